Context: an optimization exercise on an open-source flow, tuned for small area and a short achievable clock period. The choices shown serve that exercise and are no tape-out recipe. In this exercise RTL edits were held to simulation tests only and were not proved equivalent to the original. Runs are listed by start time; runs that overlapped did not see each other's results, and the first one shown may already differ from the original design. Some runs may be left out. An edit can pass the tests and still lose a function that they never use. Power figures rest on the tool's default switching activity, not on a simulated workload.

## design/flow/constraint.sdc

```tcl
create_clock -name core_clock -period 4.0 [get_ports {clk}]
set_input_delay 0.8000 -clock core_clock [delete_from_list [all_inputs] [get_ports {clk}]]
set_output_delay 0.8000 -clock core_clock [all_outputs]
set_load 0.01 [all_outputs]
```

## design/flow/config.mk

```make
export PLATFORM = sky130hd
export DESIGN_NAME = four_bank_mem
export DESIGN_NICKNAME = four_bank_mem
export VERILOG_FILES = /design/flow/design.v
export SDC_FILE = /design/flow/constraint.sdc
export NUM_CORES = 4
export LEC_CHECK = 0
export CAP_MARGIN = 20
export CORE_MARGIN = 2
export CORE_UTILIZATION = 40
export SLEW_MARGIN = 20
```

## design/flow/run.sh

```bash
#!/bin/bash
# synth_recipe.tcl (not shown) runs the flow's synth.tcl, then flattens the netlist and writes it again
# the make line also repeats each setting of config.mk as NAME=value (left out here)
make -C /OpenROAD-flow-scripts/flow DESIGN_CONFIG=/design/flow/config.mk WORK_HOME=/design/flow/orfs CLKGATE_MAP_FILE= SYNTH_SCRIPT=/design/flow/synth_recipe.tcl finish
```

## design/flow/design.v

```verilog
module four_bank_mem #(
  parameter int unsigned BANK_AW = 6
) (
  input  logic        clk,
  input  logic        rst,
  input  logic [15:0] bus_addr,
  input  logic [15:0] bus_data_in,
  input  logic        bus_wr,
  input  logic        bus_rd,
  output logic [15:0] bus_data_out,
  output logic        bus_rd_valid,
  output logic        bus_stall,
  output logic [3:0]  bus_busy,
  output logic        bus_err
);
  localparam int unsigned NBANK = 4;
  localparam int unsigned DEPTH = 2 ** BANK_AW;
  localparam int unsigned DW    = 16;
  logic [DW-1:0]      mem [NBANK][DEPTH];
  logic [1:0]         cnt [NBANK];
  logic [NBANK-1:0]   busy_c;
  logic [1:0]         bank_c;
  logic [BANK_AW-1:0] row_c;
  logic               req_c;
  logic               acc_c;
  logic               s1_valid;
  logic [DW-1:0]      s1_data;
  logic               addr_unused_c;
  always_comb begin
    bank_c = bus_addr[2:1];
    row_c  = bus_addr[BANK_AW+2:3];
    req_c  = bus_rd ^ bus_wr;
    for (int b = 0; b < int'(NBANK); b++) begin
      busy_c[b] = (cnt[b] != 2'd0);
    end
    acc_c  = req_c & ~busy_c[bank_c];
  end
  assign addr_unused_c = ^{bus_addr[15:BANK_AW+3], bus_addr[0]};
  assign bus_busy  = busy_c;
  assign bus_stall = req_c & busy_c[bank_c];
  assign bus_err   = bus_rd & bus_wr;
  always_ff @(posedge clk or posedge rst) begin
    if (rst) begin
      for (int b = 0; b < int'(NBANK); b++) begin
        cnt[b] <= 2'd0;
      end
    end else begin
      for (int b = 0; b < int'(NBANK); b++) begin
        if (acc_c && (bank_c == 2'(b))) begin
          cnt[b] <= 2'd3;
        end else if (cnt[b] != 2'd0) begin
          cnt[b] <= cnt[b] - 2'd1;
        end
      end
    end
  end
  always_ff @(posedge clk) begin
    if (acc_c && bus_wr) begin
      mem[bank_c][row_c] <= bus_data_in;
    end
  end
  always_ff @(posedge clk or posedge rst) begin
    if (rst) begin
      s1_valid     <= 1'b0;
      s1_data      <= '0;
      bus_rd_valid <= 1'b0;
      bus_data_out <= '0;
    end else begin
      s1_valid     <= acc_c & bus_rd;
      s1_data      <= (acc_c && bus_rd) ? mem[bank_c][row_c] : '0;
      bus_rd_valid <= s1_valid;
      bus_data_out <= s1_valid ? s1_data : '0;
    end
  end
endmodule
```

==> results of run 1 <==
==> stage by stage <==
stage / setup TNS (ps) / setup slack [ps] / hold slack, ps / util (%)
after floorplan: 0 / 433.5 / 424.8 / -
after global placement: -1977 / -603.5 / 460.2 / 43.59
after detailed placement: -2188 / -589.0 / 477.2 / 43.59
after CTS: 0 / 55.36 / 227.9 / 46.80
after global routing: 0 / 31.50 / 261.8 / 46.80
final: 0 / 114.5 / 275.6 / 46.81
==> how the worst max path moves through the flow <==
stage,startpoint,end,slack [ps],depth (start not counted)
4_1_cts,cnt[1][0],bus_stall,60,6
2_1_floorplan,bus_addr[4],mem[144][0],430,10
3_3_place_gp,bus_addr[3],s1_data[15],-600,12
3_5_place_dp,bus_addr[8],s1_data[15],-590,12
6_report,cnt[1][0],bus_stall,110,6
5_1_grt,cnt[1][0],bus_stall,30,6
==> registers in the layout, summed over array words and instances, names as in the netlist <==
signal	flops
mem	4096
s1_valid	1
bus_data_out	16
s1_data	16
bus_rd_valid	1
cnt	8
==> cell usage after synthesis, types with 17 or more instances <==
| master | count |
|---|---|
| sky130_fd_sc_hd__a21oi_1 | 57 |
| sky130_fd_sc_hd__a22oi_1 | 396 |
| sky130_fd_sc_hd__a32oi_1 | 33 |
| sky130_fd_sc_hd__and2_1 | 18 |
| sky130_fd_sc_hd__and3_1 | 69 |
| sky130_fd_sc_hd__and4_1 | 31 |
| sky130_fd_sc_hd__buf_1 | 22 |
| sky130_fd_sc_hd__buf_2 | 240 |
| sky130_fd_sc_hd__buf_4 | 29 |
| sky130_fd_sc_hd__buf_6 | 18 |
| sky130_fd_sc_hd__clkbuf_1 | 164 |
| sky130_fd_sc_hd__dfrtp_1 | 42 |
| sky130_fd_sc_hd__edfxtp_1 | 4096 |
| sky130_fd_sc_hd__mux2i_1 | 992 |
| sky130_fd_sc_hd__mux4_2 | 540 |
| sky130_fd_sc_hd__nand2_1 | 72 |
| sky130_fd_sc_hd__nand3_1 | 101 |
| sky130_fd_sc_hd__nand4_1 | 32 |
| sky130_fd_sc_hd__nor2_1 | 304 |
| sky130_fd_sc_hd__nor4_1 | 63 |
| sky130_fd_sc_hd__o211ai_1 | 93 |
| sky130_fd_sc_hd__o21ai_0 | 65 |
| sky130_fd_sc_hd__o22ai_1 | 244 |
| sky130_fd_sc_hd__or3_1 | 17 |
==> power groups by stage <==
stage	logic [mW]	registers, mW	clock network (mW)
2_1_floorplan	2.13	48.7	0
3_3_place_gp	4.46	48.7	0
3_5_place_dp	4.56	48.7	0
4_1_cts	4.57	47.8	37.4
5_1_grt	4.77	47.7	39.0
6_report	4.55	47.8	36.8
==> cells by family after synthesis <==
group                    count (synthesis)  synth area share (%)
flip-flops                            4138                 78.15
multiplexers                          1532                 13.92
AO/OA/AOI/OAI                          932                 4.060
AND/OR/NAND/NOR                        744                 2.333
buffers and inverters                  488                 1.497
adder cells (fa/ha/maj)                  5               0.03941
==> layout make-up <==
type | count | area, um^2
antenna | 8 | 20.02
sequential | 4138 | 124000
tap | 5242 | 6559
timing repair buffer | 911 | 9234
clock buffer | 497 | 10570
multi-input combinational | 3213 | 32440
inverter | 15 | 57.56
clock inverter | 241 | 2131
fill | 32790 | 210300
==> what timing repair did <==
| item | in CTS | in global routing |
|---|---|---|
| gates resized for setup | 2 | 0 |
| endpoints found under the setup margin | 1 | 0 |
| endpoints found under the hold margin | 0 | 0 |
==> worst register-to-register path: cells and delay by family (launching register included) <==
kind            cells  cell delay (ps)
buf+inv             4              700
flops               1              380
compound gates      1              150
fa+ha+maj           1              240
mux                 1              500
simple gates        5             1320
==> cell usage in the layout, fill, tap and decap left out, types with 63 or more instances in the layout <==
master	n
sky130_fd_sc_hd__a22oi_1	396
sky130_fd_sc_hd__and3_1	69
sky130_fd_sc_hd__buf_12	174
sky130_fd_sc_hd__buf_4	687
sky130_fd_sc_hd__clkbuf_1	85
sky130_fd_sc_hd__clkbuf_16	407
sky130_fd_sc_hd__clkinv_1	94
sky130_fd_sc_hd__clkinv_2	78
sky130_fd_sc_hd__edfxtp_1	4096
sky130_fd_sc_hd__mux2i_1	992
sky130_fd_sc_hd__mux4_2	540
sky130_fd_sc_hd__nand3_1	101
sky130_fd_sc_hd__nor2_1	293
sky130_fd_sc_hd__nor4_1	63
sky130_fd_sc_hd__o211ai_1	93
sky130_fd_sc_hd__o21ai_0	65
sky130_fd_sc_hd__o22ai_1	244
==> routing by layer <==
metal | part of all wire (%) | GRT usage (%) | wire length (um) | vias to the layer above
li1 | - | - | - | 34340
met1 | 41 | 28.50 | 173300 | 43210
met2 | 48 | 33.79 | 204900 | 3109
met3 | 6.9 | 2.822 | 29170 | 634
met4 | 3.7 | 7.348 | 15680 | 6
met5 | 0.0095 | 0 | 40 | -
==> flow_metrics.env, run 1 <==
export IMPL_clock_sinks=4138
export IMPL_synth_warning_count=2
export IMPL_initial_core_util_pct=40.14
export IMPL_drcViolationCount=0
export IMPL_power_report_internal_total_mw=69.87
export IMPL_critical_path_reg2reg_endpoint="s1_data[15]"
export IMPL_firstDrtPassIters=5
export IMPL_timing_final_setup_violations=0
export IMPL_die_w_um=633.9
export IMPL_timing_max_cap_violations=0
export IMPL_synth_nets=7880
export IMPL_critical_path_top_delay_family="buffers and inverters"
export IMPL_ant_nets=0
export IMPL_crit_arrival_ps=3090
export IMPL_placedCellCount=13520
export IMPL_cp_end_kind="output port"
export IMPL_cts_hold_buffers=0
export IMPL_leakagePower_nw=60.80
export IMPL_drive_above_1_share_pct=22.48
export IMPL_async_reset_ff_share_pct=1.015
export IMPL_cts_root_buffer="sky130_fd_sc_hd__clkbuf_16"
export IMPL_grt_first_pass_wirelength_um=597600
export IMPL_globalRoute_totalOverflow=0
export IMPL_synth_top_cell_by_area="sky130_fd_sc_hd__edfxtp_1"
export IMPL_critical_path_max_stage_delay_ps=570
export IMPL_grt_max_degree=120
export IMPL_timing_critical_path_slowest_stage_cell="sky130_fd_sc_hd__clkdlybuf4s50_1"
export IMPL_r2r_cells=12
export IMPL_cts_setup_buffers=0
export IMPL_synth_enable_flop_cells=4096
export IMPL_netlist_instances=7839
export IMPL_finalClockSkew_ps=52.69
export IMPL_power_switching_share_pct=21.61
export IMPL_clock_power_share_pct=41.3
export IMPL_stdcell_area_mm2=0.1851
export IMPL_placeableCoreArea_mm2=0.3954
export IMPL_die_height_um=633.9
export IMPL_crit_path_max_fanout=3
export IMPL_wl_per_cell_um=29.65
export IMPL_critical_path_reg2reg_startpoint="cnt[1][0]"
export IMPL_hold_vio_cnt_final=0
export IMPL_synth_sequential_area_ratio_pct=78.15
export IMPL_ys_types=49
export IMPL_post_detailed_placement_half_perimeter_wirelength_um=257800
export IMPL_floorplan_io_pins=59
export IMPL_first_global_vias=80660
export IMPL_critical_path_startpoint_type="flip-flop"
export IMPL_groute_usage_overall_pct=20.69
export IMPL_avgSynthCellArea_um2=20.25
export IMPL_port_buffers=50
export IMPL_cts_made_buffers=404
export IMPL_combinationalPowerShare_pct=5.1
export IMPL_timing_critical_path_cells="inv_1 > ha_1 > mux4_2 > buf_4 > nor2b_4 > clkdlybuf4s50_1"
export IMPL_syn2layout_area_growth_pct=16.59
export IMPL_max_slew_margin_pct=11.45
export IMPL_ys_ff_latch=4138
export IMPL_timing_worst_slew_pin_value_ps=1328
export IMPL_drt_iter0_drc=9856
export IMPL_power_frac_seq_pct=53.6
export IMPL_timing_hold_worst_class="in -> async"
export IMPL_setup_worst_path_class="reg -> out"
export IMPL_peakVddDrop_uv=373.8
export IMPL_routed_via_density=5.699
export IMPL_yosysTopAreaCellShare_pct=77.49
export IMPL_place_congestion=0.8420
export IMPL_instances_no_fill=14270
export IMPL_grt_setup_unrepaired="false"
export IMPL_total_power_mw=89.13
export IMPL_die_area_mm2=0.4019
export IMPL_critical_path_required_ps=3200
export IMPL_grt_antenna_before_repair=28
export IMPL_detailroute_via_count=81300
export IMPL_placed_cell_area_mm2=0.1723
export IMPL_synthTopCellsByArea="sky130_fd_sc_hd__edfxtp_1 77%, sky130_fd_sc_hd__mux4_2 7.7%, sky130_fd_sc_hd__mux2i_1 6.3%"
export IMPL_post_route_period_util_pct=97.14
export IMPL_clock_path_buffers=4
export IMPL_power_density_mw_per_mm2=481.6
export IMPL_clk_pin_slew_ps=70
export IMPL_run_status="finished clean"
export IMPL_synthesis_area_mm2=0.1587
export IMPL_std_cell_rows=231
export IMPL_totalWireLength_um=423000
export IMPL_switching_power_of_the_nets_mw=19.26
export IMPL_cts_max_level=5
export IMPL_finish_net_count=8724
export IMPL_worstPathBufferInverterCount=3
export IMPL_worst_r2r_setup_slack_ps=590
export IMPL_cts_tree="done"
export IMPL_timing_max_transition_violations_final=0
export IMPL_clock_latency_ps=980
export IMPL_final_period_minus_worst_setup_slack_ps=3885
export IMPL_yosys_most_used_dff="sky130_fd_sc_hd__edfxtp_1"
export IMPL_fmaxAchievable_mhz=257.4
==> run 2, diff against run 1 <==
==> design/flow/design.v (replaced) <==
module four_bank_mem_hold (
  input  logic we,
  input  logic we_n,
  input  logic d,
  input  logic q,
  output logic nxt
);
  assign nxt = (we & d) | (we_n & q);
endmodule
module four_bank_mem_rd3 (
  input  logic [2:0] sel,
  input  logic [2:0] q,
  output logic       y_n
);
  assign y_n = ~(|(sel & q));
endmodule
module four_bank_mem #(
  parameter int unsigned BANK_AW = 6
) (
  input  logic        clk,
  input  logic        rst,
  input  logic [15:0] bus_addr,
  input  logic [15:0] bus_data_in,
  input  logic        bus_wr,
  input  logic        bus_rd,
  output logic [15:0] bus_data_out,
  output logic        bus_rd_valid,
  output logic        bus_stall,
  output logic [3:0]  bus_busy,
  output logic        bus_err
);
  localparam int unsigned NBANK = 4;
  localparam int unsigned AW    = BANK_AW + 2;
  localparam int unsigned WORDS = 2 ** AW;
  localparam int unsigned DW    = 16;
  localparam int unsigned NG    = WORDS / 3;
  logic [1:0]       cnt [NBANK];
  logic [NBANK-1:0] busy_c;
  logic [1:0]       bank_c;
  logic             req_c;
  logic             acc_c;
  always_comb begin
    bank_c = bus_addr[2:1];
    req_c  = bus_rd ^ bus_wr;
    for (int b = 0; b < int'(NBANK); b++) begin
      busy_c[b] = (cnt[b] != 2'd0);
    end
    acc_c  = req_c & ~busy_c[bank_c];
  end
  assign bus_busy  = busy_c;
  assign bus_stall = req_c & busy_c[bank_c];
  assign bus_err   = bus_rd & bus_wr;
  always_ff @(posedge clk or posedge rst) begin
    if (rst) begin
      for (int b = 0; b < int'(NBANK); b++) begin
        cnt[b] <= 2'd0;
      end
    end else begin
      for (int b = 0; b < int'(NBANK); b++) begin
        if (acc_c && (bank_c == 2'(b))) begin
          cnt[b] <= 2'd3;
        end else if (cnt[b] != 2'd0) begin
          cnt[b] <= cnt[b] - 2'd1;
        end
      end
    end
  end
  logic [AW-1:0] a_r;
  logic [DW-1:0] d_r;
  logic          w_r;
  logic          r_r;
  always_ff @(posedge clk) begin
    a_r <= bus_addr[AW:1];
    d_r <= bus_data_in;
    w_r <= acc_c & bus_wr;
  end
  always_ff @(posedge clk or posedge rst) begin
    if (rst) r_r <= 1'b0;
    else     r_r <= acc_c & bus_rd;
  end
  logic [WORDS*DW-1:0] mem_q;
  logic [WORDS*DW-1:0] mem_d;
  logic [WORDS-1:0]    wl;
  logic [WORDS-1:0]    we;
  logic [WORDS-1:0]    re;
  always_comb begin
    for (int w = 0; w < int'(WORDS); w++) begin
      wl[w] = (a_r == AW'(w));
      we[w] = wl[w] & w_r;
      re[w] = wl[w] & r_r;
    end
  end
  for (genvar w = 0; w < int'(WORDS); w++) begin : g_word
    for (genvar i = 0; i < int'(DW); i++) begin : g_bit
      four_bank_mem_hold u_hold (
        .we  (we[w]),
        .we_n(~we[w]),
        .d   (d_r[i]),
        .q   (mem_q[w*DW+i]),
        .nxt (mem_d[w*DW+i])
      );
    end
  end
  always_ff @(posedge clk) begin
    mem_q <= mem_d;
  end
  logic [DW-1:0] grp_n [NG];
  logic [DW-1:0] last_n;
  logic [DW-1:0] rdata;
  for (genvar g = 0; g < int'(NG); g++) begin : g_rd
    for (genvar i = 0; i < int'(DW); i++) begin : g_bit
      four_bank_mem_rd3 u_rd (
        .sel(re[3*g +: 3]),
        .q  ({mem_q[(3*g+2)*DW+i], mem_q[(3*g+1)*DW+i], mem_q[(3*g+0)*DW+i]}),
        .y_n(grp_n[g][i])
      );
    end
  end
  always_comb begin
    last_n = '1;
    for (int w = 3 * int'(NG); w < int'(WORDS); w++) begin
      last_n = last_n & ~({DW{re[w]}} & mem_q[w*DW +: DW]);
    end
    rdata = ~last_n;
    for (int g = 0; g < int'(NG); g++) begin
      rdata = rdata | ~grp_n[g];
    end
  end
  always_ff @(posedge clk or posedge rst) begin
    if (rst) begin
      bus_rd_valid <= 1'b0;
      bus_data_out <= '0;
    end else begin
      bus_rd_valid <= r_r;
      bus_data_out <= rdata;
    end
  end
endmodule
--- a/design/flow/config.mk
+++ b/design/flow/config.mk
@@ -9,3 +9,4 @@
 export CORE_MARGIN = 2
 export CORE_UTILIZATION = 40
 export SLEW_MARGIN = 20
+export SYNTH_HIERARCHICAL = 1
==> flow_metrics.env, run 2 <==
export IMPL_run_status="failed layout checks"
export IMPL_so_violations="negative setup slack"
export IMPL_grt_util_met1_pct=40.83
export IMPL_finalClockSkew_ps=106.8
export IMPL_synth_most_common_cell="sky130_fd_sc_hd__dfxtp_1"
export IMPL_floorplan_io_pins=59
export IMPL_clock_latency_ps=1000
export IMPL_timing_worst_slew_pin_value_ps=1228
export IMPL_yosys_most_used_dff="sky130_fd_sc_hd__dfxtp_1"
export IMPL_die_w_um=594.9
export IMPL_netlist_instances=11080
export IMPL_drive_above_1_share_pct=13.48
export IMPL_std_cell_rows=216
export IMPL_synth_warning_count=10
export IMPL_clock_path_buffers=4
export IMPL_place_congestion=0.9258
export IMPL_avgSynthCellArea_um2=12.61
export IMPL_async_reset_ff_share_pct=0.6270
export IMPL_postLayoutSetupSlackWorst_ps=-50.37
export IMPL_synth_top_cell_by_area="sky130_fd_sc_hd__dfxtp_1"
export IMPL_met2_usage_grt_pct=43.45
export IMPL_peakVddDrop_uv=387.1
export IMPL_clk_pin_slew_ps=60
export IMPL_initial_core_util_pct=40.28
export IMPL_ys_types=36
export IMPL_synth_enable_flop_cells=0
export IMPL_crit_path_max_fanout=16
export IMPL_timing_hold_worst_class="in -> reg"
export IMPL_detailroute_via_count=121400
export IMPL_ys_ff_latch=4147
export IMPL_placedCellCount=16410
export IMPL_die_area_mm2=0.3539
export IMPL_fin_util_pct=48.33
export IMPL_clock_sinks=4147
export IMPL_placeableCoreArea_mm2=0.3467
export IMPL_synth_cell_count_leaders="4,121 x sky130_fd_sc_hd__dfxtp_1, 4,096 x sky130_fd_sc_hd__a22o_1, 1,360 x sky130_fd_sc_hd__a222oi_1, 333 x sky130_fd_sc_hd__nand2_1, 321 x sky130_fd_sc_hd__nand4_1"
export IMPL_critical_path_required_ps=4810
export IMPL_synthesis_area_mm2=0.1397
export IMPL_synth_nets=11120
export IMPL_port_buffers=50
export IMPL_first_global_vias=114200
export IMPL_drt_iter0_drc=24130
export IMPL_finish_net_count=12320
export IMPL_max_slew_margin_pct=17.86
export IMPL_die_height_um=594.9
export IMPL_post_route_period_util_pct=101.3
export IMPL_crit_arrival_ps=4860
export IMPL_globalRoute_totalOverflow=0
export IMPL_ant_nets=0
export IMPL_instances_no_fill=17240
export IMPL_synthTopCellsByArea="sky130_fd_sc_hd__dfxtp_1 59%, sky130_fd_sc_hd__a22o_1 26%, sky130_fd_sc_hd__a222oi_1 9.7%"
export IMPL_placement_setup_worst_slack_ps=-701.9
export IMPL_firstDrtPassIters=12
export IMPL_total_power_mw=85.11
export IMPL_critical_path_max_stage_delay_ps=710
export IMPL_most_common_layout_cells="4,098 x sky130_fd_sc_hd__dfxtp_1, 4,096 x sky130_fd_sc_hd__a22o_1, 1,360 x sky130_fd_sc_hd__a222oi_1"
export IMPL_cts_hold_buffers=0
export IMPL_cts_root_buffer="sky130_fd_sc_hd__clkbuf_16"
export IMPL_totalWireLength_um=558900
export IMPL_cts_made_buffers=422
export IMPL_grt_max_degree=97
export IMPL_syn2layout_area_growth_pct=20.00
export IMPL_grt_use_met3_pct=6.434
export IMPL_setup_worst_path_class="reg -> reg"
export IMPL_yosysTopAreaCellShare_pct=59.07
export IMPL_cts_tree="done"
export IMPL_fmaxAchievable_mhz=246.9
export IMPL_post_detailed_placement_half_perimeter_wirelength_um=347800
export IMPL_synth_sequential_area_ratio_pct=59.54
export IMPL_top_register="mem_q"
export IMPL_timing_final_setup_violations=3
export IMPL_cts_max_level=5
export IMPL_timing_max_cap_violations=0
export IMPL_path_common_cell="sky130_fd_sc_hd__buf_4"
export IMPL_layout_commonest_cell="sky130_fd_sc_hd__dfxtp_1"
export IMPL_groute_usage_overall_pct=29.68
export IMPL_hold_vio_cnt_final=0
export IMPL_wl_per_cell_um=32.42
export IMPL_grt_antenna_before_repair=23
export IMPL_power_density_mw_per_mm2=507.8
export IMPL_leakagePower_nw=64.99
export IMPL_drcViolationCount=0
export IMPL_largest_registers="mem_q: 4096 flops, bus_data_out: 16 flops, d_r: 16 flops"
export IMPL_flip_flop_count_of_the_largest_register_after_layout=4096
export IMPL_cp_end_kind="flip-flop"
export IMPL_grt_first_pass_wirelength_um=803900
export IMPL_gr_max_usage_layer="met2"
export IMPL_timing_max_transition_violations_final=0
export IMPL_grt_setup_unrepaired="true"
export IMPL_final_period_minus_worst_setup_slack_ps=4050
export IMPL_timing_critical_path_slowest_stage_cell="sky130_fd_sc_hd__a222oi_1"
export IMPL_timing_critical_path_cells="and3b_1 > nand2_1 > buf_12 > nor2_1 > buf_4 > a222oi_1 > nand4_1 > nor4_1 > buf_4 > o2111ai_1 > or4_1"
export IMPL_critical_path_startpoint_type="flip-flop"
export IMPL_setup_tns_ps=-91.46
export IMPL_routed_via_density=7.043
[run 2: layout make-up]
type | instances | area, um^2
timing repair buffer | 858 | 7721
tap | 4578 | 5728
antenna | 32 | 80.08
inverter | 269 | 1010
clock inverter | 138 | 1476
fill | 30210 | 179200
clock buffer | 635 | 12490
multi-input combinational | 6584 | 55860
sequential | 4147 | 83220
[run 2: kinds of logic (layout without fill, tap and decap cells)]
logic type / Yosys count / count (layout) / share of synthesized area, %
AO/OA/AOI/OAI: 5480 / 5480 / 35.57
flip-flops: 4147 / 4147 / 59.54
AND/OR/NAND/NOR: 1098 / 1098 / 3.867
buffers and inverters: 344 / 1900 / 0.9658
adder cells (fa/ha/maj): 5 / 5 / 0.04480
multiplexers: 1 / 1 / 0.01613
other: 0 / 32 / 0
[run 2: power by group]
part	switching [mW]	internal, mW	leakage [nW]
clock	17.0	22.9	6.91
sequential	0.647	42.1	33.6
combinational	1.60	0.872	24.5
[run 2: per-module statistics from Yosys (local to each module, per instance)]
module              times used  cell area (um^2)
four_bank_mem_hold        4096             8.758
four_bank_mem                1             90170
four_bank_mem_rd3         1360             10.01
[run 2: per-layer routing]
metal | share of wire (%) | vias up
li1 | - | 50600
met5 | 0.013 | -
met3 | 12 | 1245
met4 | 5.7 | 12
met1 | 40 | 60960
met2 | 43 | 8611
[run 2: path summary, 6_finish.rpt]
| path | slack [ps] | start | cells past startpoint | endpoint |
|---|---|---|---|---|
| setup / recovery | -50 | a_r[6] | 11 | bus_data_out[8] |
| min in group asynchronous | 510 | rst | 3 | bus_data_out[9] |
| setup reg to reg | -50 | a_r[6] | 11 | bus_data_out[8] |
| hold / removal | 250 | bus_data_in[4] | 1 | d_r[4] |
| hold reg to reg | 470 | mem_q[3004] | 1 | mem_q[3004] |
| max in group asynchronous | 3090 | rst | 3 | bus_data_out[12] |
[run 2: worst max-delay path, delay by kind of cell (launching register included)]
kind                   cells  cell delay, ps
AO/OA/AOI/OAI              2            1000
flip-flops                 1             450
buffers and inverters      3             680
AND/OR/NAND/NOR            6            1770
[run 2: what timing repair did]
| action | 4_1_cts | 5_1_grt |
|---|---|---|
| setup endpoints to repair | 11 | 15 |
| gates cloned | 0 | 2 |
| setup buffers | 0 | 23 |
| resized for setup | 18 | 37 |
| pin swaps | 13 | 35 |
[run 2: metrics by stage]
step	cell area, um^2	hold slack [ps]
after detailed placement	152800	441.3
after floorplan	139700	394.3
after global routing	167600	230.1
after CTS	166900	182.9
final	167600	245.9
after global placement	152600	418.4
==> run 3, diff against run 2 <==
==> design/flow/design.v (replaced) <==
module four_bank_mem_hold (
  input  logic we,
  input  logic we_n,
  input  logic d,
  input  logic q,
  output logic nxt
);
  assign nxt = (we & d) | (we_n & q);
endmodule
module four_bank_mem_rd3 (
  input  logic [2:0] sel,
  input  logic [2:0] q,
  output logic       y_n
);
  assign y_n = ~(|(sel & q));
endmodule
module four_bank_mem_nand #(
  parameter int unsigned N = 2
) (
  input  logic [N-1:0] a,
  output logic         y
);
  assign y = ~(&a);
endmodule
module four_bank_mem_nor #(
  parameter int unsigned N = 2
) (
  input  logic [N-1:0] a,
  output logic         y
);
  assign y = ~(|a);
endmodule
module four_bank_mem #(
  parameter int unsigned BANK_AW = 6
) (
  input  logic        clk,
  input  logic        rst,
  input  logic [15:0] bus_addr,
  input  logic [15:0] bus_data_in,
  input  logic        bus_wr,
  input  logic        bus_rd,
  output logic [15:0] bus_data_out,
  output logic        bus_rd_valid,
  output logic        bus_stall,
  output logic [3:0]  bus_busy,
  output logic        bus_err
);
  localparam int unsigned NBANK = 4;
  localparam int unsigned AW    = BANK_AW + 2;
  localparam int unsigned WORDS = 2 ** AW;
  localparam int unsigned DW    = 16;
  localparam int unsigned RLO   = 3;               
  localparam int unsigned RHI   = BANK_AW - RLO;   
  localparam int unsigned N1 = (WORDS + 2) / 3;
  localparam int unsigned N2 = (N1 + 2) / 3;
  localparam int unsigned N3 = (N2 + 2) / 3;
  localparam int unsigned N4 = (N3 + 3) / 4;
  logic [1:0]       cnt [NBANK];
  logic [NBANK-1:0] busy_r;
  logic [NBANK-1:0] sel_c;
  logic [1:0]       bank_c;
  logic             req_c;
  logic             acc_c;
  always_comb begin
    bank_c = bus_addr[2:1];
    req_c  = bus_rd ^ bus_wr;
    for (int b = 0; b < int'(NBANK); b++) begin
      sel_c[b] = req_c & (bank_c == 2'(b));
    end
  end
  assign bus_busy  = busy_r;
  assign bus_stall = |(sel_c & busy_r);
  assign bus_err   = bus_rd & bus_wr;
  assign acc_c     = req_c & ~bus_stall;
  always_ff @(posedge clk or posedge rst) begin
    if (rst) begin
      for (int b = 0; b < int'(NBANK); b++) begin
        cnt[b] <= 2'd0;
      end
      busy_r <= '0;
    end else begin
      for (int b = 0; b < int'(NBANK); b++) begin
        if (sel_c[b] && !busy_r[b]) begin
          cnt[b]    <= 2'd3;
          busy_r[b] <= 1'b1;
        end else begin
          if (busy_r[b]) begin
            cnt[b] <= cnt[b] - 2'd1;
          end
          busy_r[b] <= cnt[b][1];
        end
      end
    end
  end
  logic [DW-1:0]       d_n_r;
  logic [2**RLO-1:0]   row_lo_r;
  logic [2**RHI-1:0]   row_hi_r;
  logic [NBANK-1:0]    bank_wr_r;
  logic [NBANK-1:0]    bank_rd_r;
  logic                r_r;
  always_ff @(posedge clk) begin
    d_n_r <= ~bus_data_in;
    for (int i = 0; i < 2**RLO; i++) begin
      row_lo_r[i] <= (bus_addr[3 +: RLO] == RLO'(i));
    end
    for (int i = 0; i < 2**RHI; i++) begin
      row_hi_r[i] <= (bus_addr[3+RLO +: RHI] == RHI'(i));
    end
    for (int b = 0; b < int'(NBANK); b++) begin
      bank_wr_r[b] <= sel_c[b] & ~busy_r[b] & bus_wr;
    end
  end
  always_ff @(posedge clk or posedge rst) begin
    if (rst) begin
      bank_rd_r <= '0;
      r_r       <= 1'b0;
    end else begin
      for (int b = 0; b < int'(NBANK); b++) begin
        bank_rd_r[b] <= sel_c[b] & ~busy_r[b] & bus_rd;
      end
      r_r <= acc_c & bus_rd;
    end
  end
  logic [WORDS*DW-1:0] mem_q;
  logic [WORDS*DW-1:0] mem_d;
  logic [WORDS-1:0]    we;
  logic [WORDS-1:0]    re;
  always_comb begin
    for (int w = 0; w < int'(WORDS); w++) begin
      we[w] = row_hi_r[w >> (2+RLO)] & row_lo_r[(w >> 2) % (2**RLO)] & bank_wr_r[w % NBANK];
      re[w] = row_hi_r[w >> (2+RLO)] & row_lo_r[(w >> 2) % (2**RLO)] & bank_rd_r[w % NBANK];
    end
  end
  for (genvar w = 0; w < int'(WORDS); w++) begin : g_word
    for (genvar i = 0; i < int'(DW); i++) begin : g_bit
      four_bank_mem_hold u_hold (
        .we  (we[w]),
        .we_n(~we[w]),
        .d   (d_n_r[i]),
        .q   (mem_q[w*DW+i]),
        .nxt (mem_d[w*DW+i])
      );
    end
  end
  always_ff @(posedge clk) begin
    mem_q <= mem_d;
  end
  logic [N1-1:0] l1 [DW];
  logic [N2-1:0] l2 [DW];
  logic [N3-1:0] l3 [DW];
  logic [N4-1:0] l4 [DW];
  logic [DW-1:0] rdata;
  for (genvar i = 0; i < int'(DW); i++) begin : g_rbit
    for (genvar g = 0; g < int'(N1); g++) begin : g_l1
      localparam int unsigned K = (3*g + 3 <= WORDS) ? 3 : WORDS - 3*g;
      if (K == 3) begin : g_full
        four_bank_mem_rd3 u_rd (
          .sel(re[3*g +: 3]),
          .q  ({mem_q[(3*g+2)*DW+i], mem_q[(3*g+1)*DW+i], mem_q[(3*g)*DW+i]}),
          .y_n(l1[i][g])
        );
      end else begin : g_one
        four_bank_mem_nand #(.N(2)) u_rd (
          .a({re[3*g], mem_q[(3*g)*DW+i]}),
          .y(l1[i][g])
        );
      end
    end
    for (genvar g = 0; g < int'(N2); g++) begin : g_l2
      localparam int unsigned K = (3*g + 3 <= N1) ? 3 : N1 - 3*g;
      four_bank_mem_nand #(.N(K)) u_g (.a(l1[i][3*g +: K]), .y(l2[i][g]));
    end
    for (genvar g = 0; g < int'(N3); g++) begin : g_l3
      localparam int unsigned K = (3*g + 3 <= N2) ? 3 : N2 - 3*g;
      four_bank_mem_nor #(.N(K)) u_g (.a(l2[i][3*g +: K]), .y(l3[i][g]));
    end
    for (genvar g = 0; g < int'(N4); g++) begin : g_l4
      localparam int unsigned K = (4*g + 4 <= N3) ? 4 : N3 - 4*g;
      four_bank_mem_nand #(.N(K)) u_g (.a(l3[i][4*g +: K]), .y(l4[i][g]));
    end
    four_bank_mem_nor #(.N(N4+1)) u_l5 (.a({~r_r, l4[i]}), .y(rdata[i]));
  end
  always_ff @(posedge clk or posedge rst) begin
    if (rst) begin
      bus_rd_valid <= 1'b0;
      bus_data_out <= '0;
    end else begin
      bus_rd_valid <= r_r;
      bus_data_out <= rdata;
    end
  end
endmodule
--- a/design/flow/config.mk
+++ b/design/flow/config.mk
@@ -7,6 +7,9 @@
 export LEC_CHECK = 0
 export CAP_MARGIN = 20
 export CORE_MARGIN = 2
-export CORE_UTILIZATION = 40
+export CORE_UTILIZATION = 60
+export CTS_CLUSTER_DIAMETER = 100
+export CTS_CLUSTER_SIZE = 25
+export SETUP_SLACK_MARGIN = 1.5
 export SLEW_MARGIN = 20
 export SYNTH_HIERARCHICAL = 1
==> flow_metrics.env, run 3 <==
export IMPL_clk_pin_slew_ps=100
export IMPL_async_reset_ff_share_pct=0.8161
export IMPL_crit_path_max_fanout=14
export IMPL_cts_made_buffers=184
export IMPL_synth_simple_gate_area_share_pct=5.288
export IMPL_clock_sinks=4166
export IMPL_leakagePower_nw=62.77
export IMPL_most_common_layout_cells="4,096 x sky130_fd_sc_hd__a22o_1, 4,096 x sky130_fd_sc_hd__dfxtp_1, 1,360 x sky130_fd_sc_hd__a222oi_1"
export IMPL_finish_net_count=12040
export IMPL_cp_end_kind="flip-flop"
export IMPL_synth_fa_ha_area_share_pct=0.008783
export IMPL_globalRoute_totalOverflow=0
export IMPL_power_density_mw_per_mm2=428.3
export IMPL_groute_usage_overall_pct=39.74
export IMPL_place_congestion=0.9043
export IMPL_timing_worst_slew_pin_value_ps=967.8
export IMPL_critical_path_depth=9
export IMPL_timing_final_setup_violations=0
export IMPL_die_w_um=491.3
export IMPL_synth_enable_flop_cells=0
export IMPL_netlist_instances=11340
export IMPL_post_detailed_placement_half_perimeter_wirelength_um=298400
export IMPL_synth_xor_area_share_pct=0
export IMPL_r2r_cells=9
export IMPL_fmaxAchievable_mhz=282.1
export IMPL_routed_via_density=7.891
export IMPL_fin_util_pct=67.15
export IMPL_crit_arrival_ps=4320
export IMPL_clock_path_buffers=3
export IMPL_flip_flop_count_of_the_largest_register_after_layout=4096
export IMPL_cts_hold_buffers=0
export IMPL_yosysTopAreaCellShare_pct=58.06
export IMPL_placedCellCount=14840
export IMPL_placeableCoreArea_mm2=0.2356
export IMPL_drt_iter0_drc=22590
export IMPL_timing_critical_path_slowest_stage_cell="sky130_fd_sc_hd__dfxtp_4"
export IMPL_wl_per_cell_um=33.67
export IMPL_timing_max_cap_violations=0
export IMPL_synth_top_cell_by_area="sky130_fd_sc_hd__dfxtp_1"
export IMPL_ys_ff_latch=4166
export IMPL_first_global_vias=112000
export IMPL_cts_tree="done"
export IMPL_worst_r2r_setup_slack_ps=460
export IMPL_synth_most_common_cell="sky130_fd_sc_hd__dfxtp_1"
export IMPL_run_status="finished clean"
export IMPL_combinational_family_with_the_most_area_after_synthesis="compound AO/OA/AOI/OAI gates"
export IMPL_grt_first_pass_wirelength_um=745600
export IMPL_drcViolationCount=0
export IMPL_finalClockSkew_ps=30.26
export IMPL_initial_core_util_pct=60.46
export IMPL_timing_critical_path_cells="buf_12 > and3_4 > a222oi_1 > nand3_1 > nor3_4 > buf_4 > nand4_1 > buf_4 > nor4_4"
export IMPL_synth_compound_area_share_pct=34.74
export IMPL_worstPathBufferInverterCount=3
export IMPL_grt_max_degree=120
export IMPL_peakVddDrop_uv=491.1
export IMPL_final_period_minus_worst_setup_slack_ps=3544
export IMPL_cts_max_level=4
export IMPL_critical_path_max_stage_delay_ps=580
export IMPL_std_cell_rows=178
export IMPL_grt_antenna_before_repair=22
export IMPL_drive_above_1_share_pct=10.19
export IMPL_instances_no_fill=15190
export IMPL_cts_root_buffer="sky130_fd_sc_hd__clkbuf_16"
export IMPL_synthTopCellsByArea="sky130_fd_sc_hd__dfxtp_1 58%, sky130_fd_sc_hd__a22o_1 25%, sky130_fd_sc_hd__a222oi_1 9.6%"
export IMPL_largest_registers="mem_q: 4096 flops, bus_data_out: 16 flops, d_n_r: 16 flops"
export IMPL_top_register="mem_q"
export IMPL_critical_path_startpoint_type="flip-flop"
export IMPL_avgSynthCellArea_um2=12.56
export IMPL_grt_setup_unrepaired="true"
export IMPL_path_common_cell="sky130_fd_sc_hd__buf_4"
export IMPL_setup_worst_path_class="reg -> reg"
export IMPL_total_power_mw=67.77
export IMPL_synth_sequential_area_ratio_pct=58.66
export IMPL_ys_types=26
export IMPL_die_area_mm2=0.2413
export IMPL_critical_path_top_delay_family="simple AND/OR/NAND/NOR gates"
export IMPL_totalWireLength_um=511300
export IMPL_whs_ps=183.7
export IMPL_ant_nets=0
export IMPL_die_height_um=491.3
export IMPL_hold_vio_cnt_final=0
export IMPL_critical_path_required_ps=4780
export IMPL_clock_latency_ps=890
export IMPL_synth_cell_count_leaders="4,132 x sky130_fd_sc_hd__dfxtp_1, 4,096 x sky130_fd_sc_hd__a22o_1, 1,360 x sky130_fd_sc_hd__a222oi_1, 704 x sky130_fd_sc_hd__nand3_1, 278 x sky130_fd_sc_hd__inv_1"
export IMPL_postLayoutSetupSlackWorst_ps=455.7
export IMPL_port_buffers=50
export IMPL_hold_path_depth=3
export IMPL_max_slew_margin_pct=35.48
export IMPL_synthesis_area_mm2=0.1425
export IMPL_timing_hold_worst_class="in -> reg"
export IMPL_synth_warning_count=13
export IMPL_placement_setup_worst_slack_ps=-43.65
export IMPL_synth_nets=11380
export IMPL_floorplan_io_pins=59
export IMPL_yosys_mux_area_fraction_pct=0.04391
export IMPL_yosys_most_used_dff="sky130_fd_sc_hd__dfxtp_1"
export IMPL_syn2layout_area_growth_pct=11.07
export IMPL_firstDrtPassIters=13
export IMPL_timing_max_transition_violations_final=0
export IMPL_post_route_period_util_pct=88.61
export IMPL_detailroute_via_count=119800
## run 3: cell types whose count changed after synthesis, sizes merged, moves of 65 or more
cell,previous run,this run
nand3,24,704
nand4,321,32
nand2,333,51
nor4,81,16
nor3,16,146
nor2,279,23
and3,4,258
## run 3: per-module statistics from Yosys, one instance, submodules excluded, a selection
module              cells  flops+latches  copies in the design  cell area [um^2]
four_bank_mem        5179           4166                     1             88650
four_bank_mem_hold      1              0                  4096             8.758
four_bank_mem_rd3       1              0                  1360             10.01
## run 3: layout make-up
type	instances	area, um^2
Antenna cell	11	27.53
Multi-Input combinational cell	6730	58230
Clock inverter	2	20.02
Clock buffer	203	4825
Inverter	278	1070
Timing Repair Buffer	647	6392
Tap cell	3150	3941
Sequential cell	4166	83730
Fill cell	17540	77400
## run 3: path summary, 6_finish.rpt
check / from / endpoint
worst min-delay path: bus_rd / r_r
min in group asynchronous: rst / cnt[1][0]
max in group asynchronous: rst / bus_data_out[5]
worst max-delay path: row_lo_r[3] / bus_data_out[8]
worst max register to register: row_lo_r[3] / bus_data_out[8]
worst min register to register: cnt[3][1] / cnt[3][1]
## run 3: power breakdown
group / switching [mW] / internal, mW / total (mW)
clock network: 12.8 / 8.58 / 21.4
registers: 0.915 / 42.6 / 43.5
logic: 1.72 / 1.18 / 2.90
total: 15.4 / 52.3 / 67.8
## run 3: worst reg2reg max path, stage by stage, from the launching register on
cell,delay [ps]
sky130_fd_sc_hd__dfxtp_4,580
sky130_fd_sc_hd__buf_12,320
sky130_fd_sc_hd__and3_4,210
sky130_fd_sc_hd__a222oi_1,540
sky130_fd_sc_hd__nand3_1,280
sky130_fd_sc_hd__nor3_4,350
sky130_fd_sc_hd__buf_4,160
sky130_fd_sc_hd__nand4_1,490
sky130_fd_sc_hd__buf_4,360
sky130_fd_sc_hd__nor4_4,140
## run 3: kinds of logic (layout without fill, tap and decap cells)
family	Yosys count	after routing
compound gates	5456	5456
flops	4166	4166
simple gates	1265	1268
buf+inv	446	1130
mux	5	5
fa+ha+maj	1	1
other cells	0	11
## run 3: per-stage QoR
step | cell area (um^2) | setup TNS [ps]
2_1_floorplan | 142500 | 0
3_3_place_gp | 150600 | -139.7
3_5_place_dp | 150600 | -66.34
4_1_cts | 157600 | 0
5_1_grt | 158200 | 0
6_report | 158200 | 0
## run 3: layer usage
| layer | track usage [%] | vias up | part of all wire, % |
|---|---|---|---|
| met3 | 9.341 | 1294 | 13 |
| li1 | - | 50150 | - |
| met1 | 55.19 | 59920 | 39 |
| met4 | 18.48 | 10 | 5.5 |
| met5 | 0 | - | 0.014 |
| met2 | 58.56 | 8467 | 43 |
## run 3: timing repair
item / CTS / global route
pin swaps: 301 / 107
setup endpoints to repair: 349 / 718
resized for setup: 402 / 77
cloned: 4 / 1
setup buffers: 90 / 32
==> run 4, diff against run 3 <==
==> design/flow/design.v (replaced) <==
module four_bank_mem_hold (
  input  logic we,
  input  logic we_n,
  input  logic d,
  input  logic q,
  output logic nxt
);
  assign nxt = (we & d) | (we_n & q);
endmodule
module four_bank_mem_rd2 (
  input  logic [1:0] sel_n,
  input  logic [1:0] q_n,
  output logic       y
);
  assign y = ~((sel_n[0] | q_n[0]) & (sel_n[1] | q_n[1]));
endmodule
module four_bank_mem_ao22n (
  input  logic [1:0] a,
  input  logic [1:0] b,
  output logic       y_n
);
  assign y_n = ~(|(a & b));
endmodule
module four_bank_mem_and #(
  parameter int unsigned N = 2
) (
  input  logic [N-1:0] a,
  output logic         y
);
  assign y = &a;
endmodule
module four_bank_mem_nand #(
  parameter int unsigned N = 2
) (
  input  logic [N-1:0] a,
  output logic         y
);
  assign y = ~(&a);
endmodule
module four_bank_mem_nor #(
  parameter int unsigned N = 2
) (
  input  logic [N-1:0] a,
  output logic         y
);
  assign y = ~(|a);
endmodule
module four_bank_mem #(
  parameter int unsigned BANK_AW = 6
) (
  input  logic        clk,
  input  logic        rst,
  input  logic [15:0] bus_addr,
  input  logic [15:0] bus_data_in,
  input  logic        bus_wr,
  input  logic        bus_rd,
  output logic [15:0] bus_data_out,
  output logic        bus_rd_valid,
  output logic        bus_stall,
  output logic [3:0]  bus_busy,
  output logic        bus_err
);
  localparam int unsigned NBANK = 4;
  localparam int unsigned AW    = BANK_AW + 2;
  localparam int unsigned WORDS = 2 ** AW;
  localparam int unsigned DW    = 16;
  localparam int unsigned NA    = 16;              
  localparam int unsigned NB    = WORDS / NA;      
  localparam int unsigned N1 = WORDS / 2;
  localparam int unsigned N2 = N1 / 2;
  localparam int unsigned N3 = N2 / 4;
  localparam int unsigned N4 = N3 / 4;
  logic [1:0]       cnt [NBANK];
  logic [NBANK-1:0] busy_r;
  logic [NBANK-1:0] sel_c;
  logic [1:0]       bank_c;
  logic             req_c;
  logic             acc_c;
  logic [NBANK-1:0] bank_1h_c;
  always_comb begin
    bank_c = bus_addr[2:1];
    req_c  = bus_rd ^ bus_wr;
    for (int b = 0; b < int'(NBANK); b++) begin
      bank_1h_c[b] = (bank_c == 2'(b));
      sel_c[b]     = req_c & bank_1h_c[b];
    end
  end
  logic [1:0] busy_sel_n;
  logic       busy_sel;
  four_bank_mem_ao22n u_busy_lo (.a(bank_1h_c[1:0]), .b(busy_r[1:0]), .y_n(busy_sel_n[0]));
  four_bank_mem_ao22n u_busy_hi (.a(bank_1h_c[3:2]), .b(busy_r[3:2]), .y_n(busy_sel_n[1]));
  four_bank_mem_nand #(.N(2)) u_busy_sel (.a(busy_sel_n), .y(busy_sel));
  four_bank_mem_and  #(.N(2)) u_stall (.a({req_c, busy_sel}), .y(bus_stall));
  assign bus_busy  = busy_r;
  assign bus_err   = bus_rd & bus_wr;
  assign acc_c     = req_c & ~busy_sel;
  always_ff @(posedge clk or posedge rst) begin
    if (rst) begin
      for (int b = 0; b < int'(NBANK); b++) begin
        cnt[b] <= 2'd0;
      end
      busy_r <= '0;
    end else begin
      for (int b = 0; b < int'(NBANK); b++) begin
        if (sel_c[b] && !busy_r[b]) begin
          cnt[b]    <= 2'd3;
          busy_r[b] <= 1'b1;
        end else begin
          if (busy_r[b]) begin
            cnt[b] <= cnt[b] - 2'd1;
          end
          busy_r[b] <= cnt[b][1];
        end
      end
    end
  end
  logic [DW-1:0] d_n_r;
  logic [NA-1:0] a_wr_r;
  logic [NA-1:0] a_rd_r;
  logic [NB-1:0] b_r;
  logic          r_r;
  always_ff @(posedge clk) begin
    d_n_r <= ~bus_data_in;
    for (int k = 0; k < int'(NA); k++) begin
      a_wr_r[k] <= sel_c[k % NBANK] & ~busy_r[k % NBANK] & bus_wr
                   & (bus_addr[4:3] == 2'(k / NBANK));
    end
    for (int k = 0; k < int'(NB); k++) begin
      b_r[k] <= (bus_addr[AW:5] == (AW-4)'(k));
    end
  end
  always_ff @(posedge clk or posedge rst) begin
    if (rst) begin
      a_rd_r       <= '0;
      r_r          <= 1'b0;
      bus_rd_valid <= 1'b0;
    end else begin
      for (int k = 0; k < int'(NA); k++) begin
        a_rd_r[k] <= sel_c[k % NBANK] & ~busy_r[k % NBANK] & bus_rd
                     & (bus_addr[4:3] == 2'(k / NBANK));
      end
      r_r          <= acc_c & bus_rd;
      bus_rd_valid <= r_r;
    end
  end
  logic [WORDS-1:0] we;
  logic [WORDS-1:0] we_n;
  logic [WORDS-1:0] re_n;
  for (genvar w = 0; w < int'(WORDS); w++) begin : g_wl
    four_bank_mem_and  #(.N(2)) u_we   (.a({b_r[w / NA], a_wr_r[w % NA]}), .y(we[w]));
    four_bank_mem_nand #(.N(2)) u_we_n (.a({b_r[w / NA], a_wr_r[w % NA]}), .y(we_n[w]));
    four_bank_mem_nand #(.N(2)) u_re_n (.a({b_r[w / NA], a_rd_r[w % NA]}), .y(re_n[w]));
  end
  for (genvar w = 0; w < int'(WORDS); w++) begin : g_word
    logic [DW-1:0] q;
    logic [DW-1:0] nxt;
    for (genvar i = 0; i < int'(DW); i++) begin : g_bit
      four_bank_mem_hold u_hold (
        .we  (we[w]),
        .we_n(we_n[w]),
        .d   (d_n_r[i]),
        .q   (q[i]),
        .nxt (nxt[i])
      );
    end
    always_ff @(posedge clk) begin
      q <= nxt;
    end
  end
  for (genvar i = 0; i < int'(DW); i++) begin : g_rbit
    logic [N1-1:0] l1;
    logic [N2-1:0] l2;
    logic [N3-1:0] l3;
    logic [N4-1:0] l4;
    logic [N4-1:0] l4_r;
    for (genvar g = 0; g < int'(N1); g++) begin : g_l1
      four_bank_mem_rd2 u_rd (
        .sel_n(re_n[2*g +: 2]),
        .q_n  ({g_word[2*g+1].q[i], g_word[2*g].q[i]}),
        .y    (l1[g])
      );
    end
    for (genvar g = 0; g < int'(N2); g++) begin : g_l2
      four_bank_mem_nor #(.N(2)) u_g (.a(l1[2*g +: 2]), .y(l2[g]));
    end
    for (genvar g = 0; g < int'(N3); g++) begin : g_l3
      four_bank_mem_nand #(.N(4)) u_g (.a(l2[4*g +: 4]), .y(l3[g]));
    end
    for (genvar g = 0; g < int'(N4); g++) begin : g_l4
      four_bank_mem_nor #(.N(4)) u_g (.a(l3[4*g +: 4]), .y(l4[g]));
    end
    always_ff @(posedge clk or posedge rst) begin
      if (rst) l4_r <= '1;
      else     l4_r <= l4;
    end
    four_bank_mem_nand #(.N(N4)) u_out (.a(l4_r), .y(bus_data_out[i]));
  end
endmodule
==> design/flow/flow/run.sh (new file) <==
#!/bin/bash
# Layout flow: the standard layout (standard.sh, all steps), except that
# the input and output port buffers are sky130_fd_sc_hd__buf_4 cells rather
# than the buffer cell buffer_ports would pick by itself. Every port still
# gets its own buffer. The tools' output goes to standard_flow.log here; ORFS
# also keeps a log per step under orfs/logs.
export BUFFER_PORTS_ARGS="-buffer_cell sky130_fd_sc_hd__buf_4"
{
  echo "BUFFER_PORTS_ARGS=$BUFFER_PORTS_ARGS"
  echo "--- standard.sh ---"
  cat standard.sh
  echo "--- end of standard.sh ---"
} > flow_setup.log 2>&1
bash standard.sh > standard_flow.log 2>&1
status=$?
grep -h "RSZ-0027\|RSZ-0028" orfs/logs/*/*/*/3_3_place_gp.log >> flow_setup.log 2>/dev/null
exit $status
==> design/flow/standard.sh (new file) <==
#!/bin/bash
# synth_recipe.tcl (not shown) runs the flow's synth.tcl, then flattens the netlist and writes it again
# the make line also repeats each setting of config.mk as NAME=value (left out here)
make -C /OpenROAD-flow-scripts/flow DESIGN_CONFIG=/design/flow/config.mk WORK_HOME=/design/flow/orfs CLKGATE_MAP_FILE= SYNTH_SCRIPT=/design/flow/synth_recipe.tcl "${@:-finish}"
--- a/design/flow/config.mk
+++ b/design/flow/config.mk
@@ -7,9 +7,9 @@
 export LEC_CHECK = 0
 export CAP_MARGIN = 20
 export CORE_MARGIN = 2
-export CORE_UTILIZATION = 60
+export CORE_UTILIZATION = 70
 export CTS_CLUSTER_DIAMETER = 100
 export CTS_CLUSTER_SIZE = 25
-export SETUP_SLACK_MARGIN = 1.5
+export SETUP_SLACK_MARGIN = 1.4
 export SLEW_MARGIN = 20
 export SYNTH_HIERARCHICAL = 1
removed: design/flow/run.sh
==> flow_metrics.env, run 4 <==
export IMPL_post_detailed_placement_half_perimeter_wirelength_um=306700
export IMPL_synthTopCellsByArea="sky130_fd_sc_hd__dfxtp_1 57%, sky130_fd_sc_hd__a22o_1 25%, sky130_fd_sc_hd__o22ai_1 8.9%"
export IMPL_floorplan_io_pins=59
export IMPL_crit_path_max_fanout=1
export IMPL_grt_setup_unrepaired="true"
export IMPL_avgSynthCellArea_um2=11.45
export IMPL_globalRoute_totalOverflow=0
export IMPL_synth_nets=12680
export IMPL_whs_ps=33.55
export IMPL_critical_path_top_delay_family="flip-flops"
export IMPL_synth_cell_count_leaders="4,144 x sky130_fd_sc_hd__dfxtp_1, 4,096 x sky130_fd_sc_hd__a22o_1, 2,048 x sky130_fd_sc_hd__o22ai_1, 1,041 x sky130_fd_sc_hd__nor2_1, 517 x sky130_fd_sc_hd__nand2_1"
export IMPL_timing_worst_slew_pin_value_ps=1201
export IMPL_power_density_mw_per_mm2=438.7
export IMPL_ys_ff_latch=4238
export IMPL_cp_end_kind="output port"
export IMPL_ys_types=32
export IMPL_ant_nets=0
export IMPL_drive_above_1_share_pct=5.738
export IMPL_async_reset_ff_share_pct=2.218
export IMPL_clock_sinks=4238
export IMPL_most_common_layout_cells="4,101 x sky130_fd_sc_hd__dfxtp_1, 4,096 x sky130_fd_sc_hd__a22o_1, 2,048 x sky130_fd_sc_hd__o22ai_1"
export IMPL_synthesis_area_mm2=0.1447
export IMPL_clk_pin_slew_ps=100
export IMPL_place_congestion=0.9769
export IMPL_finalClockSkew_ps=29.46
export IMPL_worst_r2r_setup_slack_ps=1290
export IMPL_routed_via_density=7.864
export IMPL_hold_path_depth=2
export IMPL_synth_most_common_cell="sky130_fd_sc_hd__dfxtp_1"
export IMPL_timing_critical_path_slowest_stage_cell="sky130_fd_sc_hd__dfstp_4"
export IMPL_netlist_instances=12640
export IMPL_synth_sequential_area_ratio_pct=59.00
export IMPL_synth_enable_flop_cells=0
export IMPL_cts_hold_buffers=0
export IMPL_synth_warning_count=8
export IMPL_critical_path_required_ps=3200
export IMPL_layout_commonest_cell="sky130_fd_sc_hd__dfxtp_1"
export IMPL_placeableCoreArea_mm2=0.2050
export IMPL_setup_tns_ps=0
export IMPL_grt_max_degree=104
export IMPL_hold_path_endpoint="d_n_r[6]"
export IMPL_timing_critical_path_cells="nand4_1 > buf_4"
export IMPL_finish_net_count=13060
export IMPL_first_global_vias=113600
export IMPL_critical_path_max_stage_delay_ps=740
export IMPL_cts_root_buffer="sky130_fd_sc_hd__clkbuf_16"
export IMPL_drcViolationCount=0
export IMPL_die_w_um=458.7
export IMPL_groute_usage_overall_pct=45.00
export IMPL_worstPathBufferInverterCount=1
export IMPL_std_cell_rows=166
export IMPL_critical_path_depth=2
export IMPL_top_register="g_word.q"
export IMPL_synth_top_cell_by_area="sky130_fd_sc_hd__dfxtp_1"
export IMPL_timing_max_cap_violations=0
export IMPL_detailroute_via_count=124000
export IMPL_syn2layout_area_growth_pct=7.750
export IMPL_largest_registers="g_word.q: 4096 flops, g_rbit.l4_r: 64 flops"
export IMPL_leakagePower_nw=60.34
export IMPL_hold_vio_cnt_final=0
export IMPL_yosysTopAreaCellShare_pct=57.32
export IMPL_clock_latency_ps=890
export IMPL_peakVddDrop_uv=511.8
export IMPL_yosys_most_used_dff="sky130_fd_sc_hd__dfxtp_1"
export IMPL_wl_per_cell_um=31.73
export IMPL_fmaxAchievable_mhz=323.9
export IMPL_crit_arrival_ps=2290
export IMPL_post_route_period_util_pct=77.19
export IMPL_flip_flop_count_of_the_largest_register_after_layout=4096
export IMPL_clock_path_buffers=3
export IMPL_die_area_mm2=0.2104
export IMPL_setup_worst_path_class="reg -> out"
export IMPL_placement_setup_worst_slack_ps=1021
export IMPL_timing_hold_worst_class="in -> reg"
export IMPL_cts_made_buffers=187
export IMPL_final_period_minus_worst_setup_slack_ps=3088
export IMPL_critical_path_reg2reg_endpoint="g_rbit[8].l4_r[2]"
export IMPL_cts_tree="done"
export IMPL_drt_iter0_drc=20370
export IMPL_timing_final_setup_violations=0
export IMPL_setup_worst_path_start="g_rbit[2].l4_r[0]"
export IMPL_holdCritStartpoint="bus_data_in[6]"
export IMPL_run_status="finished clean"
export IMPL_firstDrtPassIters=6
export IMPL_critical_path_startpoint_type="flip-flop"
export IMPL_port_buffers=50
export IMPL_die_height_um=458.7
export IMPL_totalWireLength_um=500400
export IMPL_critical_path_reg2reg_startpoint="a_rd_r[0]"
export IMPL_timing_max_transition_violations_final=0
export IMPL_fin_util_pct=76.07
export IMPL_grt_first_pass_wirelength_um=731100
export IMPL_initial_core_util_pct=70.60
export IMPL_postLayoutSetupSlackWorst_ps=912.3
export IMPL_r2r_cells=6
export IMPL_cts_max_level=4
export IMPL_grt_antenna_before_repair=26
export IMPL_max_slew_margin_pct=19.94
## run 4: cell types whose count changed after synthesis, sizes merged, moves of 259 or more
cell and delta:
a222oi -1360, inv -259, nand2 +466, o22ai +2048, nand3 -704, nor2 +1018
## run 4: metrics by stage
stage | cell area, um^2 | cells | power, mW
5_1_grt | 155900 | 15750 | 69.98
6_report | 155900 | 15770 | 68.41
4_1_cts | 155400 | 15720 | 68.15
3_5_place_dp | 150000 | 15480 | 47.61
3_3_place_gp | 150000 | 15480 | 47.45
2_1_floorplan | 144800 | 12640 | 46.21
## run 4: logic make-up (layout without fill, tap and decap cells)
family,Yosys count,after routing,share of synthesized area [%]
AO/OA/AOI/OAI,6156,6156,33.70
XOR/XNOR,4,4,0.02421
adder cells (fa/ha/maj),1,1,0.008644
buffers and inverters,31,441,0.09165
flip-flops,4238,4238,59.00
other,0,26,0
AND/OR/NAND/NOR,2213,2213,7.167
## run 4: power by group
group | total, mW | switching [mW] | internal, mW
clock | 21.5 | 12.9 | 8.64
sequential | 44.2 | 0.957 | 43.3
combinational | 2.69 | 1.62 | 1.07
## run 4: Yosys stat by module (local to each module, per instance), excerpt
module / flops+latches / times used
four_bank_mem: 4238 / 1
four_bank_mem_ao22n: 0 / 2
four_bank_mem_hold: 0 / 4096
four_bank_mem_rd2: 0 / 2048
## run 4: layout make-up
| class | instances | area (um^2) |
|---|---|---|
| inverter | 19 | 75.07 |
| clock buffer | 218 | 4881 |
| multi-input combinational | 8374 | 59630 |
| sequential | 4238 | 85590 |
| timing repair buffer | 202 | 2307 |
| antenna | 26 | 65.06 |
| tap | 2688 | 3363 |
| clock inverter | 2 | 25.02 |
| fill | 13750 | 49060 |
## run 4: worst max-delay path by stage
stage | endpoint | slack, ps
2_1_floorplan | bus_stall | 1710
3_3_place_gp | g_rbit[1].l4_r[1] | 1040
3_5_place_dp | g_rbit[1].l4_r[1] | 1020
4_1_cts | bus_data_out[6] | 990
5_1_grt | bus_data_out[2] | 930
6_report | bus_data_out[2] | 910
## run 4: routing by layer
metal  up-vias  share of wire [%]  global-route usage, %  routed length, um
met3      1799                 13                  11.02              66360
met2      9420                 42                  64.36             209400
met5         -              0.011                 0.2985                 57
li1      52320                  -                      -                  -
met1     60450                 37                  60.57             185700
met4         8                7.8                  29.79              38890
## run 4: repair_timing
action                                  CTS  global route
pin swaps                                14             7
setup buffers                            13            25
gates resized for setup                 126            70
endpoints found under the setup margin   81            78
==> run 5, diff against run 4 <==
--- a/design/flow/design.v
+++ b/design/flow/design.v
@@ -167,12 +167,12 @@
       q <= nxt;
     end
   end
+  logic [DW-1:0] rdata;
   for (genvar i = 0; i < int'(DW); i++) begin : g_rbit
     logic [N1-1:0] l1;
     logic [N2-1:0] l2;
     logic [N3-1:0] l3;
     logic [N4-1:0] l4;
-    logic [N4-1:0] l4_r;
     for (genvar g = 0; g < int'(N1); g++) begin : g_l1
       four_bank_mem_rd2 u_rd (
         .sel_n(re_n[2*g +: 2]),
@@ -189,10 +189,10 @@
     for (genvar g = 0; g < int'(N4); g++) begin : g_l4
       four_bank_mem_nor #(.N(4)) u_g (.a(l3[4*g +: 4]), .y(l4[g]));
     end
-    always_ff @(posedge clk or posedge rst) begin
-      if (rst) l4_r <= '1;
-      else     l4_r <= l4;
-    end
-    four_bank_mem_nand #(.N(N4)) u_out (.a(l4_r), .y(bus_data_out[i]));
+    four_bank_mem_nand #(.N(N4)) u_l5 (.a(l4), .y(rdata[i]));
+  end
+  always_ff @(posedge clk or posedge rst) begin
+    if (rst) bus_data_out <= '0;
+    else     bus_data_out <= rdata;
   end
 endmodule
--- a/design/flow/config.mk
+++ b/design/flow/config.mk
@@ -10,6 +10,6 @@
 export CORE_UTILIZATION = 70
 export CTS_CLUSTER_DIAMETER = 100
 export CTS_CLUSTER_SIZE = 25
-export SETUP_SLACK_MARGIN = 1.4
+export SETUP_SLACK_MARGIN = 1.5
 export SLEW_MARGIN = 20
 export SYNTH_HIERARCHICAL = 1
==> flow_metrics.env, run 5 <==
export IMPL_post_route_period_util_pct=69.46
export IMPL_drive_above_1_share_pct=9.664
export IMPL_finish_net_count=13390
export IMPL_ant_nets=0
export IMPL_yosys_most_used_dff="sky130_fd_sc_hd__dfxtp_1"
export IMPL_hold_vio_cnt_final=0
export IMPL_ys_types=31
export IMPL_setup_worst_path_class="reg -> reg"
export IMPL_placeableCoreArea_mm2=0.2042
export IMPL_max_slew_margin_pct=22.36
export IMPL_synth_sequential_area_ratio_pct=58.64
export IMPL_clk_pin_slew_ps=100
export IMPL_timing_hold_worst_class="in -> reg"
export IMPL_synth_cell_count_leaders="4,144 x sky130_fd_sc_hd__dfxtp_1, 4,096 x sky130_fd_sc_hd__a22o_1, 2,048 x sky130_fd_sc_hd__o22ai_1, 1,041 x sky130_fd_sc_hd__nor2_1, 517 x sky130_fd_sc_hd__nand2_1"
export IMPL_syn2layout_area_growth_pct=12.07
export IMPL_initial_core_util_pct=70.26
export IMPL_most_common_layout_cells="4,100 x sky130_fd_sc_hd__dfxtp_1, 4,096 x sky130_fd_sc_hd__a22o_1, 2,015 x sky130_fd_sc_hd__o22ai_1"
export IMPL_top_register="g_word.q"
export IMPL_yosysTopAreaCellShare_pct=57.84
export IMPL_critical_path_max_stage_delay_ps=520
export IMPL_synthesis_area_mm2=0.1434
export IMPL_cp_end_kind="flip-flop"
export IMPL_cts_hold_buffers=0
export IMPL_async_reset_ff_share_pct=1.098
export IMPL_post_detailed_placement_half_perimeter_wirelength_um=316900
export IMPL_synth_nets=12630
export IMPL_fillers=12790
export IMPL_grt_setup_unrepaired="true"
export IMPL_clock_path_buffers=3
export IMPL_power_density_mw_per_mm2=422.8
export IMPL_peakVddDrop_uv=509.2
export IMPL_synth_most_common_cell="sky130_fd_sc_hd__dfxtp_1"
export IMPL_run_status="finished clean"
export IMPL_layout_commonest_cell="sky130_fd_sc_hd__dfxtp_1"
export IMPL_timing_critical_path_slowest_stage_cell="sky130_fd_sc_hd__dfrtp_4"
export IMPL_cts_tree="done"
export IMPL_setup_tns_ps=0
export IMPL_std_cell_rows=166
export IMPL_critical_path_startpoint_type="flip-flop"
export IMPL_routed_via_density=7.844
export IMPL_grt_antenna_before_repair=30
export IMPL_groute_usage_overall_pct=46.12
export IMPL_grt_first_pass_wirelength_um=743700
export IMPL_totalWireLength_um=516500
export IMPL_ys_ff_latch=4190
export IMPL_fmaxAchievable_mhz=359.9
export IMPL_timing_max_transition_violations_final=0
export IMPL_clock_latency_ps=890
export IMPL_finalClockSkew_ps=37.14
export IMPL_wl_per_cell_um=32.12
export IMPL_flip_flop_count_of_the_largest_register_after_layout=4096
export IMPL_detailroute_via_count=126100
export IMPL_crit_arrival_ps=3530
export IMPL_place_congestion=0.9751
export IMPL_drcViolationCount=0
export IMPL_die_w_um=456.7
export IMPL_firstDrtPassIters=9
export IMPL_cts_made_buffers=185
export IMPL_timing_max_cap_violations=0
export IMPL_first_global_vias=115300
export IMPL_synth_warning_count=8
export IMPL_floorplan_io_pins=59
export IMPL_avgSynthCellArea_um2=11.39
export IMPL_die_height_um=456.7
export IMPL_synthTopCellsByArea="sky130_fd_sc_hd__dfxtp_1 58%, sky130_fd_sc_hd__a22o_1 25%, sky130_fd_sc_hd__o22ai_1 8.9%"
export IMPL_netlist_instances=12600
export IMPL_final_period_minus_worst_setup_slack_ps=2778
export IMPL_timing_critical_path_cells="buf_12 > nand2_2 > buf_6 > buf_12 > buf_4 > o22ai_1 > nor2_1 > nand4_1 > nor4_2 > buf_4 > nand4_1"
export IMPL_cts_max_level=4
export IMPL_timing_worst_slew_pin_value_ps=1165
export IMPL_cts_root_buffer="sky130_fd_sc_hd__clkbuf_16"
export IMPL_grt_max_degree=109
export IMPL_drt_iter0_drc=20580
export IMPL_clock_sinks=4190
export IMPL_timing_final_setup_violations=0
export IMPL_synth_enable_flop_cells=0
export IMPL_leakagePower_nw=63.88
export IMPL_critical_path_required_ps=4750
export IMPL_port_buffers=50
export IMPL_crit_path_max_fanout=8
export IMPL_globalRoute_totalOverflow=0
export IMPL_die_area_mm2=0.2086
export IMPL_whs_ps=49.24
export IMPL_synth_top_cell_by_area="sky130_fd_sc_hd__dfxtp_1"
run 5: changes by cell type after synthesis:
cell	before	now
sky130_fd_sc_hd__dfstp_2	64	0
sky130_fd_sc_hd__dfrtp_1	30	46
run 5: kinds of logic (layout without fill, tap and decap cells):
family / count (synthesis) / after routing / share of synthesized area, %
AO/OA/AOI/OAI: 6156 / 6156 / 34.00
XOR/XNOR: 4 / 4 / 0.02442
adder cells (fa/ha/maj): 1 / 1 / 0.008721
buffers and inverters: 31 / 803 / 0.09246
flip-flops: 4190 / 4190 / 58.64
other: 0 / 21 / 0
AND/OR/NAND/NOR: 2213 / 2215 / 7.231
run 5: area by class of cell:
type	instances	area (um^2)	share of cell area, %
Inverter	19	71.32	0.04437
Multi-Input combinational cell	8376	61730	38.40
Clock inverter	2	20.02	0.01245
Tap cell	2688	3363	2.092
Timing Repair Buffer	578	6385	3.972
Antenna cell	21	52.55	0.03269
Sequential cell	4190	84300	52.44
Clock buffer	204	4828	3.004
run 5: worst max-delay path: cells and delay by family (launching register included):
family                 cells  cell delay [ps]
AO/OA/AOI/OAI              1              100
buffers and inverters      5              800
flip-flops                 1              520
AND/OR/NAND/NOR            5             1220
run 5: what timing repair did:
item | in CTS | in global routing
cloned | 10 | 17
pin swaps | 185 | 158
hold endpoints to repair | 0 | 0
setup endpoints to repair | 33 | 17
gates resized for setup | 514 | 296
setup buffers | 51 | 187
run 5: metal layers:
layer  track usage (%)  share of wire [%]
met4             31.99                8.4
met3             10.57                 14
met1             62.09                 36
met2             65.92                 42
met5                 0              0.030
run 5: per-module statistics from Yosys (local to each module, per instance), a selection:
module,flip-flops and latches,cells inside,area [um^2]
four_bank_mem,4190,4319,84850
four_bank_mem_ao22n,0,1,12.51
four_bank_mem_hold,0,1,8.758
four_bank_mem_rd2,0,1,6.256
run 5: metrics by stage:
step / area (um^2) / total power [mW] / instances / utilization, % / setup WS [ps]
2_1_floorplan: 143500 / 45.68 / 12600 / - / 1714
3_3_place_gp: 150000 / 46.98 / 15580 / 73.46 / 647.4
3_5_place_dp: 150100 / 47.15 / 15590 / 73.49 / 582.0
4_1_cts: 157500 / 67.56 / 15850 / 77.15 / 1331
5_1_grt: 160700 / 69.37 / 16070 / 78.72 / 1283
6_report: 160800 / 67.97 / 16080 / 78.73 / 1222
run 5: report_power, final:
| part | total (mW) | internal [mW] | switching, mW |
|---|---|---|---|
| logic | 2.88 | 1.15 | 1.73 |
| registers | 43.7 | 42.7 | 0.931 |
| clock network | 21.4 | 8.59 | 12.8 |
| total | 68.0 | 52.5 | 15.5 |
run 5: path summary, 6_finish.rpt:
kind | startpoint | endpoint | slack (ps) | cells past startpoint
worst max-delay path | a_rd_r[8] | bus_data_out[5] | 1220 | 11
worst min-delay path | bus_data_in[0] | d_n_r[0] | 50 | 2
worst max register to register | a_rd_r[8] | bus_data_out[5] | 1220 | 11
worst min register to register | r_r | bus_rd_valid | 370 | 0
max in group asynchronous | rst | bus_data_out[4] | 3190 | 3
min in group asynchronous | rst | cnt[2][1] | 60 | 2
==> run 6, diff against run 5 <==
==> design/flow/run.sh (new file) <==
#!/bin/bash
# synth_recipe.tcl (not shown) runs the flow's synth.tcl, then flattens the netlist and writes it again
# the make line also repeats each setting of config.mk as NAME=value (left out here)
make -C /OpenROAD-flow-scripts/flow DESIGN_CONFIG=/design/flow/config.mk WORK_HOME=/design/flow/orfs CLKGATE_MAP_FILE= SYNTH_SCRIPT=/design/flow/synth_recipe.tcl finish
removed: design/flow/flow/run.sh
removed: design/flow/standard.sh
==> flow_metrics.env, run 6 <==
export IMPL_run_status="finished clean"
export IMPL_post_detailed_placement_half_perimeter_wirelength_um=315200
export IMPL_synthesis_area_mm2=0.1434
export IMPL_cts_made_buffers=185
export IMPL_grt_max_degree=120
export IMPL_initial_core_util_pct=70.26
export IMPL_stdcell_area_mm2=0.1616
export IMPL_total_power_mw=68.11
export IMPL_most_common_layout_cells="4,098 x sky130_fd_sc_hd__dfxtp_1, 4,096 x sky130_fd_sc_hd__a22o_1, 1,980 x sky130_fd_sc_hd__o22ai_1"
export IMPL_synth_cell_count_leaders="4,144 x sky130_fd_sc_hd__dfxtp_1, 4,096 x sky130_fd_sc_hd__a22o_1, 2,048 x sky130_fd_sc_hd__o22ai_1, 1,041 x sky130_fd_sc_hd__nor2_1, 517 x sky130_fd_sc_hd__nand2_1"
export IMPL_finalClockSkew_ps=32.83
export IMPL_post_route_period_util_pct=70.54
export IMPL_cp_end_kind="output port"
export IMPL_whs_ps=371.3
export IMPL_globalRoute_totalOverflow=0
export IMPL_power_report_internal_total_mw=52.50
export IMPL_place_congestion=0.9618
export IMPL_clock_sinks=4190
export IMPL_setup_worst_path_class="reg -> out"
export IMPL_drcViolationCount=0
export IMPL_groute_usage_overall_pct=47.11
export IMPL_timing_hold_worst_class="in -> reg"
export IMPL_synth_enable_flop_cells=0
export IMPL_synth_top_cell_by_area="sky130_fd_sc_hd__dfxtp_1"
export IMPL_clk_pin_slew_ps=100
export IMPL_synth_nets=12630
export IMPL_critical_path_reg2reg_startpoint="a_rd_r[13]"
export IMPL_postLayoutSetupSlackWorst_ps=1178
export IMPL_power_density_mw_per_mm2=421.5
export IMPL_leakagePower_nw=64.05
export IMPL_critical_path_reg2reg_endpoint="bus_data_out[0]"
export IMPL_multi_input_area_mm2=0.06214
export IMPL_worst_r2r_setup_slack_ps=1190
export IMPL_holdCritStartpoint="bus_data_in[13]"
export IMPL_grt_setup_unrepaired="true"
export IMPL_die_area_mm2=0.2086
export IMPL_clock_latency_ps=900
export IMPL_peakVddDrop_uv=542.1
export IMPL_drive_above_1_share_pct=10.26
export IMPL_detailroute_via_count=126900
export IMPL_fin_util_pct=79.14
export IMPL_routed_via_density=7.870
export IMPL_synthTopCellsByArea="sky130_fd_sc_hd__dfxtp_1 58%, sky130_fd_sc_hd__a22o_1 25%, sky130_fd_sc_hd__o22ai_1 8.9%"
export IMPL_layout_commonest_cell="sky130_fd_sc_hd__dfxtp_1"
export IMPL_wl_per_cell_um=32.44
export IMPL_hold_path_endpoint="d_n_r[13]"
export IMPL_final_period_minus_worst_setup_slack_ps=2822
export IMPL_clock_path_buffers=3
export IMPL_cts_tree="done"
export IMPL_sequential_cell_area_mm2=0.08431
export IMPL_async_reset_ff_share_pct=1.098
export IMPL_cts_root_buffer="sky130_fd_sc_hd__clkbuf_16"
export IMPL_ys_ff_latch=4190
export IMPL_synth_most_common_cell="sky130_fd_sc_hd__dfxtp_1"
export IMPL_std_cell_rows=166
export IMPL_fmaxAchievable_mhz=354.4
export IMPL_netlist_instances=12600
export IMPL_placement_setup_worst_slack_ps=568.3
export IMPL_synth_sequential_area_ratio_pct=58.64
export IMPL_yosys_most_used_dff="sky130_fd_sc_hd__dfxtp_1"
export IMPL_critical_path_required_ps=3200
export IMPL_hold_path_depth=2
export IMPL_timing_max_transition_violations_final=0
export IMPL_top_register="g_word.q"
export IMPL_fillers=12690
export IMPL_grt_antenna_before_repair=30
export IMPL_die_height_um=456.7
export IMPL_critical_path_startpoint_type="flip-flop"
export IMPL_syn2layout_area_growth_pct=12.64
export IMPL_instances_no_fill=16130
export IMPL_switching_power_of_the_nets_mw=15.61
export IMPL_finish_net_count=13440
export IMPL_ant_nets=0
export IMPL_crit_path_max_fanout=2
export IMPL_placed_cell_area_mm2=0.1501
export IMPL_placedCellCount=15600
export IMPL_power_switching_share_pct=22.92
export IMPL_flip_flop_count_of_the_largest_register_after_layout=4096
export IMPL_power_frac_seq_pct=64.1
export IMPL_avgSynthCellArea_um2=11.39
export IMPL_max_slew_margin_pct=17.01
export IMPL_totalWireLength_um=523200
export IMPL_floorplan_io_pins=59
export IMPL_combinationalPowerShare_pct=4.5
export IMPL_ys_types=31
export IMPL_yosysTopAreaCellShare_pct=57.84
export IMPL_r2r_cells=8
export IMPL_first_global_vias=116500
export IMPL_hold_vio_cnt_final=0
export IMPL_firstDrtPassIters=6
export IMPL_timing_max_cap_violations=0
export IMPL_crit_arrival_ps=2020
export IMPL_timing_worst_slew_pin_value_ps=1245
export IMPL_placeableCoreArea_mm2=0.2042
export IMPL_synth_warning_count=8
export IMPL_timing_final_setup_violations=0
export IMPL_clock_power_share_pct=31.4
export IMPL_drt_iter0_drc=21120
export IMPL_grt_first_pass_wirelength_um=757700
export IMPL_port_buffers=50
export IMPL_setup_tns_ps=0
export IMPL_die_w_um=456.7
export IMPL_cts_max_level=4
-- run 6: cell types whose count changed in the layout (fill, tap and decap cells not counted), moves of 14 or more --
cell	delta
sky130_fd_sc_hd__o22ai_1	-35
sky130_fd_sc_hd__nor2_1	-28
sky130_fd_sc_hd__o22ai_4	+14
sky130_fd_sc_hd__o22ai_2	+21
sky130_fd_sc_hd__dlygate4sd2_1	+18
sky130_fd_sc_hd__clkdlybuf4s50_1	+23
sky130_fd_sc_hd__nor2_2	+25
sky130_fd_sc_hd__nand2_4	-14
sky130_fd_sc_hd__buf_6	+34
sky130_fd_sc_hd__buf_4	-19
-- run 6: critical path, cell delays in order (launching register included) --
cell and delay (ps):
sky130_fd_sc_hd__dfrtp_2 440, sky130_fd_sc_hd__a22oi_2 210, sky130_fd_sc_hd__nand2_2 100, sky130_fd_sc_hd__buf_6 130
sky130_fd_sc_hd__and2_4 140, sky130_fd_sc_hd__buf_6 120
-- run 6: final cells by class --
class	instances	share of cell area (%)
Antenna cell	20	0.03098
Tap cell	2688	2.082
Timing Repair Buffer	627	4.217
Inverter	19	0.04414
Multi-Input combinational cell	8379	38.46
Sequential cell	4190	52.18
Clock inverter	3	0.01781
Clock buffer	205	2.964
-- run 6: what timing repair did --
item | in CTS | in global routing
setup buffers | 189 | 90
resized for setup | 732 | 238
cloned | 21 | 7
endpoints found under the setup margin | 39 | 18
hold buffers | 0 | 0
pin swaps | 220 | 158
-- run 6: cells by family (layout without fill, tap and decap cells) --
| group | after synthesis | in the layout | share of synthesized area, % |
|---|---|---|---|
| buf+inv | 31 | 854 | 0.09246 |
| simple gates | 2213 | 2218 | 7.231 |
| xor+xnor | 4 | 4 | 0.02442 |
| other cells | 0 | 20 | 0 |
| fa+ha+maj | 1 | 1 | 0.008721 |
| compound gates | 6156 | 6156 | 34.00 |
| flops | 4190 | 4190 | 58.64 |
-- run 6: worst max path at each step --
stage / start / end / slack (ps) / depth (start not counted)
2_1_floorplan: bus_addr[2] / bus_stall / 1710 / 5
3_3_place_gp: bus_wr / bus_stall / 600 / 4
3_5_place_dp: bus_wr / bus_stall / 570 / 4
4_1_cts: busy_r[0] / bus_stall / 1310 / 4
5_1_grt: busy_r[2] / bus_stall / 1140 / 5
6_report: busy_r[2] / bus_stall / 1180 / 5
-- run 6: power groups by stage --
stage                     sequential (mW)  combinational, mW  clock, mW
after global placement               44.5               2.50          0
after global routing                 43.8               3.09       22.6
after CTS                            43.6               2.82       21.2
after floorplan                      44.6               1.08          0
final                                43.7               3.04       21.4
after detailed placement             44.6               2.60          0
-- run 6: per-module statistics from Yosys, one instance, submodules excluded, a selection --
module               times used  cells
four_bank_mem                 1   4319
four_bank_mem_ao22n           2      1
four_bank_mem_rd2          2048      1
four_bank_mem_hold         4096      1
-- run 6: per-layer routing --
metal	track usage (%)	vias to the layer above	wire length, um
met5	0	-	154
met2	66.06	9962	215200
met4	32.72	24	44060
met3	13.44	1981	73850
li1	-	53040	-
met1	62.75	61940	189900
==> run 7, diff against run 6 <==
==> design/flow/flow/run.sh (new file) <==
#!/bin/bash
# Layout flow: the standard layout (standard.sh, all steps), except that
# the input and output port buffers are sky130_fd_sc_hd__buf_4 cells rather
# than the buffer cell buffer_ports would pick by itself. Every port still
# gets its own buffer. The tools' output goes to standard_flow.log here; ORFS
# also keeps a log per step under orfs/logs.
export BUFFER_PORTS_ARGS="-buffer_cell sky130_fd_sc_hd__buf_4"
{
  echo "BUFFER_PORTS_ARGS=$BUFFER_PORTS_ARGS"
  echo "--- standard.sh ---"
  cat standard.sh
  echo "--- end of standard.sh ---"
} > flow_setup.log 2>&1
bash standard.sh > standard_flow.log 2>&1
status=$?
grep -h "RSZ-0027\|RSZ-0028" orfs/logs/*/*/*/3_3_place_gp.log >> flow_setup.log 2>/dev/null
exit $status
==> design/flow/standard.sh (new file) <==
#!/bin/bash
# synth_recipe.tcl (not shown) runs the flow's synth.tcl, then flattens the netlist and writes it again
# the make line also repeats each setting of config.mk as NAME=value (left out here)
make -C /OpenROAD-flow-scripts/flow DESIGN_CONFIG=/design/flow/config.mk WORK_HOME=/design/flow/orfs CLKGATE_MAP_FILE= SYNTH_SCRIPT=/design/flow/synth_recipe.tcl "${@:-finish}"
--- a/design/flow/config.mk
+++ b/design/flow/config.mk
@@ -10,6 +10,6 @@
 export CORE_UTILIZATION = 70
 export CTS_CLUSTER_DIAMETER = 100
 export CTS_CLUSTER_SIZE = 25
-export SETUP_SLACK_MARGIN = 1.5
+export SETUP_SLACK_MARGIN = 1.3
 export SLEW_MARGIN = 20
 export SYNTH_HIERARCHICAL = 1
removed: design/flow/run.sh
==> flow_metrics.env, run 7 <==
export IMPL_place_congestion=0.9751
export IMPL_timing_final_setup_violations=0
export IMPL_critical_path_reg2reg_endpoint="bus_data_out[10]"
export IMPL_timing_max_transition_violations_final=0
export IMPL_netlist_instances=12600
export IMPL_hold_vio_cnt_final=0
export IMPL_yosys_most_used_dff="sky130_fd_sc_hd__dfxtp_1"
export IMPL_post_route_period_util_pct=70.78
export IMPL_synth_warning_count=8
export IMPL_setup_tns_ps=0
export IMPL_synth_most_common_cell="sky130_fd_sc_hd__dfxtp_1"
export IMPL_avgSynthCellArea_um2=11.39
export IMPL_placed_cell_area_mm2=0.1501
export IMPL_postLayoutSetupSlackWorst_ps=1169
export IMPL_clock_latency_ps=890
export IMPL_holdCritStartpoint="bus_data_in[15]"
export IMPL_ant_nets=0
export IMPL_yosys_mux_area_fraction_pct=0
export IMPL_timing_max_cap_violations=0
export IMPL_syn2layout_area_growth_pct=10.28
export IMPL_wl_per_cell_um=32.00
export IMPL_flip_flop_count_of_the_largest_register_after_layout=4096
export IMPL_firstDrtPassIters=7
export IMPL_max_slew_margin_pct=24.16
export IMPL_drt_iter0_drc=20140
export IMPL_globalRoute_totalOverflow=0
export IMPL_run_status="finished clean"
export IMPL_cts_made_buffers=185
export IMPL_synth_cell_count_leaders="4,144 x sky130_fd_sc_hd__dfxtp_1, 4,096 x sky130_fd_sc_hd__a22o_1, 2,048 x sky130_fd_sc_hd__o22ai_1, 1,041 x sky130_fd_sc_hd__nor2_1, 517 x sky130_fd_sc_hd__nand2_1"
export IMPL_critical_path_reg2reg_startpoint="a_rd_r[15]"
export IMPL_power_density_mw_per_mm2=429.3
export IMPL_synth_compound_area_share_pct=34.00
export IMPL_synth_enable_flop_cells=0
export IMPL_cts_tree="done"
export IMPL_yosysTopAreaCellShare_pct=57.84
export IMPL_synth_simple_gate_area_share_pct=7.231
export IMPL_grt_first_pass_wirelength_um=740300
export IMPL_critical_path_required_ps=4740
export IMPL_synth_top_cell_by_area="sky130_fd_sc_hd__dfxtp_1"
export IMPL_placement_setup_worst_slack_ps=582.0
export IMPL_post_detailed_placement_half_perimeter_wirelength_um=316900
export IMPL_whs_ps=49.99
export IMPL_crit_path_max_fanout=16
export IMPL_most_common_layout_cells="4,100 x sky130_fd_sc_hd__dfxtp_1, 4,096 x sky130_fd_sc_hd__a22o_1, 2,042 x sky130_fd_sc_hd__o22ai_1"
export IMPL_initial_core_util_pct=70.26
export IMPL_first_global_vias=114700
export IMPL_synth_sequential_area_ratio_pct=58.64
export IMPL_clk_pin_slew_ps=100
export IMPL_leakagePower_nw=62.25
export IMPL_hold_path_endpoint="d_n_r[15]"
export IMPL_drive_above_1_share_pct=7.887
export IMPL_final_period_minus_worst_setup_slack_ps=2831
export IMPL_timing_worst_slew_pin_value_ps=1138
export IMPL_clock_sinks=4190
export IMPL_synth_nets=12630
export IMPL_sequential_cell_area_mm2=0.08429
export IMPL_finalClockSkew_ps=35.75
export IMPL_critical_path_startpoint_type="flip-flop"
export IMPL_synthTopCellsByArea="sky130_fd_sc_hd__dfxtp_1 58%, sky130_fd_sc_hd__a22o_1 25%, sky130_fd_sc_hd__o22ai_1 8.9%"
export IMPL_drcViolationCount=0
export IMPL_grt_setup_unrepaired="true"
export IMPL_totalWireLength_um=509700
export IMPL_multi_input_area_mm2=0.06079
export IMPL_placeableCoreArea_mm2=0.2042
export IMPL_ys_types=31
export IMPL_detailroute_via_count=124700
export IMPL_top_register="g_word.q"
export IMPL_hold_path_depth=2
export IMPL_std_cell_rows=166
export IMPL_die_height_um=456.7
export IMPL_fmaxAchievable_mhz=353.2
export IMPL_layout_commonest_cell="sky130_fd_sc_hd__dfxtp_1"
export IMPL_synth_fa_ha_area_share_pct=0.008723
export IMPL_grt_antenna_before_repair=22
export IMPL_combinational_family_with_the_most_area_after_synthesis="compound AO/OA/AOI/OAI gates"
export IMPL_crit_arrival_ps=3580
export IMPL_grt_max_degree=109
export IMPL_port_buffers=50
export IMPL_ys_ff_latch=4190
export IMPL_worst_r2r_setup_slack_ps=1170
export IMPL_r2r_cells=8
export IMPL_setup_worst_path_class="reg -> reg"
export IMPL_stdcell_area_mm2=0.1582
export IMPL_finish_net_count=13240
export IMPL_cts_root_buffer="sky130_fd_sc_hd__clkbuf_16"
export IMPL_die_w_um=456.7
export IMPL_routed_via_density=7.826
export IMPL_fillers=13170
export IMPL_cts_max_level=4
export IMPL_groute_usage_overall_pct=45.91
export IMPL_floorplan_io_pins=59
export IMPL_synthesis_area_mm2=0.1434
export IMPL_async_reset_ff_share_pct=1.098
export IMPL_peakVddDrop_uv=522.5
export IMPL_timing_hold_worst_class="in -> reg"
export IMPL_cp_end_kind="flip-flop"
export IMPL_clock_path_buffers=3
export IMPL_synth_xor_area_share_pct=0.02442
export IMPL_die_area_mm2=0.2086
==> run 7: metrics by stage <==
step,util (%),instances,power (mW)
after CTS,76.58,15830,67.52
after global routing,77.46,15920,69.31
after detailed placement,73.49,15590,47.15
after floorplan,-,12600,45.68
after global placement,73.46,15580,46.98
final,77.48,15930,67.91
==> run 7: logic make-up after synthesis <==
group                    count (synthesis)
adder cells (fa/ha/maj)                  1
AND/OR/NAND/NOR                       2213
AO/OA/AOI/OAI                         6156
XOR/XNOR                                 4
buffers and inverters                   31
flip-flops                            4190
==> run 7: what timing repair did <==
action | in CTS | in global routing
gates cloned | 1 | 9
resized for setup | 269 | 250
setup buffers | 36 | 75
hold buffers | 0 | 0
pin swaps | 77 | 102
setup endpoints to repair | 17 | 17
==> run 7: final cells by class <==
cell class                      instances  share of cell area [%]
Antenna cell                           15                 0.02373
Clock buffer                          204                   3.052
Clock inverter                          2                 0.01266
Inverter                               19                 0.04509
Multi-Input combinational cell       8374                   38.43
Sequential cell                      4190                   53.29
Tap cell                             2688                   2.126
Timing Repair Buffer                  436                   3.020
==> run 7: worst max-delay path by stage <==
| stage | startpoint | endpoint | depth (start not counted) |
|---|---|---|---|
| after floorplan | bus_addr[2] | bus_stall | 5 |
| after global placement | a_rd_r[5] | bus_data_out[8] | 7 |
| after detailed placement | a_rd_r[6] | bus_data_out[14] | 7 |
| after CTS | a_rd_r[7] | bus_data_out[14] | 10 |
| after global routing | a_rd_r[15] | bus_data_out[15] | 8 |
| final | a_rd_r[15] | bus_data_out[10] | 8 |
==> run 7: modules after synthesis, one instance, submodules excluded, a selection <==
module,cells inside,area [um^2]
four_bank_mem_rd2,1,6.256
four_bank_mem_ao22n,1,12.51
four_bank_mem_hold,1,8.758
four_bank_mem,4319,84850
==> run 7: worst max-delay path, stage by stage (launching register included) <==
cell and delay (ps):
sky130_fd_sc_hd__dfrtp_4 670, sky130_fd_sc_hd__nand2_1 150, sky130_fd_sc_hd__buf_4 250, sky130_fd_sc_hd__o22ai_1 100, sky130_fd_sc_hd__nor2_1 340, sky130_fd_sc_hd__nand4_1 460, sky130_fd_sc_hd__nor4_2 360, sky130_fd_sc_hd__buf_4 240
sky130_fd_sc_hd__nand4_1 100
==> run 7: metal layers <==
| layer | global-route usage (%) | part of all wire, % | up-vias |
|---|---|---|---|
| li1 | - | - | 52590 |
| met5 | 0 | 0.010 | - |
| met4 | 30.87 | 8.1 | 8 |
| met3 | 10.55 | 13 | 1751 |
| met1 | 61.90 | 37 | 60820 |
| met2 | 65.93 | 42 | 9489 |
==> run 7: report_power, final <==
group / switching (mW) / internal [mW]
clock: 12.8 / 8.59
sequential: 0.930 / 42.7
combinational: 1.70 / 1.13
total: 15.4 / 52.5
==> run 8, diff against run 7 <==
--- a/design/flow/config.mk
+++ b/design/flow/config.mk
@@ -10,6 +10,6 @@
 export CORE_UTILIZATION = 70
 export CTS_CLUSTER_DIAMETER = 100
 export CTS_CLUSTER_SIZE = 25
-export SETUP_SLACK_MARGIN = 1.3
+export SETUP_SLACK_MARGIN = 1.7
 export SLEW_MARGIN = 20
 export SYNTH_HIERARCHICAL = 1
==> flow_metrics.env, run 8 <==
export IMPL_yosys_most_used_dff="sky130_fd_sc_hd__dfxtp_1"
export IMPL_max_slew_margin_pct=24.19
export IMPL_finalClockSkew_ps=39.40
export IMPL_die_area_mm2=0.2086
export IMPL_clock_power_share_pct=31.5
export IMPL_syn2layout_area_growth_pct=12.03
export IMPL_place_congestion=0.9751
export IMPL_clk_pin_slew_ps=100
export IMPL_synthesis_area_mm2=0.1434
export IMPL_power_density_mw_per_mm2=423.6
export IMPL_placedCellCount=15590
export IMPL_instances_no_fill=16060
export IMPL_crit_path_max_fanout=7
export IMPL_ys_ff_latch=4190
export IMPL_clock_latency_ps=900
export IMPL_grt_setup_unrepaired="true"
export IMPL_layout_commonest_cell="sky130_fd_sc_hd__dfxtp_1"
export IMPL_drt_iter0_drc=20370
export IMPL_synth_warning_count=8
export IMPL_setup_worst_path_class="reg -> reg"
export IMPL_synth_most_common_cell="sky130_fd_sc_hd__dfxtp_1"
export IMPL_postLayoutSetupSlackWorst_ps=1197
export IMPL_cts_made_buffers=185
export IMPL_routed_via_density=7.842
export IMPL_std_cell_rows=166
export IMPL_yosysTopAreaCellShare_pct=57.84
export IMPL_ant_nets=0
export IMPL_fillers=12730
export IMPL_cp_end_kind="flip-flop"
export IMPL_wl_per_cell_um=32.17
export IMPL_hold_vio_cnt_final=0
export IMPL_cts_hold_buffers=0
export IMPL_synth_cell_count_leaders="4,144 x sky130_fd_sc_hd__dfxtp_1, 4,096 x sky130_fd_sc_hd__a22o_1, 2,048 x sky130_fd_sc_hd__o22ai_1, 1,041 x sky130_fd_sc_hd__nor2_1, 517 x sky130_fd_sc_hd__nand2_1"
export IMPL_flip_flop_count_of_the_largest_register_after_layout=4096
export IMPL_die_w_um=456.7
export IMPL_avgSynthCellArea_um2=11.39
export IMPL_die_height_um=456.7
export IMPL_cts_root_buffer="sky130_fd_sc_hd__clkbuf_16"
export IMPL_timing_worst_slew_pin_value_ps=1137
export IMPL_power_frac_seq_pct=64.2
export IMPL_globalRoute_totalOverflow=0
export IMPL_first_global_vias=115600
export IMPL_power_switching_share_pct=22.83
export IMPL_port_buffers=50
export IMPL_totalWireLength_um=516500
export IMPL_post_detailed_placement_half_perimeter_wirelength_um=316900
export IMPL_async_reset_ff_share_pct=1.098
export IMPL_timing_max_cap_violations=0
export IMPL_setup_tns_ps=0
export IMPL_synth_nets=12630
export IMPL_grt_antenna_before_repair=21
export IMPL_combinationalPowerShare_pct=4.3
export IMPL_cts_tree="done"
export IMPL_critical_path_required_ps=4740
export IMPL_synth_sequential_area_ratio_pct=58.64
export IMPL_final_period_minus_worst_setup_slack_ps=2803
export IMPL_finish_net_count=13360
export IMPL_groute_usage_overall_pct=46.33
export IMPL_timing_max_transition_violations_final=0
export IMPL_grt_first_pass_wirelength_um=747200
export IMPL_timing_final_setup_violations=0
export IMPL_netlist_instances=12600
export IMPL_run_status="finished clean"
export IMPL_placeableCoreArea_mm2=0.2042
export IMPL_clock_sinks=4190
export IMPL_grt_max_degree=109
export IMPL_initial_core_util_pct=70.26
export IMPL_placement_setup_worst_slack_ps=582.0
export IMPL_timing_hold_worst_class="in -> reg"
export IMPL_power_report_internal_total_mw=52.53
export IMPL_switching_power_of_the_nets_mw=15.54
export IMPL_firstDrtPassIters=6
export IMPL_drive_above_1_share_pct=9.898
export IMPL_detailroute_via_count=125900
export IMPL_peakVddDrop_uv=516.5
export IMPL_top_register="g_word.q"
export IMPL_leakagePower_nw=63.63
export IMPL_most_common_layout_cells="4,100 x sky130_fd_sc_hd__dfxtp_1, 4,096 x sky130_fd_sc_hd__a22o_1, 2,014 x sky130_fd_sc_hd__o22ai_1"
export IMPL_clock_path_buffers=3
export IMPL_post_route_period_util_pct=70.08
export IMPL_fmaxAchievable_mhz=356.7
export IMPL_synth_top_cell_by_area="sky130_fd_sc_hd__dfxtp_1"
export IMPL_cts_max_level=4
export IMPL_crit_arrival_ps=3550
export IMPL_synthTopCellsByArea="sky130_fd_sc_hd__dfxtp_1 58%, sky130_fd_sc_hd__a22o_1 25%, sky130_fd_sc_hd__o22ai_1 8.9%"
export IMPL_drcViolationCount=0
export IMPL_synth_enable_flop_cells=0
export IMPL_worst_r2r_setup_slack_ps=1200
export IMPL_floorplan_io_pins=59
export IMPL_critical_path_startpoint_type="flip-flop"
export IMPL_ys_types=31
==> run 8: cell types whose count changed in the layout (fill, tap and decap cells not counted), moves of 20 or more <==
cell / delta
sky130_fd_sc_hd__buf_6: +50
sky130_fd_sc_hd__nand2_4: +28
sky130_fd_sc_hd__buf_4: +37
sky130_fd_sc_hd__o22ai_1: -28
sky130_fd_sc_hd__nand2_1: -31
sky130_fd_sc_hd__nor2_1: -77
sky130_fd_sc_hd__nor2_2: +61
sky130_fd_sc_hd__buf_12: +20
sky130_fd_sc_hd__o22ai_2: +23
==> run 8: cell type report <==
| type | count | area, um^2 | area share (%) |
|---|---|---|---|
| sequential | 4190 | 84320 | 52.47 |
| multi-input combinational | 8375 | 61770 | 38.44 |
| timing repair buffer | 556 | 6264 | 3.898 |
| clock buffer | 204 | 4828 | 3.005 |
| tap | 2688 | 3363 | 2.093 |
| inverter | 19 | 71.32 | 0.04438 |
| antenna | 22 | 55.05 | 0.03426 |
| clock inverter | 2 | 20.02 | 0.01246 |
==> run 8: metrics by stage <==
step                hold slack [ps]  cell area [um^2]  total power [mW]  util [%]
CTS                           21.27            158300             67.64     77.53
global placement              332.6            150000             46.98     73.46
global route                  43.88            160700             69.43     78.69
floorplan                     331.2            143500             45.68         -
finish                        44.76            160700             68.07     78.71
detailed placement            347.5            150100             47.15     73.49
==> run 8: power groups by stage <==
stage                     clock, mW  combinational, mW  sequential (mW)
final                          21.4               2.94             43.7
after global routing           22.7               2.99             43.8
after floorplan                   0               1.08             44.6
after global placement            0               2.44             44.5
after detailed placement          0               2.55             44.6
after CTS                      21.2               2.76             43.6
==> run 8: per-module statistics from Yosys, one instance, submodules excluded, excerpt <==
module / copies in the design / area, um^2
four_bank_mem: 1 / 84850
four_bank_mem_ao22n: 2 / 12.51
four_bank_mem_hold: 4096 / 8.758
four_bank_mem_rd2: 2048 / 6.256
==> run 8: final timing paths <==
path | cells past startpoint | end | from
max in group asynchronous | 3 | bus_data_out[6] | rst
min in group asynchronous | 2 | cnt[2][0] | rst
max reg2reg | 10 | bus_data_out[14] | a_rd_r[14]
max | 10 | bus_data_out[14] | a_rd_r[14]
min | 2 | d_n_r[0] | bus_data_in[0]
min reg2reg | 0 | bus_rd_valid | r_r
==> run 8: layer usage <==
metal / vias to the layer above / track usage (%) / wire length (um)
met1: 61390 / 62.72 / 189000
met2: 9764 / 66.26 / 216300
met5: - / 0 / 52
li1: 52840 / - / -
met4: 8 / 31.84 / 42180
met3: 1907 / 10.18 / 68910
==> run 8: timing repair <==
action                                  4_1_cts  5_1_grt
cloned                                       16        7
resized for setup                           641      228
pin swaps                                   213      149
setup buffers                                80      139
endpoints found under the setup margin      656      113
==> run 8: worst max-delay path, stage by stage (launching register included) <==
cell                      delay, ps
sky130_fd_sc_hd__dfrtp_4        520
sky130_fd_sc_hd__buf_12         180
sky130_fd_sc_hd__buf_12         160
sky130_fd_sc_hd__nand2_2         70
sky130_fd_sc_hd__buf_8          130
sky130_fd_sc_hd__buf_4          130
sky130_fd_sc_hd__o22ai_1         80
sky130_fd_sc_hd__nor2_1         120
sky130_fd_sc_hd__nand4_1        430
sky130_fd_sc_hd__nor4_4         690
sky130_fd_sc_hd__nand4_1        160
==> run 8: kinds of logic (layout without fill, tap and decap cells) <==
group           after synthesis  count (layout)  share of synthesized area [%]
compound gates             6156            6156                          34.00
xor+xnor                      4               4                        0.02442
fa+ha+maj                     1               1                       0.008721
buf+inv                      31             781                        0.09246
flops                      4190            4190                          58.64
other cells                   0              22                              0
simple gates               2213            2214                          7.231

[re-timing with driven ports]
In the flow no input, the clock included, has a driving cell. The finished layouts below were timed again as built, in two steps. Step 1, drivers: a clkbuf_16 drives clk and a buf_2 each remaining input, both assumed. Step 2 adds t to the input delays and takes it off the output delays; t is the mean of the earliest and latest rising clock arrival at the registers after step 1. Input paths then give back, and output paths get back, about the clock's delay inside the block. Slacks: ideal / step 1 / step 2; pairs: ideal / step 1.
| run | t (ns) | slack for setup (ns) | hold WS [ns] | worst setup path after step 2 | worst register clock-pin slew, ns | worst slew at a driven data input, ns |
|---|---|---|---|---|---|---|
| run 1 | 1.083 | 0.115 / -0.003 / -0.825 | 0.276 / 0.186 / 0.488 | input to register | 0.07 / 0.07 | 0.18 |
| run 2 | 1.052 | -0.050 / -0.050 / -0.050 | 0.246 / 0.165 / 0.467 | register to register | 0.07 / 0.07 | 0.27 |
| run 3 | 0.974 | 0.456 / 0.456 / 0.456 | 0.184 / 0.108 / 0.460 | register to register | 0.10 / 0.10 | 0.09 |
| run 4 | 0.984 | 0.912 / 0.807 / 1.293 | 0.034 / -0.048 / 0.364 | register to register | 0.10 / 0.10 | 0.15 |
| run 5 | 0.977 | 1.222 / 1.222 / 1.222 | 0.049 / -0.029 / 0.369 | register to register | 0.10 / 0.10 | 0.36 |
| run 6 | 0.972 | 1.178 / 1.086 / 0.349 | 0.371 / 0.299 / 0.376 | input to register | 0.10 / 0.10 | 0.29 |
| run 7 | 0.980 | 1.169 / 1.169 / 1.169 | 0.050 / -0.033 / 0.366 | register to register | 0.11 / 0.11 | 0.39 |
| run 8 | 0.986 | 1.197 / 1.197 / 1.172 | 0.045 / -0.034 / 0.366 | input to register | 0.11 / 0.11 | 0.38 |
With both steps, setup timing fails in run 1, where it was met with ideal ports. For run 1, which loses most, drivers alone change the setup slack by -0.118 ns; drivers and shift together by -0.940 ns.
